Source: an optimization exercise on an open RTL-to-GDS flow (aim: small area). Production flows keep margins and buffers that such runs may drop.
In this exercise RTL edits were held to simulation tests only and were not proved equivalent to the original.
Order is by start time. A run may have started before the one above it ended, and the first run may already hold edits.
Not every run is shown, and edits may drop behaviour that the tests do not exercise.
Power is estimated from default activity; no workload was simulated. No driver is modelled on the clock port, so clocking that relies on it looks cheaper here than on a real chip.

==> flow/design.v <==
module assoc_metadata #(
   parameter int NUM_SETS       = 16,
   parameter int SET_SIZE       = 4,
   parameter int NUM_WAYS       = 4,
   parameter int TAG_SIZE       = 28,
   parameter int READ_ONLY      = 0,
   parameter int PERF_CNT_WIDTH = 32,
   localparam int WAY_BITS      = $clog2(NUM_WAYS)
) (
   input  logic                clk,
   input  logic                reset,
   input  logic [SET_SIZE-1:0] set,
   input  logic [TAG_SIZE-1:0] tag,
   input  logic                lookup,
   input  logic                clear_selected_valid_bit,
   input  logic                finish_new_line_install,
   input  logic                set_selected_dirty_bit,
   input  logic                clear_selected_dirty_bit,
   input  logic                invalidate_all_req,
   output logic                valid_block_match,
   output logic [WAY_BITS-1:0] hit_way,
   output logic [WAY_BITS-1:0] victim_way,
   output logic [TAG_SIZE-1:0] victim_tag,
   output logic                victim_valid_dirty,
   output logic                invalidate_busy
);
   typedef enum logic {IDLE, SWEEP} state_t;
   state_t              state_q;
   logic [SET_SIZE-1:0] cnt_q;
   logic [TAG_SIZE-1:0] tag_q   [NUM_SETS][NUM_WAYS];
   logic [NUM_WAYS-1:0] valid_q [NUM_SETS];
   logic [NUM_WAYS-1:0] dirty_q [NUM_SETS];
   logic [NUM_WAYS-2:0] plru_q  [NUM_SETS];
   logic [NUM_WAYS-1:0] match, valid_set, dirty_set, valid_set_d, dirty_set_d;
   logic [NUM_WAYS-2:0] plru_set, plru_set_d;
   logic [WAY_BITS-1:0] plru_way, inv_way, touch_way;
   logic                busy, hit, install, touch;
   int                  node, tnode;
   assign busy            = state_q == SWEEP;
   assign invalidate_busy = busy;
   assign valid_set       = valid_q[set];
   assign dirty_set       = dirty_q[set];
   assign plru_set        = plru_q[set];
   always_comb begin
      match   = '0;
      hit_way = '0;
      inv_way = '0;
      for (int w = 0; w < NUM_WAYS; w++)
         match[w] = valid_set[w] && tag_q[set][w] == tag;
      for (int w = NUM_WAYS - 1; w >= 0; w--) begin
         if (match[w]) hit_way = WAY_BITS'(w);
         if (!valid_set[w]) inv_way = WAY_BITS'(w);
      end
      hit = !busy && |match;
      hit_way = hit ? hit_way : '0;
      node = 0;
      plru_way = '0;
      for (int l = 0; l < WAY_BITS; l++) begin
         plru_way[WAY_BITS-1-l] = plru_set[node];
         node = 2 * node + 1 + int'(plru_set[node]);
      end
   end
   assign valid_block_match  = hit;
   assign victim_way         = &valid_set ? plru_way : inv_way;
   assign victim_tag         = tag_q[set][victim_way];
   assign victim_valid_dirty = READ_ONLY == 0 && valid_set[victim_way] && dirty_set[victim_way];
   assign install            = !busy && !clear_selected_valid_bit && finish_new_line_install;
   assign touch              = install || (lookup && hit);
   assign touch_way          = install ? victim_way : hit_way;
   always_comb begin
      valid_set_d = valid_set;
      dirty_set_d = dirty_set;
      if (clear_selected_valid_bit) begin
         if (hit) valid_set_d[hit_way] = 1'b0;
      end else if (install) begin
         valid_set_d[victim_way] = 1'b1;
         dirty_set_d[victim_way] = 1'b0;
      end else if (clear_selected_dirty_bit) begin
         if (hit) dirty_set_d[hit_way] = 1'b0;
      end else if (set_selected_dirty_bit && hit) begin
         dirty_set_d[hit_way] = 1'b1;
      end
      dirty_set_d = READ_ONLY != 0 ? '0 : dirty_set_d;
      plru_set_d = plru_set;
      tnode = 0;
      for (int l = 0; l < WAY_BITS; l++) begin
         if (touch) plru_set_d[tnode] = ~touch_way[WAY_BITS-1-l];
         tnode = 2 * tnode + 1 + int'(touch_way[WAY_BITS-1-l]);
      end
   end
   always_ff @(posedge clk)
      if (install) tag_q[set][victim_way] <= tag;
   always_ff @(posedge clk or posedge reset)
      if (reset) begin
         state_q <= IDLE;
         cnt_q   <= '0;
         for (int s = 0; s < NUM_SETS; s++) begin
            valid_q[s] <= '0;
            dirty_q[s] <= '0;
            plru_q[s]  <= '0;
         end
      end else if (busy) begin
         valid_q[cnt_q] <= '0;
         dirty_q[cnt_q] <= '0;
         plru_q[cnt_q]  <= '0;
         cnt_q          <= cnt_q + 1'b1;
         if (cnt_q == SET_SIZE'(NUM_SETS - 1)) state_q <= IDLE;
      end else begin
         valid_q[set] <= valid_set_d;
         dirty_q[set] <= dirty_set_d;
         plru_q[set]  <= plru_set_d;
         if (invalidate_all_req) state_q <= SWEEP;
      end
endmodule
==> flow/run.sh <==
#!/bin/bash
# synth_recipe.tcl (not shown) runs the flow's synth.tcl, then flattens the netlist and writes it again
# the make line also repeats each setting of config.mk as NAME=value (left out here)
make -C /OpenROAD-flow-scripts/flow DESIGN_CONFIG=/design/flow/config.mk WORK_HOME=/design/flow/orfs CLKGATE_MAP_FILE= SYNTH_SCRIPT=/design/flow/synth_recipe.tcl finish
==> flow/config.mk <==
export PLATFORM = sky130hd
export DESIGN_NAME = assoc_metadata
export DESIGN_NICKNAME = assoc_metadata
export VERILOG_FILES = /design/flow/design.v
export SDC_FILE = /design/flow/constraint.sdc
export NUM_CORES = 4
export LEC_CHECK = 0
export CAP_MARGIN = 20
export CORE_MARGIN = 2
export CORE_UTILIZATION = 40
export PLACE_DENSITY = 0.45
export SLEW_MARGIN = 20
==> flow/constraint.sdc <==
create_clock -name core_clock -period 12.0 [get_ports {clk}]
set_input_delay 2.4000 -clock core_clock [delete_from_list [all_inputs] [get_ports {clk}]]
set_output_delay 2.4000 -clock core_clock [all_outputs]
set_load 0.01 [all_outputs]
==> results by group, run 1 <==
STA
  – Fin. max-slew vios: 0
  – RSZ-0062 raised after global routing: no
  – Final min period: 11.42 ns
  – Final TNS setup: 0 ns
  – Max-slew headroom at the worst pin: 18.0%
  – Final setup vio count: 0
  – Final period util: 95.2%
  – Skew final: about 0.029 ns
  – Achievable frequency: 87.5 MHz
  – Worst-Margin Slew: approximately 1.2 ns
  – Final hold vios: 0

Worst setup path
  – CP startpoint: set[1]
  – RR Startpoint: plru_q[12][1]
  – Critical Path Fanout Max: 76
  – Worst Setup Start Kind: input port
  – CP Data Required Time: 9.60 ns
  – Crit Path Class: in -> out
  – CP Buf/Inv Count: 6
  – Stages on the worst setup path: 15
  – Worst setup endpoint: hit_way[1]
  – Reg2reg setup slack: 6.00 ns
  – Depth of the most critical reg-to-reg path: 10
  – CP cell instances: buf_8, and2_4, buf_4, buf_4, a22oi_1, nand2_1, xor2_1, nand4_1, a2111oi_0, buf_4, nand4_1, and2_1, nor4_1, buf_4, clkdlybuf4s50_1
  – Delay-heaviest family, CP: buffers and inverters
  – Critical Path Slowest Stage Cell: a2111oi_0
  – RR Endpoint: tag_q[34][13]
  – Setup crit end kind: primary output
  – Worst EP arrival: 9.02 ns
  – Critical path's largest stage delay: 0.77 ns
  – Cell mode on critical path: buf_4

Detailed routing
  – Post-DRT Antenna Nets: 0
  – Routed len/inst: 49.0 µm
  – DR vias: 63900
  – # DRC: 0
  – Post-Route WL: ~450 mm
  – Drt pass-1 iters: 6
  – Iteration-0 DRC Markers: 12000
  – Vias per inst: 6.93

Clock network
  – Worst-skew pair later-pin latency: between 0.8 and 0.9 ns
  – Reg clk slew, reported paths: approximately 0.06 ns
  – CTS tree: built
  – H-Tree Depth: 4
  – TritonCTS buffer count: 218
  – Clock sink count: around 2000
  – Post-CTS setup repair buffer count: 0
  – Clk Tree Root Cell: clkbuf_16
  – Post-cts repair resize count: 0
  – Hold_buf cts: 0
  – Longest Clk Path Bufs: 3

Yosys
  – Number of synthesized flops with an enable pin: 1792
  – Sequential share of the synthesized area: 62.3%
  – Syn nets: 5780
  – Synth async-reset ratio: a little under a tenth
  – Most common cell in the synthesized netlist: edfxtp_1
  – Syn Area/Cell: 16.3 µm²
  – Cell count after synthesis: 5736
  – Synth unique cells: 107
  – Top FF cell, synth: edfxtp_1
  – Synth Register Bits: 1973
  – Synth area leaders: edfxtp_1 57%, mux4_2 15%, mux2i_1 5.4%, dfrtp_1 4.8%, nand2_1 1.9%
  – Post-synth top area share: 57.5%
  – Top cells by count, synth: 1792 x edfxtp_1, 609 x mux4_2, 509 x mux2i_1
  – Mapped Area: 93600 µm²
  – Yosys warning total: 4
  – Cell taking the most area after synthesis: edfxtp_1

Layout
  – Post-Layout Cell Count: 9211
  – Area growth, synth to finish: 13.4%
  – Layout Nets: 5924
  – Share of layout cells above drive strength 1: 25.4%

Die
  – # IOs: 75
  – Die height: 488 µm
  – Std cell rows: 177
  – Initial Util: roughly two fifths
  – DIE AREA: 238000 µm²
  – Core area: 233000 µm²
  – Die width: 488 µm

Placement
  – Buffers on Ports: between 70 and 80
  – DPL Wire Length: 282 mm
  – DP Cell Count: between 8000 and 9000
  – Final GP Congestion: around 0.96

Power
  – Power Total: 17.3 mW
  – Internal Power: 12.5 mW
  – Leak pwr: 34.6 nW
  – Sw frac: 28.1%
  – Reg power frac: 44.4%
  – Comb pwr share: 15.9%
  – Power Dens Cells: 163 nW/µm²
  – Clock share of power: 39.7%
  – VDD IR-drop max: around 0.12 mV
  – Switching pwr: ~4.9 mW

GRT
  – Largest net degree at the start of global routing: 114
  – Total track usage: 37.5%
  – First-pass GRT wire length: 591 mm
  – Grt total ovfl: 0
  – Number of global-route vias before repair: 60600
  – Initial antenna violation count: 39

Run
  – Number of max-cap violations: 0

Worst hold path
  – Worst min path class: reg -> reg

Outcome
  – Status: timing/DRC/antenna clean
routing by layer:
layer | up-vias | track usage [%] | routed length, µm
li1 | 23800 | - | -
met1 | 34600 | 52.3 | 180000
met2 | 4543 | 55.4 | 197000
met3 | 944 | 8.94 | 48400
met4 | 14 | 17.9 | 25700
met5 | - | 0 | 91
sequential cells by signal (all words and copies together) (netlist names):
register / count
cnt_q: 4
dirty_q: 64
plru_q: 48
state_q: 1
tag_q: 1792
valid_q: 64
stage by stage:
stage / hold WS (ns) / worst slack (ns) / utilization (%) / instance area (µm²)
2_1_floorplan: 0.440 / 3.39 / - / 93600
3_3_place_gp: 0.458 / 0.402 / 42.4 / 98800
3_5_place_dp: 0.464 / 0.779 / 42.5 / 99000
4_1_cts: 0.478 / 0.753 / 45.6 / 106000
5_1_grt: 0.507 / 0.599 / 45.6 / 106000
6_report: 0.478 / 0.578 / 45.6 / 106000
power by group through the flow:
stage	Sequential, mW	Combinational [mW]	Clock [mW]
CTS	7.69	2.70	6.93
finish	7.69	2.75	6.89
detailed placement	7.83	2.70	0
floorplan	7.80	1.63	0
global placement	7.84	2.70	0
global route	7.70	2.82	7.20
worst register-to-register path: cells and delay by family (launching register included):
| kind | cells | cell delay, ns |
|---|---|---|
| buffers and inverters | 2 | 1.15 |
| AO/OA/AOI/OAI | 5 | 1.87 |
| flip-flops | 1 | 0.43 |
| AND/OR/NAND/NOR | 3 | 2.13 |
cells by family (layout without fill, tap and decap cells):
group                      after synthesis  in the layout  synth area share (%)
AOI/OAI and AO/OA                      953            953                  7.03
other                                    0             12                     0
and+or+nand+nor                        947            947                  4.68
xor gates and xnor gates               153            153                  1.43
DFF                                   1973           1973                  62.3
buffers and inverters                  469            800                  2.98
muxes                                 1237           1237                  21.5
adders and majority gates                4              4                0.0534
cell usage in the layout (no fill, tap or decap), types with 96 or more instances in the layout:
cell / instances
clkbuf_16: 220
dfrtp_1: 180
nand2_1: 459
mux4_2: 609
xnor2_1: 96
a21oi_1: 204
a22oi_1: 114
o22ai_1: 113
mux2_2: 117
edfxtp_1: 1792
mux2i_1: 509
buf_4: 263
area by class of cell:
type,instances,area (µm²)
inverter,20,129
fill,20200,127000
antenna,12,30.0
sequential,1973,58300
multi-input combinational,3294,33300
clock inverter,138,1430
timing repair buffer,373,3350
tap,3132,3920
clock buffer,269,5750
worst min path at each step:
stage	start	end	slack, ns	depth (start not counted)
after global placement	dirty_q[5][3]	dirty_q[5][3]	0.46	2
after global routing	plru_q[11][2]	plru_q[11][2]	0.51	2
after floorplan	valid_q[12][1]	valid_q[12][1]	0.44	2
final	valid_q[2][1]	valid_q[2][1]	0.48	2
after detailed placement	valid_q[2][1]	valid_q[2][1]	0.46	2
after CTS	valid_q[2][1]	valid_q[2][1]	0.48	2
==> inputs of run 2 (changes only) <==
==> flow/design.v (replaced) <==
module assoc_metadata #(
   parameter int NUM_SETS       = 16,
   parameter int SET_SIZE       = 4,
   parameter int NUM_WAYS       = 4,
   parameter int TAG_SIZE       = 28,
   parameter int READ_ONLY      = 0,
   parameter int PERF_CNT_WIDTH = 32,
   localparam int WAY_BITS      = $clog2(NUM_WAYS)
) (
   input  logic                clk,
   input  logic                reset,
   input  logic [SET_SIZE-1:0] set,
   input  logic [TAG_SIZE-1:0] tag,
   input  logic                lookup,
   input  logic                clear_selected_valid_bit,
   input  logic                finish_new_line_install,
   input  logic                set_selected_dirty_bit,
   input  logic                clear_selected_dirty_bit,
   input  logic                invalidate_all_req,
   output logic                valid_block_match,
   output logic [WAY_BITS-1:0] hit_way,
   output logic [WAY_BITS-1:0] victim_way,
   output logic [TAG_SIZE-1:0] victim_tag,
   output logic                victim_valid_dirty,
   output logic                invalidate_busy
);
   logic                busy_q;
   logic [SET_SIZE-1:0] cnt_q;
   logic                phase_q;
   logic [TAG_SIZE-1:0] tag_q   [NUM_SETS][NUM_WAYS];    
   logic [NUM_WAYS-1:0] valid_q [NUM_SETS];
   logic [NUM_WAYS-1:0] dirty_q [NUM_SETS];
   logic [2:0]          plru_q  [NUM_SETS];
   logic [NUM_SETS-1:0] sel;
   logic [TAG_SIZE-1:0] col;                             
   logic [TAG_SIZE-1:0] way_q [NUM_WAYS];                 
   logic [TAG_SIZE-1:0] way_qn [NUM_WAYS];
   logic [NUM_WAYS-1:0] valid_set, dirty_set, match;
   logic [2:0]          plru_set;
   logic [WAY_BITS-1:0] hw, inv_way, plru_way, vw, touch_way;
   logic                busy, hit, all_valid, install, touch, dirty_op, dirty_val;
   logic [NUM_WAYS-1:0] vw_oh, hw_oh;
   assign busy = busy_q;
   assign col  = tag ^ {TAG_SIZE{phase_q}};
   always_comb
      for (int s = 0; s < NUM_SETS; s++) sel[s] = set == SET_SIZE'(s);
   for (genvar w = 0; w < NUM_WAYS; w++) begin : g_rd
      logic [NUM_SETS*TAG_SIZE-1:0] words;
      for (genvar s = 0; s < NUM_SETS; s++) begin : g_s
         assign words[s*TAG_SIZE +: TAG_SIZE] = tag_q[s][w];
      end
      assoc_metadata_read_way #(.W(TAG_SIZE), .N(NUM_SETS)) u_rd (
         .words(words), .sel_n(~sel), .q_n(way_qn[w]));
      assign way_q[w] = ~way_qn[w];
   end
   assign valid_set = valid_q[set];
   assign dirty_set = dirty_q[set];
   assign plru_set  = plru_q[set];
   always_comb
      for (int w = 0; w < NUM_WAYS; w++)
         match[w] = valid_set[w] && (way_q[w] == col);
   assign hit = !busy && |match;
   assign hw  = match[0] ? 2'd0 : match[1] ? 2'd1 : match[2] ? 2'd2 : 2'd3;
   assign hit_way           = hit ? hw : 2'd0;
   assign valid_block_match = hit;
   assign all_valid = &valid_set;
   assign inv_way   = !valid_set[0] ? 2'd0 : !valid_set[1] ? 2'd1 : !valid_set[2] ? 2'd2 : 2'd3;
   assign plru_way  = {plru_set[0], plru_set[0] ? plru_set[2] : plru_set[1]};
   assign vw        = all_valid ? plru_way : inv_way;
   assign victim_way = vw;
   assign victim_tag         = way_q[plru_way] ^ {TAG_SIZE{phase_q}};
   assign victim_valid_dirty = READ_ONLY == 0 && all_valid && dirty_set[plru_way];
   assign invalidate_busy    = busy;
   assign install   = !busy && !clear_selected_valid_bit && finish_new_line_install;
   assign touch     = install || (lookup && hit);
   assign touch_way = install ? vw : hw;
   assign dirty_op  = !clear_selected_valid_bit && !finish_new_line_install && hit &&
                      (clear_selected_dirty_bit || set_selected_dirty_bit);
   assign dirty_val = !clear_selected_dirty_bit && READ_ONLY == 0;
   always_comb
      for (int w = 0; w < NUM_WAYS; w++) begin
         vw_oh[w] = vw == WAY_BITS'(w);
         hw_oh[w] = hw == WAY_BITS'(w);
      end
   always_ff @(posedge clk or posedge reset)
      if (reset) phase_q <= 1'b0;
      else       phase_q <= !phase_q;
   for (genvar s = 0; s < NUM_SETS; s++) begin : g_set
      for (genvar w = 0; w < NUM_WAYS; w++) begin : g_way
         logic we, keep_n, load_n;
         assign we     = install && sel[s] && vw_oh[w];
         assign load_n = !we;
         assign keep_n = we || !valid_q[s][w];
         logic [TAG_SIZE-1:0] tag_d;
         assoc_metadata_tag_row #(.W(TAG_SIZE)) u_row (
            .q(tag_q[s][w]), .col(col), .keep_n(keep_n), .load_n(load_n), .d(tag_d));
         always_ff @(posedge clk)
            tag_q[s][w] <= tag_d;
         always_ff @(posedge clk or posedge reset)
            if (reset)
               valid_q[s][w] <= 1'b0;
            else if (busy)
               valid_q[s][w] <= 1'b0;
            else if (sel[s] && clear_selected_valid_bit && hit && hw_oh[w])
               valid_q[s][w] <= 1'b0;
            else if (we)
               valid_q[s][w] <= 1'b1;
         always_ff @(posedge clk)
            if (we)
               dirty_q[s][w] <= 1'b0;
            else if (sel[s] && dirty_op && hw_oh[w])
               dirty_q[s][w] <= dirty_val;
      end
      always_ff @(posedge clk)
         if (sel[s] && touch) begin
            plru_q[s][0] <= !touch_way[1];
            if (!touch_way[1]) plru_q[s][1] <= !touch_way[0];
            else               plru_q[s][2] <= !touch_way[0];
         end
   end
   always_ff @(posedge clk or posedge reset)
      if (reset) begin
         busy_q <= 1'b0;
         cnt_q  <= '0;
      end else if (busy) begin
         cnt_q <= cnt_q + 1'b1;
         if (cnt_q == SET_SIZE'(NUM_SETS - 1)) busy_q <= 1'b0;
      end else if (invalidate_all_req) begin
         busy_q <= 1'b1;
      end
endmodule
module assoc_metadata_tag_row #(
   parameter int W = 28
) (
   input  logic [W-1:0] q,
   input  logic [W-1:0] col,
   input  logic         keep_n,
   input  logic         load_n,
   output logic [W-1:0] d
);
   for (genvar b = 0; b < W; b++) begin : g_b
      assoc_metadata_oai22 u_bit (.a1(q[b]), .a2(keep_n), .b1(col[b]), .b2(load_n), .y(d[b]));
   end
endmodule
module assoc_metadata_read_way #(
   parameter int W = 28,
   parameter int N = 16
) (
   input  logic [N*W-1:0] words,
   input  logic [N-1:0]   sel_n,
   output logic [W-1:0]   q_n
);
   for (genvar b = 0; b < W; b++) begin : g_b
      logic [N-1:0] col;
      for (genvar s = 0; s < N; s++) begin : g_s
         assign col[s] = words[s*W + b];
      end
      assoc_metadata_read_bit #(.N(N)) u_bit (.d(col), .sel_n(sel_n), .q_n(q_n[b]));
   end
endmodule
module assoc_metadata_read_bit #(
   parameter int N = 16
) (
   input  logic [N-1:0] d,
   input  logic [N-1:0] sel_n,
   output logic         q_n
);
   logic [N/2-1:0] pair_n;    
   for (genvar p = 0; p < N / 2; p++) begin : g_p
      assoc_metadata_oai22 u_pair (
         .a1(sel_n[2*p]), .a2(d[2*p]), .b1(sel_n[2*p+1]), .b2(d[2*p+1]), .y(pair_n[p]));
   end
   assoc_metadata_or_tree #(.N(N / 2)) u_or (.a(pair_n), .y(q_n));
endmodule
module assoc_metadata_or_tree #(
   parameter int N = 8
) (
   input  logic [N-1:0] a,
   output logic         y
);
   assign y = |a;
endmodule
module assoc_metadata_oai22 (
   input  logic a1,
   input  logic a2,
   input  logic b1,
   input  logic b2,
   output logic y
);
   assign y = ~((a1 | a2) & (b1 | b2));
endmodule
--- a/flow/config.mk
+++ b/flow/config.mk
@@ -12 +12,3 @@
 export SLEW_MARGIN = 20
+export SYNTH_HIERARCHICAL = 1
+export SYNTH_MINIMUM_KEEP_SIZE = 0
==> results by group, run 2 <==
STA
  – RSZ-0062 raised after global routing: no
  – Final TNS setup: 0 ns
  – Final min period: 11.77 ns
  – Worst-Margin Slew: 1.22 ns
  – Final period util: 98.1%
  – Max-slew headroom at the worst pin: 18.5%
  – Skew final: 0.0362 ns
  – Achievable frequency: roughly 85 MHz
  – Fin. max-slew vios: 0
  – Final hold vios: 0
  – Final setup vio count: 0

Detailed routing
  – Met1 WL: 140 mm
  – Drt pass-1 iters: 6
  – Post-DRT Antenna Nets: 0
  – Iteration-0 DRC Markers: 7125
  – Top sig layer: met5
  – Met3 wire len: 29.9 mm
  – Vias per inst: 6.97
  – Met2 wire length: between 100 and 150 mm
  – Post-Route WL: approximately 340 mm
  – DR vias: ~65000
  – # DRC: 0
  – Routed len/inst: 36.8 µm

Die
  – Std cell rows: 151
  – DIE AREA: 173000 µm²
  – Die width: 416 µm
  – Initial Util: 40.2%
  – Die height: roughly 420 µm
  – Core area: 169000 µm²
  – # IOs: 75

Yosys
  – Sequential share of the synthesized area: 59.4%
  – Syn nets: roughly 6400
  – Cell count after synthesis: 6377
  – Yosys warning total: 18
  – Post-synth top area share: between 50% and 60%
  – Synth async-reset ratio: 3.55%
  – Syn Area/Cell: 10.7 µm²
  – Cell taking the most area after synthesis: dfxtp_1
  – Top cells by count, synth: 2690 x o22ai_1, 1856 x dfxtp_1, 257 x nand2_1
  – Most common cell in the synthesized netlist: o22ai_1
  – Top FF cell, synth: dfxtp_1
  – Synth area leaders: dfxtp_1 55%, o22ai_1 25%, dfrtp_1 2.6%, nor4_1 2.3%, edfxtp_1 2.1%
  – Synth unique cells: 98
  – Number of synthesized flops with an enable pin: 48
  – Synth Register Bits: 1974
  – Mapped Area: roughly 68000 µm²

Run
  – Number of max-cap violations: 0

Layout
  – Leading cell types in the layout, fill and taps excluded: 2690 x o22ai_1, 1856 x dfxtp_1, 346 x buf_4
  – Max reg flops: 1792
  – Biggest register: tag_q
  – Share of layout cells above drive strength 1: between 10% and 20%
  – Top flop regs: tag_q (1792), dirty_q (64), valid_q (64)
  – Most common cell after layout, fill and taps aside: o22ai_1
  – Layout Nets: 6907
  – Post-Layout Cell Count: 9261
  – Area growth, synth to finish: 19.5%

Worst setup path
  – Worst EP arrival: 9.37 ns
  – Critical Path Fanout Max: 53
  – Setup crit end kind: primary output
  – Worst Setup Start Kind: input port
  – Crit Path Class: in -> out
  – CP Data Required Time: 9.60 ns

Clock network
  – Post-CTS setup repair buffer count: 0
  – CTS tree: built
  – Clk Tree Root Cell: clkbuf_16
  – TritonCTS buffer count: 209
  – H-Tree Depth: 4
  – Longest Clk Path Bufs: 3
  – Hold_buf cts: 0
  – Post-cts repair resize count: 0
  – Worst-skew pair later-pin latency: between 0.8 and 0.9 ns
  – Clock sink count: between 1500 and 2000
  – Reg clk slew, reported paths: ~0.050 ns

Power
  – Power Dens Cells: 179 nW/µm²
  – VDD IR-drop max: ~0.14 mV
  – Leak pwr: 31.0 nW

GRT
  – Largest net degree at the start of global routing: 65
  – Number of global-route vias before repair: roughly 60000
  – Initial antenna violation count: 14
  – Total track usage: between 30% and 40%
  – First-pass GRT wire length: 475 mm
  – Grt total ovfl: 0

Placement
  – DPL Wire Length: 206 mm
  – Buffers on Ports: 74
  – Final GP Congestion: 1.03
  – DP Cell Count: between 8000 and 9000

Worst hold path
  – Worst min path class: reg -> reg

Outcome
  – Status: timing/DRC/antenna clean
==> run 2: report_power, final <==
group	internal [mW]	total [mW]	switching (mW)
combinational	0.372	1.36	0.986
sequential	6.61	6.62	0.0119
clock	3.82	6.59	2.77
total	10.8	14.6	3.77
==> run 2: worst max-delay path: stages <==
cell and delay [ns]:
buf_2 0.72, and2b_1 0.40, and2_0 0.36, inv_6 0.63
buf_4 0.41, o22ai_1 0.11, nor4_1 0.76, nand2_1 0.45
xnor2_1 0.41, nor4_1 0.11, nand3_1 0.12, nor3_1 0.05
o21ai_1 0.49, buf_4 0.32, nand2b_1 0.13, nand2_1 0.07
nor2_1 0.59, buf_4 0.22, clkdlybuf4s50_1 0.52
==> run 2: metrics by stage <==
| stage | cell area (µm²) | setup slack [ns] | util, % | total power, mW | hold WS, ns |
|---|---|---|---|---|---|
| after floorplan | 67900 | 1.78 | - | 7.39 | 0.422 |
| after global placement | 74200 | 0.422 | 43.9 | 8.07 | 0.429 |
| after detailed placement | 74200 | 0.501 | 43.9 | 8.07 | 0.437 |
| after CTS | 81200 | 0.485 | 48.0 | 14.6 | 0.445 |
| after global routing | 81200 | 0.114 | 48.0 | 14.9 | 0.450 |
| final | 81200 | 0.231 | 48.0 | 14.6 | 0.441 |
==> run 2: per-layer routing <==
metal / vias to the layer above / global-route usage [%]
met5: - / 0.417
met4: 10 / 22.5
met3: 870 / 8.18
met2: 3517 / 57.5
met1: 32700 / 49.9
li1: 27500 / -
==> run 2: Yosys stat by module, one instance, submodules excluded, a selection <==
module | area [µm²] | copies in the design | cells inside | flip-flops and latches
assoc_metadata_oai22 | 6.26 | 2688 | 1 | 0
assoc_metadata | 49300 | 1 | 3353 | 1974
==> run 2: cell type report <==
cell class                      count  area, µm²
Multi-Input combinational cell   4219      27400
Clock inverter                     59        596
Timing Repair Buffer              429       3500
Sequential cell                  1974      40400
Tap cell                         2218       2780
Inverter                           33        205
Clock buffer                      327       6390
Antenna cell                        2       5.00
Fill cell                       15900      87900
==> run 2: logic make-up (layout without fill, tap and decap cells) <==
family | after synthesis | in the layout | share of synthesized area, %
buffers and inverters | 184 | 848 | 1.31
adders and majority gates | 1 | 1 | 0.0184
other | 0 | 2 | 0
DFF | 1974 | 1974 | 59.4
AOI/OAI and AO/OA | 3094 | 3094 | 29.1
muxes | 62 | 62 | 0.969
and+or+nand+nor | 891 | 891 | 7.00
xor gates and xnor gates | 171 | 171 | 2.20
==> run 2: final timing paths <==
kind / cells after the start / slack, ns / end / startpoint
worst max register to register: 8 / 6.75 / tag_q[9][0] / valid_q[14][2]
worst min register to register: 1 / 0.44 / tag_q[46][27] / tag_q[46][27]
worst max-delay path: 19 / 0.23 / hit_way[0] / set[2]
min in group asynchronous: 2 / 1.93 / phase_q / reset
worst min-delay path: 1 / 0.44 / tag_q[46][27] / tag_q[46][27]
max in group asynchronous: 3 / 8.80 / valid_q[13][3] / reset
==> inputs of run 3 (changes only) <==
--- a/flow/config.mk
+++ b/flow/config.mk
@@ -9,4 +9,4 @@
 export CORE_MARGIN = 2
-export CORE_UTILIZATION = 40
-export PLACE_DENSITY = 0.45
+export CORE_UTILIZATION = 60
+export PLACE_DENSITY = 0.65
 export SLEW_MARGIN = 20
==> results by group, run 3 <==
Detailed routing
  – # DRC: 0
  – Iteration-0 DRC Markers: 9576
  – Drt pass-1 iters: 8
  – Post-DRT Antenna Nets: 0
  – Post-Route WL: 296 mm
  – Vias per inst: 7.86
  – Routed len/inst: 35.0 µm
  – DR vias: 66500

Clock network
  – Post-CTS setup repair buffer count: 0
  – Hold_buf cts: 0
  – H-Tree Depth: 4
  – TritonCTS buffer count: 188
  – Reg clk slew, reported paths: 0.06 ns
  – Longest Clk Path Bufs: 3
  – Post-cts repair resize count: 0
  – Clk Tree Root Cell: clkbuf_16
  – CTS tree: built
  – Worst-skew pair later-pin latency: a little over 0.8 ns
  – Clock sink count: slightly below 2000

Placement
  – Final GP Congestion: between 1 and 1.5
  – Buffers on Ports: 74
  – Worst slack at placement: 1.15 ns
  – DPL Wire Length: between 150 and 200 mm

Yosys
  – Mapped Area: about 68000 µm²
  – Synth Register Bits: 1974
  – Syn nets: 6418
  – Syn Area/Cell: 10.7 µm²
  – Post-synth top area share: between 50% and 60%
  – Number of synthesized flops with an enable pin: 48
  – Yosys warning total: 18
  – Cell taking the most area after synthesis: dfxtp_1
  – Top cells by count, synth: 2690 x o22ai_1, 1856 x dfxtp_1, 257 x nand2_1
  – Synth async-reset ratio: 3.55%
  – Synth unique cells: 98
  – Synth area leaders: dfxtp_1 55%, o22ai_1 25%, dfrtp_1 2.6%, nor4_1 2.3%, edfxtp_1 2.1%
  – Most common cell in the synthesized netlist: o22ai_1
  – Cell count after synthesis: around 6400
  – Top FF cell, synth: dfxtp_1
  – Sequential share of the synthesized area: 59.4%

STA
  – RSZ-0062 raised after global routing: no
  – Final min period: 11.24 ns
  – Max-slew headroom at the worst pin: 15.3%
  – Skew final: 0.0474 ns
  – Worst-Margin Slew: 1.27 ns
  – Fin. max-slew vios: 0
  – Final hold vios: 0
  – Achievable frequency: just under 90 MHz
  – Worst setup margin: 0.756 ns
  – Final setup vio count: 0
  – Final TNS setup: 0 ns
  – Final period util: 93.7%

Run
  – Number of max-cap violations: 0

GRT
  – Grt total ovfl: 0
  – First-pass GRT wire length: 426 mm
  – Number of global-route vias before repair: between 60000 and 70000
  – Largest net degree at the start of global routing: 66
  – Initial antenna violation count: 8
  – Total track usage: 49.2%

Layout
  – Leading cell types in the layout, fill and taps excluded: 2690 x o22ai_1, 1856 x dfxtp_1, 282 x buf_4
  – Top flop regs: tag_q (1792), dirty_q (64), valid_q (64)
  – Layout Nets: just under 7000
  – Biggest register: tag_q
  – Fill cells: a little over 8000
  – Most common cell after layout, fill and taps aside: o22ai_1
  – Share of layout cells above drive strength 1: a little over a tenth
  – Area growth, synth to finish: 16.9%
  – Seq. cell area: 40400 µm²
  – Max reg flops: about 1800
  – Multi-input gate area: ~27000 µm²

Worst setup path
  – Worst Setup Start Kind: input port
  – Critical path's largest stage delay: 0.82 ns
  – CP cell instances: buf_2, nor2_1, and2_1, inv_4, buf_4, o22ai_1, nor4_1, nand2_1, xor2_1, nand4_1, nor3_1, o211ai_1, or4b_1, a41o_1, inv_1, and3_1, clkdlybuf4s50_1
  – CP Data Required Time: 9.60 ns
  – Worst EP arrival: between 8 and 9 ns
  – Critical Path Slowest Stage Cell: nor4_1
  – Setup crit end kind: primary output
  – Crit Path Class: in -> out
  – Critical Path Fanout Max: 58

Power
  – Power Dens Cells: 176 nW/µm²
  – VDD IR-drop max: 0.161 mV
  – Leak pwr: 30.5 nW

Worst hold path
  – Worst min path class: reg -> reg

Outcome
  – Status: timing/DRC/antenna clean

Die
  – DIE AREA: 116000 µm²
  – Initial Util: 60.5%
  – Std cell rows: between 100 and 150
  – # IOs: 75
  – Die width: around 340 µm
  – Core area: ~110000 µm²
  – Die height: 340 µm
-- run 3: worst max-delay path: cells and delay by family --
family | cells | cell delay [ns]
buf+inv | 5 | 2.53
simple gates | 8 | 2.87
xor+xnor | 1 | 0.28
compound gates | 3 | 0.64
-- run 3: final timing paths --
| path | cells after the start | start | end | slack (ns) |
|---|---|---|---|---|
| max in group asynchronous | 3 | reset | phase_q | 8.90 |
| setup / recovery | 17 | set[2] | hit_way[1] | 0.76 |
| hold / removal | 1 | tag_q[21][11] | tag_q[21][11] | 0.44 |
| setup reg to reg | 11 | plru_q[1][0] | tag_q[35][24] | 6.34 |
| min in group asynchronous | 2 | reset | cnt_q[2] | 1.76 |
| hold reg to reg | 1 | tag_q[21][11] | tag_q[21][11] | 0.44 |
-- run 3: per-module statistics from Yosys, one instance, submodules excluded, excerpt --
| module | cells | flops+latches |
|---|---|---|
| assoc_metadata | 3353 | 1974 |
| assoc_metadata_oai22 | 1 | 0 |
-- run 3: layer usage --
metal / vias to the layer above / wire length (µm) / track usage [%]
li1: 27400 / - / -
met1: 32300 / 106000 / 62.0
met2: 5438 / 120000 / 69.0
met3: 1417 / 43200 / 18.2
met4: 4 / 26700 / 36.0
met5: - / 24 / 0
-- run 3: logic make-up (layout without fill, tap and decap cells) --
| kind of cell | Yosys count | in the layout | share of synthesized area [%] |
|---|---|---|---|
| AO/OA/AOI/OAI | 3094 | 3094 | 29.1 |
| flip-flops | 1974 | 1974 | 59.4 |
| AND/OR/NAND/NOR | 891 | 891 | 7.00 |
| buffers and inverters | 184 | 754 | 1.31 |
| XOR/XNOR | 171 | 171 | 2.20 |
| multiplexers | 62 | 62 | 0.969 |
| adder cells (fa/ha/maj) | 1 | 1 | 0.0184 |
| other | 0 | 6 | 0 |
-- run 3: where the power goes --
part | total, mW | switching (mW) | internal [mW]
Clock | 6.09 | 2.61 | 3.48
Sequential | 6.63 | 0.0228 | 6.60
Combinational | 1.27 | 0.910 | 0.362
-- run 3: final cells by class --
cell class	count	area share [%]
Antenna cell	6	0.0189
Clock buffer	276	7.05
Clock inverter	65	0.959
Inverter	33	0.211
Multi-Input combinational cell	4219	34.4
Sequential cell	1974	50.8
Tap cell	1500	2.36
Timing Repair Buffer	380	4.22
-- run 3: per-stage QoR --
stage	area (µm²)	power (mW)	utilization (%)	cells	hold slack (ns)
CTS	79300	13.9	70.6	8442	0.445
detailed placement	72900	7.94	64.9	8101	0.437
finish	79400	14.0	70.7	8453	0.441
global placement	72800	7.93	64.8	8097	0.429
floorplan	67900	7.39	-	6377	0.422
global route	79400	14.2	70.7	8447	0.452
==> inputs of run 4 (changes only) <==
--- a/flow/design.v
+++ b/flow/design.v
@@ -55,5 +55,13 @@
    end
-   assign valid_set = valid_q[set];
-   assign dirty_set = dirty_q[set];
-   assign plru_set  = plru_q[set];
+   logic [10:0] meta_set_n;
+   for (genvar i = 0; i < 11; i++) begin : g_meta
+      logic [NUM_SETS-1:0] col_bits;
+      for (genvar s = 0; s < NUM_SETS; s++) begin : g_s
+         assign col_bits[s] = i < 4 ? valid_q[s][i % 4] : i < 8 ? dirty_q[s][i % 4] : plru_q[s][i - 8];
+      end
+      assoc_metadata_read_bit #(.N(NUM_SETS)) u_bit (.d(col_bits), .sel_n(~sel), .q_n(meta_set_n[i]));
+   end
+   assign valid_set = ~meta_set_n[3:0];
+   assign dirty_set = ~meta_set_n[7:4];
+   assign plru_set  = ~meta_set_n[10:8];
    always_comb
--- a/flow/config.mk
+++ b/flow/config.mk
@@ -9,4 +9,6 @@
 export CORE_MARGIN = 2
-export CORE_UTILIZATION = 60
-export PLACE_DENSITY = 0.65
+export CORE_UTILIZATION = 40
+export CTS_CLUSTER_DIAMETER = 90
+export CTS_CLUSTER_SIZE = 26
+export PLACE_DENSITY = 0.45
 export SLEW_MARGIN = 20
==> results by group, run 4 <==
Yosys
  – Top cells by count, synth: 2795 x o22ai_1, 1856 x dfxtp_1, 260 x nor4_1
  – Syn Area/Cell: around 10 µm²
  – Synth Register Bits: 1974
  – Synth unique cells: 70
  – Number of synthesized flops with an enable pin: 48
  – Sequential share of the synthesized area: approximately three fifths
  – Cell taking the most area after synthesis: dfxtp_1
  – Synth area leaders: dfxtp_1 55%, o22ai_1 26%, dfrtp_1 2.6%, nor4_1 2.4%, edfxtp_1 2.1%
  – Yosys warning total: 18
  – Most common cell in the synthesized netlist: o22ai_1
  – Syn nets: 6443
  – Cell count after synthesis: 6402
  – Mapped Area: about 67000 µm²
  – Post-synth top area share: 55.3%
  – Top FF cell, synth: dfxtp_1
  – Synth async-reset ratio: 3.55%

Clock network
  – Hold_buf cts: 0
  – TritonCTS buffer count: 94
  – CTS tree: built
  – Reg clk slew, reported paths: 0.09 ns
  – Clk Tree Root Cell: clkbuf_16
  – Post-CTS setup repair buffer count: 0
  – H-Tree Depth: 3
  – Post-cts repair resize count: 0
  – Worst-skew pair later-pin latency: ~0.78 ns
  – Longest Clk Path Bufs: 3
  – Clock sink count: 1974

Placement
  – DPL Wire Length: 194 mm
  – Buffers on Ports: 74
  – Final GP Congestion: roughly 1
  – Worst slack at placement: 1.13 ns

Layout
  – Leading cell types in the layout, fill and taps excluded: 2795 x o22ai_1, 1856 x dfxtp_1, 288 x buf_4
  – Biggest register: tag_q
  – Area growth, synth to finish: 13.7%
  – Share of layout cells above drive strength 1: 7.61%
  – Post-route core utilization: 45.8%
  – Top flop regs: tag_q (1792), dirty_q (64), valid_q (64)
  – Most common cell after layout, fill and taps aside: o22ai_1
  – Layout Nets: 6820
  – Max reg flops: 1792

Power
  – Comb pwr share: a little under an eighth
  – Switching pwr: 3.32 mW
  – VDD IR-drop max: 0.153 mV
  – Leak pwr: 28.8 nW
  – Clock share of power: 32.9%
  – Power Dens Cells: around 160 nW/µm²
  – Sw frac: 27.8%
  – Reg power frac: 55.3%
  – Internal Power: 8.62 mW

STA
  – Worst setup margin: 0.654 ns
  – Final setup vio count: 0
  – RSZ-0062 raised after global routing: no
  – Skew final: 0.0565 ns
  – Achievable frequency: 88.1 MHz
  – Fin. max-slew vios: 0
  – Worst-Margin Slew: 1.27 ns
  – Final TNS setup: 0 ns
  – Max-slew headroom at the worst pin: between 15 and 20%
  – Final hold vios: 0
  – Final period util: between 90% and 100%
  – Final min period: 11.35 ns

Die
  – Core area: approximately 170000 µm²
  – Die width: 414 µm
  – Die height: 414 µm
  – Std cell rows: 150
  – DIE AREA: about 170000 µm²
  – Initial Util: 40.2%
  – # IOs: 75

Worst setup path
  – Worst EP arrival: 8.95 ns
  – Setup crit end kind: primary output
  – CP Data Required Time: 9.60 ns
  – Critical Path Fanout Max: 68
  – Crit Path Class: in -> out
  – Reg2reg setup slack: 5.86 ns
  – Worst Setup Start Kind: input port

GRT
  – Initial antenna violation count: 7
  – Largest net degree at the start of global routing: 73
  – Total track usage: between 30% and 40%
  – Number of global-route vias before repair: between 50000 and 60000
  – First-pass GRT wire length: approximately 450 mm
  – Grt total ovfl: 0

Detailed routing
  – Met3 wire len: 26.2 mm
  – # DRC: 0
  – Vias per inst: 6.96
  – Top sig layer: met5
  – Routed len/inst: 35.3 µm
  – Met2 wire length: 139 mm
  – Met1 WL: 138 mm
  – Post-Route WL: 320 mm
  – DR vias: approximately 63000
  – Drt pass-1 iters: 6
  – Iteration-0 DRC Markers: ~7000
  – Post-DRT Antenna Nets: 0

Outcome
  – Status: timing/DRC/antenna clean

Run
  – Number of max-cap violations: 0

Worst hold path
  – Worst min path class: reg -> reg
[run 4: changes by cell type in the layout (fill, tap and decap cells not counted), moves of 24 or more]
cell       delta
clkbuf_1     -26
and3_1       -24
xor2_1       -33
clkbuf_8     -41
nor2_1      +114
nand2_1      -32
inv_1        +90
clkinv_2     -31
o22ai_1     +105
clkbuf_16    -96
nand4_1      -43
[run 4: cell type report]
cell class	instances	area, µm²
inverters	114	473
multi-input cells	4212	26600
repair buffers	383	3300
fillers	16100	90600
clock inverters	36	444
well taps	2204	2760
clock buffers	113	2540
flip-flops and latches	1974	40400
diodes	5	12.5
[run 4: worst paths after layout]
path | startpoint | end | depth (start not counted)
setup / recovery | set[2] | victim_tag[4] | 14
hold / removal | tag_q[7][1] | tag_q[7][1] | 1
setup reg to reg | plru_q[2][2] | tag_q[29][22] | 16
hold reg to reg | tag_q[7][1] | tag_q[7][1] | 1
max in group asynchronous | reset | phase_q | 3
min in group asynchronous | reset | valid_q[0][3] | 2
[run 4: power groups by stage]
stage | combinational [mW] | clock [mW] | sequential, mW
2_1_floorplan | 0.671 | 0 | 6.76
3_5_place_dp | 1.36 | 0 | 6.76
6_report | 1.41 | 3.93 | 6.61
5_1_grt | 1.43 | 4.21 | 6.62
4_1_cts | 1.36 | 3.99 | 6.61
3_3_place_gp | 1.36 | 0 | 6.76
[run 4: worst max-delay path, cell delays in order]
cell and delay (ns):
clkdlybuf4s50_1 0.66, nor2b_1 0.27, nor2b_1 0.26, inv_6 0.66, buf_4 0.46, o22ai_1 0.11
nor4_1 0.70, nand2_2 0.66, buf_4 0.38, nor2b_1 0.45, a211oi_1 0.24, a21oi_1 0.86
xnor2_1 0.20, clkdlybuf4s50_1 0.56
[run 4: cells by family (layout without fill, tap and decap cells)]
kind of cell	count (synthesis)	after routing	synth area share, %
xor+xnor	125	125	1.63
other cells	0	5	0
simple gates	904	904	6.75
mux	35	35	0.525
flops	1974	1974	60.0
fa+ha+maj	1	1	0.0186
compound gates	3147	3147	29.7
buf+inv	216	646	1.33
[run 4: per-module statistics from Yosys (local to each module, per instance), excerpt]
module	cells inside	flip-flops and latches	cell area [µm²]
assoc_metadata	3257	1974	47800
assoc_metadata_oai22	1	0	6.26
[run 4: metal layers]
layer	global-route usage, %	vias to the layer above
li1	-	27200
met2	54.5	3060
met5	0	-
met4	17.2	2
met3	6.58	638
met1	49.7	32000
[run 4: metrics by stage]
stage,instances,power [mW],hold slack [ns],cell area [µm²]
2_1_floorplan,6402,7.43,0.422,67200
3_3_place_gp,8885,8.13,0.429,73400
3_5_place_dp,8886,8.12,0.437,73400
4_1_cts,9035,12.0,0.450,76400
5_1_grt,9036,12.3,0.456,76400
6_report,9041,11.9,0.444,76400
==> inputs of run 5 (changes only) <==
--- a/flow/config.mk
+++ b/flow/config.mk
@@ -7,9 +7,9 @@
 export LEC_CHECK = 0
-export CAP_MARGIN = 20
+export CAP_MARGIN = 0
 export CORE_MARGIN = 2
-export CORE_UTILIZATION = 40
+export CORE_UTILIZATION = 60
 export CTS_CLUSTER_DIAMETER = 90
 export CTS_CLUSTER_SIZE = 26
-export PLACE_DENSITY = 0.45
-export SLEW_MARGIN = 20
+export PLACE_DENSITY = 0.65
+export SLEW_MARGIN = 0
 export SYNTH_HIERARCHICAL = 1
==> results by group, run 5 <==
Outcome
  – Status: timing/DRC/antenna clean

Detailed routing
  – Routed len/inst: 34.3 µm
  – Met2 wire length: 114 mm
  – Met1 WL: 104 mm
  – Vias per inst: 7.86
  – Top sig layer: met5
  – Post-DRT Antenna Nets: 0
  – Drt pass-1 iters: 7
  – # DRC: 0
  – Iteration-0 DRC Markers: ~9600
  – Met3 wire len: between 40 and 50 mm
  – Post-Route WL: between 200 and 300 mm
  – DR vias: 64500

GRT
  – Total track usage: 47.0%
  – Grt total ovfl: 0
  – Initial antenna violation count: 8
  – First-pass GRT wire length: slightly above 400 mm
  – Largest net degree at the start of global routing: 80
  – Number of global-route vias before repair: 60100

Clock network
  – TritonCTS buffer count: 87
  – Reg clk slew, reported paths: approximately 0.10 ns
  – CTS tree: built
  – Post-CTS setup repair buffer count: 0
  – Hold_buf cts: 0
  – Longest Clk Path Bufs: 3
  – Clk Tree Root Cell: clkbuf_16
  – Clock sink count: just under 2000
  – H-Tree Depth: 3
  – Post-cts repair resize count: 0
  – Worst-skew pair later-pin latency: ~0.74 ns

Die
  – DIE AREA: 115000 µm²
  – Std cell rows: 122
  – Die height: 339 µm
  – Core area: approximately 110000 µm²
  – Initial Util: 60.6%
  – # IOs: between 70 and 80
  – Die width: 339 µm

Yosys
  – Top cells by count, synth: 2795 x o22ai_1, 1856 x dfxtp_1, 260 x nor4_1
  – Mapped Area: 67200 µm²
  – Synth Register Bits: approximately 2000
  – Cell count after synthesis: 6402
  – Yosys warning total: 18
  – Post-synth top area share: 55.3%
  – Number of synthesized flops with an enable pin: 48
  – Syn nets: 6443
  – Top FF cell, synth: dfxtp_1
  – Synth area leaders: dfxtp_1 55%, o22ai_1 26%, dfrtp_1 2.6%, nor4_1 2.4%, edfxtp_1 2.1%
  – Most common cell in the synthesized netlist: o22ai_1
  – Sequential share of the synthesized area: about three fifths
  – Syn Area/Cell: 10.5 µm²
  – Cell taking the most area after synthesis: dfxtp_1
  – Synth unique cells: 70
  – Synth async-reset ratio: 3.55%

STA
  – Fin. max-slew vios: 0
  – Final hold vios: 0
  – RSZ-0062 raised after global routing: no
  – Worst-Margin Slew: 1.43 ns
  – Max-slew headroom at the worst pin: 4.66%
  – Achievable frequency: 91.2 MHz
  – Final TNS setup: 0 ns
  – Final setup vio count: 0
  – Final period util: between 90% and 100%
  – Worst setup margin: between 1 and 1.5 ns
  – Final min period: ~11 ns
  – Skew final: 0.0270 ns

Power
  – VDD IR-drop max: 0.161 mV
  – Leak pwr: roughly 28 nW
  – Power Dens Cells: 153 nW/µm²

Worst setup path
  – Critical Path Fanout Max: 63
  – Depth of the most critical reg-to-reg path: 13
  – Reg2reg setup slack: 5.84 ns
  – Worst EP arrival: 8.57 ns
  – Crit Path Class: in -> out
  – RR Startpoint: plru_q[2][0]
  – Worst Setup Start Kind: input port
  – CP cell instances: clkdlybuf4s50_1, nor2b_1, nor2b_1, inv_6, buf_4, o22ai_1, nor4_1, nand2_2, buf_4, nor2_1, a211oi_1, a21oi_1, xnor2_1, clkdlybuf4s50_1
  – Setup crit end kind: primary output
  – CP Data Required Time: 9.60 ns
  – Critical path's largest stage delay: 0.92 ns
  – Critical Path Slowest Stage Cell: a211oi_1
  – RR Endpoint: tag_q[1][27]

Layout
  – Final Cell Area: 74300 µm²
  – Area growth, synth to finish: 10.6%
  – Leading cell types in the layout, fill and taps excluded: 2795 x o22ai_1, 1856 x dfxtp_1, 260 x nor4_1
  – Max reg flops: 1792
  – Most common cell after layout, fill and taps aside: o22ai_1
  – Top flop regs: tag_q (1792), dirty_q (64), valid_q (64)
  – Biggest register: tag_q
  – Share of layout cells above drive strength 1: 5.93%
  – Layout Nets: 6730

Worst hold path
  – Worst min path class: reg -> reg
  – HP Start: tag_q[52][18]
  – Worst Hold Endpoint: tag_q[52][18]
  – Hold Path Stages: 1

Run
  – Number of max-cap violations: 0

Placement
  – DPL Wire Length: between 150 and 200 mm
  – Worst slack at placement: 1.48 ns
  – Placed cell area: 71900 µm²
  – Final GP Congestion: 1.14
  – Buffers on Ports: 74
## run 5: cell counts after synthesis
Identical to the previous run, type by type.
## run 5: power by group
part / internal, mW / switching (mW) / total, mW
logic: 0.374 / 0.927 / 1.30
registers: 6.60 / 0.0313 / 6.63
clock network: 1.38 / 2.08 / 3.46
total: 8.35 / 3.03 / 11.4
## run 5: layout make-up
| type | instances | area, µm² |
|---|---|---|
| flip-flops and latches | 1974 | 40400 |
| inverters | 114 | 473 |
| clock inverters | 9 | 109 |
| multi-input cells | 4212 | 26600 |
| diodes | 7 | 17.5 |
| well taps | 1488 | 1860 |
| fillers | 8922 | 36500 |
| repair buffers | 300 | 2620 |
| clock buffers | 108 | 2310 |
## run 5: logic make-up (layout without fill, tap and decap cells)
logic type      Yosys count  in the layout  synth area share (%)
compound gates         3147           3147                  29.7
xor+xnor                125            125                  1.63
fa+ha+maj                 1              1                0.0186
buf+inv                 216            531                  1.33
flops                  1974           1974                  60.0
mux                      35             35                 0.525
other cells               0              7                     0
simple gates            904            904                  6.75
## run 5: critical path, delay by kind of cell
family | cells | cell delay, ns
xor+xnor | 1 | 0.29
compound gates | 3 | 1.40
buf+inv | 5 | 2.46
simple gates | 5 | 1.97
## run 5: worst max path at each step
stage / slack, ns / start / end
2_1_floorplan: 2.46 / set[3] / hit_way[0]
3_3_place_gp: 1.46 / set[2] / hit_way[0]
3_5_place_dp: 1.48 / set[2] / hit_way[0]
4_1_cts: 1.45 / set[2] / hit_way[0]
5_1_grt: 1.00 / set[0] / victim_tag[7]
6_report: 1.03 / set[0] / victim_tag[27]
## run 5: per-layer routing
metal	GRT usage, %	up-vias
met3	17.7	1025
met4	27.3	14
met2	65.9	5085
li1	-	27000
met1	61.7	31400
met5	1.21	-
## run 5: Yosys stat by module, one instance, submodules excluded, excerpt
module	cells inside	area, µm²
assoc_metadata_oai22	1	6.26
assoc_metadata	3257	47800
## run 5: through the flow
step | util [%] | power, mW | hold slack [ns] | instances
final | 67.0 | 11.4 | 0.447 | 8212
after global routing | 67.0 | 11.6 | 0.459 | 8205
after CTS | 67.0 | 11.3 | 0.451 | 8205
after floorplan | - | 7.43 | 0.422 | 6402
after detailed placement | 64.8 | 7.99 | 0.437 | 8088
after global placement | 64.8 | 7.98 | 0.429 | 8088
==> inputs of run 6 (changes only) <==
--- a/flow/design.v
+++ b/flow/design.v
@@ -33,6 +33,5 @@
    logic [2:0]          plru_q  [NUM_SETS];
-   logic [NUM_SETS-1:0] sel;
+   logic [NUM_SETS-1:0] sel, sel_n;
    logic [TAG_SIZE-1:0] col;                             
-   logic [TAG_SIZE-1:0] way_q [NUM_WAYS];                 
-   logic [TAG_SIZE-1:0] way_qn [NUM_WAYS];
+   logic [TAG_SIZE-1:0] way_qn [NUM_WAYS];                
    logic [NUM_WAYS-1:0] valid_set, dirty_set, match;
@@ -40,4 +39,5 @@
    logic [WAY_BITS-1:0] hw, inv_way, plru_way, vw, touch_way;
-   logic                busy, hit, all_valid, install, touch, dirty_op, dirty_val;
-   logic [NUM_WAYS-1:0] vw_oh, hw_oh;
+   logic                busy, hit, all_valid, install, touch, dirty_op, dirty_val, dirty_wval;
+   logic [NUM_WAYS-1:0] vw_oh, hw_oh, pw_n, inst_w, clr_w, dop_w;
+   logic                tch_n, tch_lo_n, tch_hi_n;
    assign busy = busy_q;
@@ -46,2 +46,3 @@
       for (int s = 0; s < NUM_SETS; s++) sel[s] = set == SET_SIZE'(s);
+   assign sel_n = ~sel;
    for (genvar w = 0; w < NUM_WAYS; w++) begin : g_rd
@@ -52,4 +53,3 @@
       assoc_metadata_read_way #(.W(TAG_SIZE), .N(NUM_SETS)) u_rd (
-         .words(words), .sel_n(~sel), .q_n(way_qn[w]));
-      assign way_q[w] = ~way_qn[w];
+         .words(words), .sel_n(sel_n), .q_n(way_qn[w]));
    end
@@ -61,3 +61,3 @@
       end
-      assoc_metadata_read_bit #(.N(NUM_SETS)) u_bit (.d(col_bits), .sel_n(~sel), .q_n(meta_set_n[i]));
+      assoc_metadata_read_bit #(.N(NUM_SETS)) u_bit (.d(col_bits), .sel_n(sel_n), .q_n(meta_set_n[i]));
    end
@@ -68,3 +68,3 @@
       for (int w = 0; w < NUM_WAYS; w++)
-         match[w] = valid_set[w] && (way_q[w] == col);
+         match[w] = valid_set[w] && &(way_qn[w] ^ col);
    assign hit = !busy && |match;
@@ -78,15 +78,29 @@
    assign victim_way = vw;
-   assign victim_tag         = way_q[plru_way] ^ {TAG_SIZE{phase_q}};
+   always_comb
+      for (int w = 0; w < NUM_WAYS; w++) pw_n[w] = plru_way != WAY_BITS'(w);
+   for (genvar b = 0; b < TAG_SIZE; b++) begin : g_vt
+      logic qn_sel;
+      assoc_metadata_sel4 u_sel (
+         .x({way_qn[3][b], way_qn[2][b], way_qn[1][b], way_qn[0][b]}), .s_n(pw_n), .y(qn_sel));
+      assign victim_tag[b] = !(qn_sel ^ phase_q);
+   end
    assign victim_valid_dirty = READ_ONLY == 0 && all_valid && dirty_set[plru_way];
    assign invalidate_busy    = busy;
-   assign install   = !busy && !clear_selected_valid_bit && finish_new_line_install;
-   assign touch     = install || (lookup && hit);
-   assign touch_way = install ? vw : hw;
-   assign dirty_op  = !clear_selected_valid_bit && !finish_new_line_install && hit &&
-                      (clear_selected_dirty_bit || set_selected_dirty_bit);
-   assign dirty_val = !clear_selected_dirty_bit && READ_ONLY == 0;
+   assign install    = !busy && !clear_selected_valid_bit && finish_new_line_install;
+   assign touch      = install || (lookup && hit);
+   assign touch_way  = install ? vw : hw;
+   assign dirty_op   = !clear_selected_valid_bit && !finish_new_line_install && hit &&
+                       (clear_selected_dirty_bit || set_selected_dirty_bit);
+   assign dirty_val  = !clear_selected_dirty_bit && READ_ONLY == 0;
+   assign dirty_wval = !install && dirty_val;           
+   assign tch_n      = !touch;
+   assign tch_lo_n   = !(touch && !touch_way[1]);
+   assign tch_hi_n   = !(touch && touch_way[1]);
    always_comb
       for (int w = 0; w < NUM_WAYS; w++) begin
-         vw_oh[w] = vw == WAY_BITS'(w);
-         hw_oh[w] = hw == WAY_BITS'(w);
+         vw_oh[w]  = vw == WAY_BITS'(w);
+         hw_oh[w]  = hw == WAY_BITS'(w);
+         inst_w[w] = install && vw_oh[w];
+         clr_w[w]  = clear_selected_valid_bit && hit && hw_oh[w];
+         dop_w[w]  = dirty_op && hw_oh[w];
       end
@@ -97,6 +111,7 @@
       for (genvar w = 0; w < NUM_WAYS; w++) begin : g_way
-         logic we, keep_n, load_n;
-         assign we     = install && sel[s] && vw_oh[w];
-         assign load_n = !we;
-         assign keep_n = we || !valid_q[s][w];
+         logic keep_n, load_n, valid_d, dirty_en;
+         assoc_metadata_line_ctl u_ctl (
+            .sel(sel[s]), .inst(inst_w[w]), .clr(clr_w[w]), .dop(dop_w[w]), .busy(busy),
+            .valid(valid_q[s][w]), .load_n(load_n), .keep_n(keep_n), .valid_d(valid_d),
+            .dirty_en(dirty_en));
          logic [TAG_SIZE-1:0] tag_d;
@@ -107,22 +122,15 @@
          always_ff @(posedge clk or posedge reset)
-            if (reset)
-               valid_q[s][w] <= 1'b0;
-            else if (busy)
-               valid_q[s][w] <= 1'b0;
-            else if (sel[s] && clear_selected_valid_bit && hit && hw_oh[w])
-               valid_q[s][w] <= 1'b0;
-            else if (we)
-               valid_q[s][w] <= 1'b1;
+            if (reset) valid_q[s][w] <= 1'b0;
+            else       valid_q[s][w] <= valid_d;
          always_ff @(posedge clk)
-            if (we)
-               dirty_q[s][w] <= 1'b0;
-            else if (sel[s] && dirty_op && hw_oh[w])
-               dirty_q[s][w] <= dirty_val;
-      end
-      always_ff @(posedge clk)
-         if (sel[s] && touch) begin
-            plru_q[s][0] <= !touch_way[1];
-            if (!touch_way[1]) plru_q[s][1] <= !touch_way[0];
-            else               plru_q[s][2] <= !touch_way[0];
-         end
+            if (dirty_en) dirty_q[s][w] <= dirty_wval;
+      end
+      logic [2:0] plru_en;
+      assoc_metadata_plru_ctl u_pctl (
+         .sel_n(sel_n[s]), .tch_n(tch_n), .tch_lo_n(tch_lo_n), .tch_hi_n(tch_hi_n), .en(plru_en));
+      always_ff @(posedge clk) begin
+         if (plru_en[0]) plru_q[s][0] <= !touch_way[1];
+         if (plru_en[1]) plru_q[s][1] <= !touch_way[0];
+         if (plru_en[2]) plru_q[s][2] <= !touch_way[0];
+      end
    end
@@ -139,2 +147,38 @@
 endmodule
+module assoc_metadata_line_ctl (
+   input  logic sel,         
+   input  logic inst,        
+   input  logic clr,         
+   input  logic dop,         
+   input  logic busy,
+   input  logic valid,
+   output logic load_n,
+   output logic keep_n,
+   output logic valid_d,
+   output logic dirty_en
+);
+   assign load_n   = !(sel && inst);
+   assign keep_n   = !(load_n && valid);
+   assign valid_d  = !load_n || (valid && !(sel && clr) && !busy);
+   assign dirty_en = !load_n || (sel && dop);
+endmodule
+module assoc_metadata_plru_ctl (
+   input  logic       sel_n,
+   input  logic       tch_n,
+   input  logic       tch_lo_n,
+   input  logic       tch_hi_n,
+   output logic [2:0] en
+);
+   assign en = {!(sel_n || tch_hi_n), !(sel_n || tch_lo_n), !(sel_n || tch_n)};
+endmodule
+module assoc_metadata_sel4 (
+   input  logic [3:0] x,
+   input  logic [3:0] s_n,
+   output logic       y
+);
+   logic [1:0] pair_n;
+   assoc_metadata_oai22 u_p0 (.a1(s_n[0]), .a2(x[0]), .b1(s_n[1]), .b2(x[1]), .y(pair_n[0]));
+   assoc_metadata_oai22 u_p1 (.a1(s_n[2]), .a2(x[2]), .b1(s_n[3]), .b2(x[3]), .y(pair_n[1]));
+   assign y = !(pair_n[0] || pair_n[1]);
+endmodule
 module assoc_metadata_tag_row #(
--- a/flow/config.mk
+++ b/flow/config.mk
@@ -7,9 +7,9 @@
 export LEC_CHECK = 0
-export CAP_MARGIN = 0
+export CAP_MARGIN = 20
 export CORE_MARGIN = 2
-export CORE_UTILIZATION = 60
+export CORE_UTILIZATION = 40
 export CTS_CLUSTER_DIAMETER = 90
 export CTS_CLUSTER_SIZE = 26
-export PLACE_DENSITY = 0.65
-export SLEW_MARGIN = 0
+export PLACE_DENSITY = 0.45
+export SLEW_MARGIN = 20
 export SYNTH_HIERARCHICAL = 1
==> results by group, run 6 <==
STA
  – Skew final: 0.0558 ns
  – Final min period: 11.66 ns
  – Max-slew headroom at the worst pin: 12.2%
  – Final setup vio count: 0
  – Final TNS setup: 0 ns
  – Final period util: 97.2%
  – Final hold vios: 0
  – Worst-Margin Slew: 1.30 ns
  – RSZ-0062 raised after global routing: no
  – Fin. max-slew vios: 0
  – Achievable frequency: 85.7 MHz

Worst setup path
  – CP Data Required Time: 9.60 ns
  – Reg2reg setup slack: 6.31 ns
  – RR Startpoint: valid_q[14][1]
  – Depth of the most critical reg-to-reg path: 12
  – Critical Path Fanout Max: 25
  – CP cell instances: clkdlybuf4s50_1, nor2b_1, nand3_4, buf_4, o22ai_1, nor4_1, nand2_1, xnor2_1, o211ai_1, nor3_1, o221ai_1, a2111o_1, and2_4, a21oi_1, clkdlybuf4s50_1
  – Critical path's largest stage delay: 1.01 ns
  – Worst EP arrival: between 9 and 10 ns
  – Setup crit end kind: primary output
  – CP Buf/Inv Count: 3
  – Critical Path Slowest Stage Cell: nor4_1
  – Cell mode on critical path: clkdlybuf4s50_1
  – Worst Setup Start Kind: input port
  – RR Endpoint: tag_q[23][18]
  – Delay-heaviest family, CP: simple AND/OR/NAND/NOR gates
  – Crit Path Class: in -> out

Layout
  – Biggest register: tag_q
  – Layout Nets: between 6000 and 7000
  – Leading cell types in the layout, fill and taps excluded: 2851 x o22ai_1, 1792 x dfxtp_1, 335 x buf_4
  – Most common cell after layout, fill and taps aside: o22ai_1
  – Top flop regs: tag_q (1792), dirty_q (64), valid_q (64)
  – Max reg flops: about 1800
  – Share of layout cells above drive strength 1: a little under a tenth
  – Area growth, synth to finish: 15.3%

Detailed routing
  – Post-DRT Antenna Nets: 0
  – Drt pass-1 iters: 8
  – Vias per inst: 6.97
  – # DRC: 0
  – DR vias: 61600
  – Iteration-0 DRC Markers: 7518
  – Routed len/inst: around 35 µm
  – Post-Route WL: 307 mm

Outcome
  – Status: timing/DRC/antenna clean

GRT
  – Number of global-route vias before repair: 57800
  – First-pass GRT wire length: approximately 430 mm
  – Total track usage: 35.1%
  – Initial antenna violation count: 10
  – Grt total ovfl: 0
  – Largest net degree at the start of global routing: 65

Yosys
  – Yosys warning total: 16
  – Compound-Gate Fraction of Synth Area: 29.7%
  – Mapped Area: 66300 µm²
  – Sequential share of the synthesized area: 61.8%
  – Post-synth top area share: 54.1%
  – Number of synthesized flops with an enable pin: 112
  – Simple-gate portion of the synthesized area: 5.74%
  – Synth Register Bits: 1974
  – Synth async-reset ratio: 3.55%
  – Most common cell in the synthesized netlist: o22ai_1
  – XOR/XNOR Fraction of Synth Area: around 1.8%
  – Synth area leaders: dfxtp_1 54%, o22ai_1 27%, edfxtp_1 5.1%, dfrtp_1 2.6%, nor4_1 2.5%
  – Syn Area/Cell: 10.9 µm²
  – Synth unique cells: 67
  – Cell count after synthesis: 6104
  – Cell taking the most area after synthesis: dfxtp_1
  – Mux cell area share after synthesis: 0.0660%
  – Top FF cell, synth: dfxtp_1
  – Main combinational cell family by area after synthesis: compound AO/OA/AOI/OAI gates
  – Post-synthesis adder-cell area fraction: less than 1%
  – Top cells by count, synth: 2851 x o22ai_1, 1792 x dfxtp_1, 338 x nand2_1
  – Syn nets: about 6000

Run
  – Number of max-cap violations: 0

Die
  – Core area: ~160000 µm²
  – Std cell rows: around 150
  – # IOs: 75
  – Initial Util: 40.2%
  – DIE AREA: 169000 µm²
  – Die height: 411 µm
  – Die width: 411 µm

Placement
  – Buffers on Ports: 74
  – DPL Wire Length: about 190 mm
  – Final GP Congestion: ~0.94

Clock network
  – Clk Tree Root Cell: clkbuf_16
  – H-Tree Depth: 3
  – CTS tree: built
  – Post-cts repair resize count: 0
  – Post-CTS setup repair buffer count: 0
  – Worst-skew pair later-pin latency: 0.79 ns
  – Hold_buf cts: 0
  – TritonCTS buffer count: between 90 and 100
  – Clock sink count: 1974
  – Longest Clk Path Bufs: 3
  – Reg clk slew, reported paths: ~0.090 ns

Worst hold path
  – Worst Hold Endpoint: tag_q[61][6]
  – HP Start: tag_q[61][6]
  – Worst min path class: reg -> reg
  – Hold Path Stages: 1

Power
  – Power Total: 12.0 mW
  – Leak pwr: around 30 nW
  – Power Dens Cells: about 160 nW/µm²
  – VDD IR-drop max: around 0.11 mV
run 6: changes by cell type after synthesis, moves of 38 or more:
cell      previous run  this run
dfxtp_1           1856      1792
nor2_1             224       104
a211oi_1            80         1
o21a_1               0        66
o22ai_1           2795      2851
a32o_2               0        64
edfxtp_1            48       112
clkbuf_1            50        12
nand2_1            229       338
a21oi_1            107        12
run 6: kinds of logic after synthesis:
kind of cell	count (synthesis)
flip-flops	1974
AO/OA/AOI/OAI	3059
AND/OR/NAND/NOR	783
buffers and inverters	146
XOR/XNOR	137
adder cells (fa/ha/maj)	1
multiplexers	4
run 6: routing by layer:
layer,global-route usage (%),part of all wire (%),up-vias
li1,-,-,26500
met3,6.78,9.1,569
met1,51.3,45,31500
met5,0,0.0042,-
met2,50.9,42,3072
met4,12.9,4.1,2
run 6: final cells by class:
class	count	area, µm²
clock inverter	24	389
fill	15700	88300
inverter	109	410
antenna	3	7.51
timing repair buffer	442	3920
multi-input combinational	3984	25500
tap	2189	2740
clock buffer	117	2540
sequential	1974	41000
run 6: worst max path at each step:
| stage | startpoint | endpoint | slack (ns) | depth (start not counted) |
|---|---|---|---|---|
| global route | set[1] | valid_block_match | 0.36 | 15 |
| CTS | set[1] | valid_block_match | 0.61 | 15 |
| finish | set[1] | valid_block_match | 0.34 | 15 |
| floorplan | set[2] | tag_q[11][15] | 1.26 | 12 |
| global placement | set[1] | valid_block_match | 0.51 | 15 |
| detailed placement | set[1] | valid_block_match | 0.65 | 15 |
run 6: through the flow:
stage / worst slack (ns) / hold WS [ns] / cell area [µm²] / cells / utilization (%)
after floorplan: 1.26 / 0.422 / 66300 / 6104 / -
after global placement: 0.514 / 0.429 / 73500 / 8695 / 44.6
after detailed placement: 0.646 / 0.437 / 73500 / 8696 / 44.6
after CTS: 0.606 / 0.450 / 76400 / 8837 / 46.4
after global routing: 0.357 / 0.457 / 76500 / 8840 / 46.4
final: 0.337 / 0.447 / 76500 / 8842 / 46.4
run 6: report_power, final:
group | switching, mW | total (mW) | internal, mW
clock network | 2.26 | 3.91 | 1.65
logic | 1.02 | 1.42 | 0.397
registers | 0.0274 | 6.68 | 6.65
run 6: Yosys stat by module (local to each module, per instance), excerpt:
module | area [µm²] | cells
assoc_metadata | 44200 | 2443
assoc_metadata_line_ctl | 33.8 | 6
assoc_metadata_oai22 | 6.26 | 1
assoc_metadata_sel4 | 3.75 | 1
assoc_metadata_plru_ctl | 11.3 | 3
==> inputs of run 7 (changes only) <==
--- a/flow/design.v
+++ b/flow/design.v
@@ -40,3 +40,3 @@
    logic                busy, hit, all_valid, install, touch, dirty_op, dirty_val, dirty_wval;
-   logic [NUM_WAYS-1:0] vw_oh, hw_oh, pw_n, inst_w, clr_w, dop_w;
+   logic [NUM_WAYS-1:0] vw_oh, hw_oh, pw_n, inst_w, clr_w, dop_w, dw_n;
    logic                tch_n, tch_lo_n, tch_hi_n;
@@ -105,2 +105,3 @@
          dop_w[w]  = dirty_op && hw_oh[w];
+         dw_n[w]   = !(inst_w[w] || dop_w[w]);
       end
@@ -111,5 +112,7 @@
       for (genvar w = 0; w < NUM_WAYS; w++) begin : g_way
-         logic keep_n, load_n, valid_d, dirty_en;
+         logic [1:0] keep_n, load_n;
+         logic valid_d, dirty_en;
          assoc_metadata_line_ctl u_ctl (
-            .sel(sel[s]), .inst(inst_w[w]), .clr(clr_w[w]), .dop(dop_w[w]), .busy(busy),
+            .sel(sel[s]), .sel_n(sel_n[s]), .inst(inst_w[w]), .clr(clr_w[w]), .dw_n(dw_n[w]),
+            .busy_n(!busy),
             .valid(valid_q[s][w]), .load_n(load_n), .keep_n(keep_n), .valid_d(valid_d),
@@ -117,4 +120,8 @@
          logic [TAG_SIZE-1:0] tag_d;
-         assoc_metadata_tag_row #(.W(TAG_SIZE)) u_row (
-            .q(tag_q[s][w]), .col(col), .keep_n(keep_n), .load_n(load_n), .d(tag_d));
+         assoc_metadata_tag_row #(.W(TAG_SIZE / 2)) u_row0 (
+            .q(tag_q[s][w][TAG_SIZE/2-1:0]), .col(col[TAG_SIZE/2-1:0]), .keep_n(keep_n[0]),
+            .load_n(load_n[0]), .d(tag_d[TAG_SIZE/2-1:0]));
+         assoc_metadata_tag_row #(.W(TAG_SIZE - TAG_SIZE / 2)) u_row1 (
+            .q(tag_q[s][w][TAG_SIZE-1:TAG_SIZE/2]), .col(col[TAG_SIZE-1:TAG_SIZE/2]),
+            .keep_n(keep_n[1]), .load_n(load_n[1]), .d(tag_d[TAG_SIZE-1:TAG_SIZE/2]));
          always_ff @(posedge clk)
@@ -149,9 +156,10 @@
    input  logic sel,         
+   input  logic sel_n,       
    input  logic inst,        
    input  logic clr,         
-   input  logic dop,         
-   input  logic busy,
+   input  logic dw_n,        
+   input  logic busy_n,
    input  logic valid,
-   output logic load_n,
-   output logic keep_n,
+   output logic [1:0] load_n,   
+   output logic [1:0] keep_n,
    output logic valid_d,
@@ -159,6 +167,33 @@
 );
-   assign load_n   = !(sel && inst);
-   assign keep_n   = !(load_n && valid);
-   assign valid_d  = !load_n || (valid && !(sel && clr) && !busy);
-   assign dirty_en = !load_n || (sel && dop);
+   logic clr_n, hold_n;
+   assoc_metadata_nand2 u_load0 (.a(sel), .b(inst), .y(load_n[0]));
+   assoc_metadata_nand2 u_load1 (.a(sel), .b(inst), .y(load_n[1]));
+   assoc_metadata_nand2 u_keep0 (.a(load_n[0]), .b(valid), .y(keep_n[0]));
+   assoc_metadata_nand2 u_keep1 (.a(load_n[1]), .b(valid), .y(keep_n[1]));
+   assoc_metadata_nand2 u_clr (.a(sel), .b(clr), .y(clr_n));
+   assoc_metadata_nand3 u_hold (.a(valid), .b(clr_n), .c(busy_n), .y(hold_n));
+   assoc_metadata_nand2 u_vd (.a(load_n[0]), .b(hold_n), .y(valid_d));
+   assoc_metadata_nor2 u_den (.a(sel_n), .b(dw_n), .y(dirty_en));
+endmodule
+module assoc_metadata_nand2 (
+   input  logic a,
+   input  logic b,
+   output logic y
+);
+   assign y = !(a && b);
+endmodule
+module assoc_metadata_nand3 (
+   input  logic a,
+   input  logic b,
+   input  logic c,
+   output logic y
+);
+   assign y = !(a && b && c);
+endmodule
+module assoc_metadata_nor2 (
+   input  logic a,
+   input  logic b,
+   output logic y
+);
+   assign y = !(a || b);
 endmodule
--- a/flow/config.mk
+++ b/flow/config.mk
@@ -7,9 +7,9 @@
 export LEC_CHECK = 0
-export CAP_MARGIN = 20
+export CAP_MARGIN = 10
 export CORE_MARGIN = 2
-export CORE_UTILIZATION = 40
+export CORE_UTILIZATION = 70
 export CTS_CLUSTER_DIAMETER = 90
 export CTS_CLUSTER_SIZE = 26
-export PLACE_DENSITY = 0.45
-export SLEW_MARGIN = 20
+export PLACE_DENSITY = 0.75
+export SLEW_MARGIN = 10
 export SYNTH_HIERARCHICAL = 1
==> results by group, run 7 <==
Worst setup path
  – CP Data Required Time: 9.60 ns
  – Critical Path Fanout Max: 54
  – Worst EP arrival: 8.59 ns
  – Crit Path Class: in -> out
  – RR Endpoint: tag_q[21][2]
  – Worst Setup Start Kind: input port
  – Depth of the most critical reg-to-reg path: 11
  – Reg2reg setup slack: 5.53 ns
  – RR Startpoint: plru_q[2][0]
  – Setup crit end kind: primary output
  – CP startpoint: set[3]

Die
  – Die height: 312 µm
  – DIE AREA: 97100 µm²
  – Std cell rows: 112
  – Initial Util: between 70% and 80%
  – # IOs: 75
  – Core area: about 94000 µm²
  – Die width: 312 µm

STA
  – Final setup vio count: 0
  – Final period util: around nine tenths
  – Final hold vios: 0
  – Worst-Margin Slew: 1.42 ns
  – Max-slew headroom at the worst pin: 4.97%
  – RSZ-0062 raised after global routing: no
  – Skew final: approximately 0.048 ns
  – Fin. max-slew vios: 0
  – Final TNS setup: 0 ns
  – Hold Slack: ~0.45 ns
  – Achievable frequency: 91.0 MHz
  – Worst setup margin: 1.01 ns
  – Final min period: 10.99 ns

Yosys
  – Number of synthesized flops with an enable pin: about 110
  – Top FF cell, synth: dfxtp_1
  – Synth Register Bits: 1974
  – Top cells by count, synth: 2849 x o22ai_1, 1792 x dfxtp_1, 533 x nand2_1
  – Cell count after synthesis: 6242
  – Synth async-reset ratio: 3.55%
  – Syn Area/Cell: 10.6 µm²
  – Synth unique cells: 61
  – Syn nets: 6283
  – Yosys warning total: 16
  – Mapped Area: 66200 µm²
  – Post-synth top area share: 54.2%
  – Cell taking the most area after synthesis: dfxtp_1
  – Synth area leaders: dfxtp_1 54%, o22ai_1 27%, edfxtp_1 5.1%, nand2_1 3.0%, dfrtp_1 2.6%
  – Most common cell in the synthesized netlist: o22ai_1
  – Sequential share of the synthesized area: about 62%

Placement
  – Placed cell area: 70200 µm²
  – DP Cell Count: 7649
  – Final GP Congestion: 1.03
  – Buffers on Ports: 74
  – Worst slack at placement: around 1.6 ns
  – DPL Wire Length: 155 mm

Outcome
  – Status: timing/DRC/antenna clean

Detailed routing
  – Post-Route WL: between 200 and 300 mm
  – # DRC: 0
  – Vias per inst: 8.12
  – Drt pass-1 iters: 9
  – Post-DRT Antenna Nets: 0
  – Iteration-0 DRC Markers: between 10000 and 15000
  – Routed len/inst: approximately 32 µm
  – DR vias: 63200

GRT
  – Grt met2 use: 69.6%
  – Number of global-route vias before repair: between 50000 and 60000
  – First-pass GRT wire length: 369 mm
  – Total track usage: 49.6%
  – Initial antenna violation count: 14
  – Top Usage Layer GRT: met2
  – Grt total ovfl: 0
  – Largest net degree at the start of global routing: 76
  – M1 GR Usage: 65.5%
  – Global Route met3 Usage: roughly a fifth

Power
  – Power Dens Cells: 156 nW/µm²
  – VDD IR-drop max: 0.180 mV
  – Leak pwr: ~28 nW
  – Power Total: 11.3 mW

Layout
  – Leading cell types in the layout, fill and taps excluded: 2849 x o22ai_1, 1792 x dfxtp_1, 524 x nand2_1
  – Area growth, synth to finish: 9.68%
  – Post-route core utilization: between 70 and 80%
  – Share of layout cells above drive strength 1: approximately 4.2%
  – Final Cell Area: 72600 µm²
  – Top flop regs: tag_q (1792), dirty_q (64), valid_q (64)
  – Max reg flops: roughly 1800
  – Biggest register: tag_q
  – Layout Nets: 6525
  – Post-Layout Cell Count: 7779
  – Most common cell after layout, fill and taps aside: o22ai_1

Clock network
  – Longest Clk Path Bufs: 3
  – Reg clk slew, reported paths: around 0.09 ns
  – Clock sink count: 1974
  – Post-CTS setup repair buffer count: 0
  – Clk Tree Root Cell: clkbuf_16
  – Post-cts repair resize count: 0
  – Worst-skew pair later-pin latency: 0.75 ns
  – H-Tree Depth: 3
  – Hold_buf cts: 0
  – CTS tree: built
  – TritonCTS buffer count: 86

Worst hold path
  – HP Start: tag_q[11][23]
  – Worst min path class: reg -> reg
  – Hold Path Stages: 1
  – Worst Hold Endpoint: tag_q[11][23]

Run
  – Number of max-cap violations: 0
## run 7: cell type report
| class | count | area (µm²) |
|---|---|---|
| fill | 6368 | 21000 |
| inverter | 45 | 170 |
| clock buffer | 119 | 2380 |
| sequential | 1974 | 41000 |
| timing repair buffer | 191 | 1880 |
| tap | 1254 | 1570 |
| clock inverter | 4 | 68.8 |
| multi-input combinational | 4186 | 25600 |
| antenna | 6 | 15.0 |
## run 7: worst max-delay path, stage by stage
cell and delay, ns:
clkdlybuf4s50_1 0.74, nor2b_1 0.28, nand2_4 0.59, buf_12 0.38, o22ai_1 0.13, nor4_1 0.90
nand2_1 0.43, a222oi_1 0.47, nand4_1 0.13, o21ai_0 0.27, nand3_1 0.58, and2_4 0.43
nor3_1 0.17, clkdlybuf4s50_1 0.58
## run 7: how the worst max path moves through the flow
| stage | endpoint | depth (start not counted) | slack [ns] |
|---|---|---|---|
| floorplan | hit_way[1] | 11 | 1.93 |
| detailed placement | hit_way[1] | 16 | 1.63 |
| finish | hit_way[1] | 14 | 1.01 |
| global route | hit_way[1] | 14 | 0.98 |
| CTS | hit_way[1] | 16 | 1.61 |
| global placement | valid_block_match | 15 | 1.65 |
## run 7: logic make-up after synthesis
| logic type | share of synthesized area (%) |
|---|---|
| XOR/XNOR | 1.82 |
| AND/OR/NAND/NOR | 7.76 |
| adder cells (fa/ha/maj) | 0.0189 |
| multiplexers | 0.0321 |
| flip-flops | 61.9 |
| AO/OA/AOI/OAI | 27.9 |
| buffers and inverters | 0.595 |
## run 7: where the power goes
group          internal [mW]  switching (mW)
Combinational          0.346           0.861
Clock                   1.40            2.05
Sequential              6.65          0.0268
Total                   8.40            2.94
## run 7: routing by layer
metal | vias up | routed length, µm
met1 | 30000 | 87900
met4 | 14 | 18400
met2 | 5701 | 102000
met3 | 1160 | 42200
li1 | 26200 | -
met5 | - | 123
## run 7: per-module statistics from Yosys (local to each module, per instance), a selection
module                   times used  flip-flops and latches  cells
assoc_metadata                    1                    1974   2453
assoc_metadata_plru_ctl          16                       0      3
assoc_metadata_oai22           2832                       0      1
assoc_metadata_nand3             64                       0      1
assoc_metadata_nand2            384                       0      1
assoc_metadata_nor2              64                       0      1
assoc_metadata_sel4              28                       0      1
==> inputs of run 8 (changes only) <==
==> flow/flow/run.sh (new file) <==
#!/bin/bash
# Own layout flow: the standard ORFS flow (standard.sh, unchanged synthesis) with
#  - a clock tree built without dummy balancing loads, clustered as config.mk's CTS settings say
#  - ports buffered with a small plain buffer instead of the default delay-cell buffer
#  - power (area) recovery after global routing on paths with slack.
# Every tool's output goes to the ORFS logs under orfs/logs; make's own output to flow_make.log.
set -euo pipefail
export CTS_ARGS="-sink_clustering_enable -repair_clock_nets -sink_clustering_size 26 -sink_clustering_max_diameter 90 -dont_use_dummy_load"
export BUFFER_PORTS_ARGS="-buffer_cell sky130_fd_sc_hd__buf_2"
export RECOVER_POWER=100
bash standard.sh finish > flow_make.log 2>&1
==> flow/standard.sh (new file) <==
#!/bin/bash
# synth_recipe.tcl (not shown) runs the flow's synth.tcl, then flattens the netlist and writes it again
# the make line also repeats each setting of config.mk as NAME=value (left out here)
make -C /OpenROAD-flow-scripts/flow DESIGN_CONFIG=/design/flow/config.mk WORK_HOME=/design/flow/orfs CLKGATE_MAP_FILE= SYNTH_SCRIPT=/design/flow/synth_recipe.tcl "${@:-finish}"
removed: flow/run.sh
==> results by group, run 8 <==
Worst setup path
  – Worst EP arrival: 8.39 ns
  – Crit Path Class: in -> out
  – RR Endpoint: tag_q[3][27]
  – CP Data Required Time: 9.60 ns
  – Setup crit end kind: primary output
  – Critical Path Fanout Max: between 40 and 50
  – RR Startpoint: plru_q[3][2]
  – Depth of the most critical reg-to-reg path: 12
  – CP startpoint: set[1]
  – Worst setup endpoint: victim_tag[7]
  – Worst Setup Start Kind: input port
  – Reg2reg setup slack: about 5 ns

GRT
  – Top Usage Layer GRT: met2
  – Total track usage: 48.9%
  – Grt total ovfl: 0
  – Largest net degree at the start of global routing: 115
  – Number of global-route vias before repair: 57600
  – First-pass GRT wire length: 363 mm
  – M1 GR Usage: roughly 64%
  – Grt met2 use: just under 70%
  – Initial antenna violation count: 9
  – Global Route met3 Usage: between 15 and 20%

Yosys
  – Most common cell in the synthesized netlist: o22ai_1
  – Syn nets: 6283
  – Post-synth top area share: between 50% and 60%
  – Synth unique cells: 61
  – Sequential share of the synthesized area: 61.9%
  – Number of synthesized flops with an enable pin: 112
  – Cell taking the most area after synthesis: dfxtp_1
  – Top cells by count, synth: 2849 x o22ai_1, 1792 x dfxtp_1, 533 x nand2_1
  – Yosys warning total: 16
  – Top FF cell, synth: dfxtp_1
  – Synth area leaders: dfxtp_1 54%, o22ai_1 27%, edfxtp_1 5.1%, nand2_1 3.0%, dfrtp_1 2.6%
  – Synth Register Bits: 1974
  – Cell count after synthesis: 6242
  – Syn Area/Cell: 10.6 µm²
  – Mapped Area: 66200 µm²
  – Synth async-reset ratio: around 3.5%

Outcome
  – Violated checks: max-capacitance violations, max-slew violations
  – Status: finished with violations

Power
  – Power Dens Cells: about 160 nW/µm²
  – Power Total: 11.1 mW
  – Leak pwr: 27.1 nW
  – VDD IR-drop max: roughly 0.16 mV

Detailed routing
  – # DRC: 0
  – Iteration-0 DRC Markers: about 11000
  – Drt pass-1 iters: 11
  – DR vias: 62800
  – Post-Route WL: 247 mm
  – Routed len/inst: 32.0 µm
  – Post-DRT Antenna Nets: 0
  – Vias per inst: ~8.1

Layout
  – Most common cell after layout, fill and taps aside: o22ai_1
  – Post-Layout Cell Count: 7724
  – Top flop regs: tag_q (1792), dirty_q (64), valid_q (64)
  – Max reg flops: about 1800
  – Area growth, synth to finish: 8.09%
  – Fill cells: 6535
  – Layout Nets: 6507
  – Post-route core utilization: 76.5%
  – Biggest register: tag_q
  – Leading cell types in the layout, fill and taps excluded: 2849 x o22ai_1, 1792 x dfxtp_1, 524 x nand2_1
  – Share of layout cells above drive strength 1: 3.98%
  – Final Cell Area: 71600 µm²

Clock network
  – Post-cts repair resize count: 0
  – Post-CTS setup repair buffer count: 0
  – H-Tree Depth: 3
  – CTS tree: built
  – Reg clk slew, reported paths: 0.06 ns
  – Worst-skew pair later-pin latency: 0.73 ns
  – Hold_buf cts: 0
  – TritonCTS buffer count: 86
  – Clk Tree Root Cell: clkbuf_16
  – Longest Clk Path Bufs: 3
  – Clock sink count: between 1500 and 2000

Placement
  – DPL Wire Length: 153 mm
  – Placed cell area: 69600 µm²
  – Final GP Congestion: roughly 1.0
  – Buffers on Ports: 74
  – Worst slack at placement: between 2 and 2.5 ns
  – DP Cell Count: 7630

Die
  – Die height: 312 µm
  – Core area: around 94000 µm²
  – DIE AREA: 97100 µm²
  – Die width: 312 µm
  – Initial Util: 70.7%
  – # IOs: 75
  – Std cell rows: about 110

STA
  – Skew final: 0.0392 ns
  – Final period util: 89.9%
  – Final setup vio count: 0
  – Max-slew headroom at the worst pin: -71.4%
  – Fin. max-slew vios: roughly 300
  – Final min period: 10.79 ns
  – RSZ-0062 raised after global routing: no
  – Final hold vios: 0
  – Achievable frequency: between 90 and 100 MHz
  – Final TNS setup: 0 ns
  – Worst-Margin Slew: 2.57 ns
  – Worst setup margin: 1.21 ns
  – Hold Slack: between 0.4 and 0.5 ns

Worst hold path
  – Worst min path class: reg -> reg
  – HP Start: tag_q[23][4]

Run
  – Number of max-cap violations: 9
## run 8: cell counts after synthesis
Identical to the previous run, type by type.
## run 8: per-layer routing
layer,up-vias,part of all wire (%)
li1,26100,-
met1,30000,36
met2,5479,41
met3,1168,16
met4,10,7.6
met5,-,0.059
## run 8: layout make-up
type                            count  area, µm²  share of cell area [%]
Antenna cell                        6       15.0                  0.0210
Clock buffer                       86       2150                    3.01
Inverter                           45        170                   0.238
Multi-Input combinational cell   4186      25500                    35.6
Sequential cell                  1974      41000                    57.3
Tap cell                         1254       1570                    2.19
Timing Repair Buffer              173       1180                    1.65
## run 8: worst min-delay path by stage
| stage | to | slack (ns) | depth (start not counted) |
|---|---|---|---|
| 2_1_floorplan | tag_q[0][0] | 0.42 | 1 |
| 3_3_place_gp | tag_q[40][21] | 0.43 | 1 |
| 3_5_place_dp | tag_q[51][23] | 0.44 | 1 |
| 4_1_cts | tag_q[55][8] | 0.45 | 1 |
| 5_1_grt | tag_q[38][7] | 0.46 | 1 |
| 6_report | tag_q[23][4] | 0.45 | 1 |
## run 8: cell families after synthesis
| kind of cell | share of synthesized area (%) |
|---|---|
| AOI/OAI and AO/OA | 27.9 |
| xor gates and xnor gates | 1.82 |
| DFF | 61.9 |
| buffers and inverters | 0.595 |
| muxes | 0.0321 |
| adders and majority gates | 0.0189 |
| and+or+nand+nor | 7.76 |
## run 8: Yosys stat by module (local to each module, per instance), excerpt
module / copies in the design / cell area [µm²] / cells / flops+latches
assoc_metadata_nand3: 64 / 5.00 / 1 / 0
assoc_metadata_plru_ctl: 16 / 11.3 / 3 / 0
assoc_metadata_nor2: 64 / 3.75 / 1 / 0
assoc_metadata: 1 / 44200 / 2453 / 1974
assoc_metadata_sel4: 28 / 3.75 / 1 / 0
assoc_metadata_oai22: 2832 / 6.26 / 1 / 0
assoc_metadata_nand2: 384 / 3.75 / 1 / 0
## run 8: report_power, final
| part | total [mW] | switching, mW | internal, mW |
|---|---|---|---|
| Combinational | 1.15 | 0.856 | 0.298 |
| Clock | 3.27 | 1.98 | 1.29 |
| Sequential | 6.68 | 0.0283 | 6.65 |
## run 8: critical path, cell delays in order
cell      delay [ns]
clkbuf_1        0.39
nor2b_1         0.66
nand2_4         0.68
clkbuf_1        0.79
o22ai_1         0.46
nor4_1          0.12
nand2_1         0.22
nand2b_1        0.67
clkbuf_1        0.82
o22ai_1         0.21
nor2_1          0.57
xnor2_1         0.20
clkbuf_1        0.17
==> inputs of run 9 (changes only) <==
--- a/flow/flow/run.sh
+++ b/flow/flow/run.sh
@@ -4,3 +4,2 @@
 #  - ports buffered with a small plain buffer instead of the default delay-cell buffer
-#  - power (area) recovery after global routing on paths with slack.
 # Every tool's output goes to the ORFS logs under orfs/logs; make's own output to flow_make.log.
@@ -9,3 +8,2 @@
 export BUFFER_PORTS_ARGS="-buffer_cell sky130_fd_sc_hd__buf_2"
-export RECOVER_POWER=100
 bash standard.sh finish > flow_make.log 2>&1
==> results by group, run 9 <==
Yosys
  – Synth unique cells: between 60 and 70
  – Cell count after synthesis: around 6200
  – Syn Area/Cell: 10.6 µm²
  – Synth async-reset ratio: 3.55%
  – Synth area leaders: dfxtp_1 54%, o22ai_1 27%, edfxtp_1 5.1%, nand2_1 3.0%, dfrtp_1 2.6%
  – Top FF cell, synth: dfxtp_1
  – Synth Register Bits: 1974
  – Cell taking the most area after synthesis: dfxtp_1
  – Number of synthesized flops with an enable pin: between 100 and 150
  – Yosys warning total: 16
  – Mapped Area: between 60000 and 70000 µm²
  – Post-synth top area share: 54.2%
  – Top cells by count, synth: 2849 x o22ai_1, 1792 x dfxtp_1, 533 x nand2_1
  – Most common cell in the synthesized netlist: o22ai_1
  – Syn nets: roughly 6300
  – Sequential share of the synthesized area: 61.9%

Clock network
  – Longest Clk Path Bufs: 3
  – Post-cts repair resize count: 0
  – TritonCTS buffer count: 86
  – Worst-skew pair later-pin latency: 0.73 ns
  – Reg clk slew, reported paths: 0.06 ns
  – Post-CTS setup repair buffer count: 0
  – H-Tree Depth: 3
  – Hold_buf cts: 0
  – Clock sink count: 1974
  – CTS tree: built
  – Clk Tree Root Cell: clkbuf_16

STA
  – Worst-Margin Slew: roughly 1.4 ns
  – Worst setup margin: 1.86 ns
  – Final setup vio count: 0
  – Max-slew headroom at the worst pin: 3.46%
  – Fin. max-slew vios: 0
  – Final min period: about 10 ns
  – Final hold vios: 0
  – Achievable frequency: 98.6 MHz
  – RSZ-0062 raised after global routing: no
  – Final period util: around 85%
  – Final TNS setup: 0 ns
  – Skew final: 0.0412 ns

Outcome
  – Status: timing/DRC/antenna clean

Worst hold path
  – Worst min path class: reg -> reg

Die
  – Initial Util: 70.7%
  – DIE AREA: 97100 µm²
  – Die width: 312 µm
  – Die height: 312 µm
  – Core area: roughly 94000 µm²
  – # IOs: 75
  – Std cell rows: 112

Worst setup path
  – Worst EP arrival: 7.74 ns
  – Critical Path Fanout Max: 53
  – Setup crit end kind: primary output
  – CP Data Required Time: 9.60 ns
  – Crit Path Class: in -> out
  – Worst Setup Start Kind: input port

GRT
  – First-pass GRT wire length: roughly 360 mm
  – Largest net degree at the start of global routing: 115
  – Number of global-route vias before repair: roughly 58000
  – Grt total ovfl: 0
  – Total track usage: 48.9%
  – Initial antenna violation count: 9

Layout
  – Multi-input gate area: between 20000 and 30000 µm²
  – Post-route core utilization: about three quarters
  – Biggest register: tag_q
  – Leading cell types in the layout, fill and taps excluded: 2849 x o22ai_1, 1792 x dfxtp_1, 524 x nand2_1
  – Seq. cell area: a little over 40000 µm²
  – Fill cells: 6480
  – Layout Nets: about 6500
  – Max reg flops: 1792
  – Final Cell Area: 71800 µm²
  – Most common cell after layout, fill and taps aside: o22ai_1
  – Area growth, synth to finish: 8.35%
  – Top flop regs: tag_q (1792), dirty_q (64), valid_q (64)
  – Share of layout cells above drive strength 1: 5.00%

Placement
  – Worst slack at placement: 2.27 ns
  – Final GP Congestion: 1.05
  – Buffers on Ports: between 70 and 80
  – DPL Wire Length: between 150 and 200 mm
  – Placed cell area: 69600 µm²

Detailed routing
  – Drt pass-1 iters: 9
  – Met2 wire length: 101 mm
  – Met1 WL: 87.6 mm
  – Post-Route WL: between 200 and 250 mm
  – Vias per inst: between 8 and 9
  – Met3 wire len: 39.4 mm
  – # DRC: 0
  – Routed len/inst: 32.0 µm
  – Iteration-0 DRC Markers: about 12000
  – Post-DRT Antenna Nets: 0
  – Top sig layer: met5
  – DR vias: approximately 63000

Run
  – Number of max-cap violations: 0

Power
  – Leak pwr: 27.3 nW
  – VDD IR-drop max: 0.163 mV
  – Power Dens Cells: 155 nW/µm²
  – Power Total: 11.1 mW
run 9: path summary, 6_finish.rpt:
check | cells past startpoint | endpoint | slack (ns) | start
worst max-delay path | 16 | hit_way[1] | 1.86 | set[3]
worst min-delay path | 1 | tag_q[23][4] | 0.45 | tag_q[23][4]
worst max register to register | 12 | tag_q[61][10] | 6.34 | plru_q[3][2]
worst min register to register | 1 | tag_q[23][4] | 0.45 | tag_q[23][4]
max in group asynchronous | 3 | phase_q | 9.17 | reset
min in group asynchronous | 2 | valid_q[15][3] | 1.74 | reset
run 9: area by class of cell:
type / instances / share of cell area, %
sequential: 1974 / 57.1
multi-input combinational: 4186 / 35.6
clock buffer: 86 / 3.00
tap: 1254 / 2.19
timing repair buffer: 173 / 1.82
inverter: 45 / 0.237
antenna: 7 / 0.0244
run 9: worst max-delay path, cell delays in order:
cell	delay [ns]
buf_2	0.17
nor2b_1	0.28
nand2_4	0.66
buf_4	0.53
buf_4	0.55
o22ai_1	0.14
nor4_1	0.22
nand2_1	0.14
xnor2_1	0.49
nand3_1	0.13
or4_1	0.48
a21oi_1	0.24
nand3_1	0.40
and2_4	0.34
nor3_1	0.29
buf_2	0.20
run 9: cells by family after synthesis:
| group | after synthesis | synth area share, % |
|---|---|---|
| flip-flops | 1974 | 61.9 |
| AO/OA/AOI/OAI | 2932 | 27.9 |
| buffers and inverters | 82 | 0.595 |
| multiplexers | 2 | 0.0321 |
| XOR/XNOR | 137 | 1.82 |
| adder cells (fa/ha/maj) | 1 | 0.0189 |
| AND/OR/NAND/NOR | 1114 | 7.76 |
run 9: report_power, final:
group	internal (mW)	switching, mW	total [mW]
Sequential	6.65	0.0283	6.68
Combinational	0.308	0.858	1.17
Clock	1.29	1.98	3.27
Total	8.25	2.87	11.1
run 9: stage by stage:
step	std cells	hold slack [ns]
after floorplan	6242	0.422
after global placement	7630	0.429
after detailed placement	7630	0.437
after CTS	7716	0.447
after global routing	7721	0.456
final	7725	0.445
run 9: layer usage:
layer,vias to the layer above,track usage (%)
li1,26100,-
met1,30000,64.3
met2,5447,69.3
met3,1140,17.9
met4,10,28.6
met5,-,0.148
run 9: modules after synthesis (local to each module, per instance), excerpt:
module | flops+latches | cell area [µm²] | copies in the design | cells inside
assoc_metadata | 1974 | 44200 | 1 | 2453
assoc_metadata_nand2 | 0 | 3.75 | 384 | 1
assoc_metadata_nand3 | 0 | 5.00 | 64 | 1
assoc_metadata_nor2 | 0 | 3.75 | 64 | 1
assoc_metadata_oai22 | 0 | 6.26 | 2832 | 1
assoc_metadata_plru_ctl | 0 | 11.3 | 16 | 3
assoc_metadata_sel4 | 0 | 3.75 | 28 | 1
==> inputs of run 10 (changes only) <==
--- a/flow/flow/run.sh
+++ b/flow/flow/run.sh
@@ -6,3 +6,3 @@
 set -euo pipefail
-export CTS_ARGS="-sink_clustering_enable -repair_clock_nets -sink_clustering_size 26 -sink_clustering_max_diameter 90 -dont_use_dummy_load"
+export CTS_ARGS="-sink_clustering_enable -repair_clock_nets -sink_clustering_size 30 -sink_clustering_max_diameter 90 -dont_use_dummy_load"
 export BUFFER_PORTS_ARGS="-buffer_cell sky130_fd_sc_hd__buf_2"
--- a/flow/config.mk
+++ b/flow/config.mk
@@ -11,3 +11,3 @@
 export CTS_CLUSTER_DIAMETER = 90
-export CTS_CLUSTER_SIZE = 26
+export CTS_CLUSTER_SIZE = 30
 export PLACE_DENSITY = 0.75
==> results by group, run 10 <==
Outcome
  – Status: timing/DRC/antenna clean

Die
  – DIE AREA: 97100 µm²
  – Std cell rows: 112
  – # IOs: 75
  – Initial Util: 70.7%
  – Core area: 93600 µm²
  – Die width: about 310 µm
  – Die height: 312 µm

STA
  – Worst-Margin Slew: 1.37 ns
  – Fin. max-slew vios: 0
  – Final hold vios: 0
  – Final period util: 83.9%
  – Final min period: 10.07 ns
  – Worst setup margin: 1.93 ns
  – Skew final: about 0.065 ns
  – Max-slew headroom at the worst pin: 8.32%
  – Final TNS setup: 0 ns
  – Final setup vio count: 0
  – Achievable frequency: 99.3 MHz
  – RSZ-0062 raised after global routing: no

Yosys
  – Top cells by count, synth: 2849 x o22ai_1, 1792 x dfxtp_1, 533 x nand2_1
  – Syn nets: between 6000 and 7000
  – Most common cell in the synthesized netlist: o22ai_1
  – Synth async-reset ratio: under 10%
  – Top FF cell, synth: dfxtp_1
  – Syn Area/Cell: 10.6 µm²
  – Cell taking the most area after synthesis: dfxtp_1
  – Synth Register Bits: between 1500 and 2000
  – Post-synth top area share: 54.2%
  – Synth area leaders: dfxtp_1 54%, o22ai_1 27%, edfxtp_1 5.1%, nand2_1 3.0%, dfrtp_1 2.6%
  – Cell count after synthesis: between 6000 and 7000
  – Yosys warning total: 16
  – Number of synthesized flops with an enable pin: roughly 110
  – Synth unique cells: 61
  – Mapped Area: 66200 µm²
  – Sequential share of the synthesized area: 61.9%

Layout
  – Biggest register: tag_q
  – Fill cells: 6537
  – Top flop regs: tag_q (1792), dirty_q (64), valid_q (64)
  – Area growth, synth to finish: 7.99%
  – Share of layout cells above drive strength 1: 4.85%
  – Most common cell after layout, fill and taps aside: o22ai_1
  – Max reg flops: 1792
  – Layout Nets: 6497
  – Leading cell types in the layout, fill and taps excluded: 2849 x o22ai_1, 1792 x dfxtp_1, 524 x nand2_1

Detailed routing
  – DR vias: roughly 63000
  – Post-DRT Antenna Nets: 0
  – Iteration-0 DRC Markers: 11400
  – Routed len/inst: around 32 µm
  – # DRC: 0
  – Vias per inst: 8.11
  – Post-Route WL: 247 mm
  – Drt pass-1 iters: 12

Worst setup path
  – Worst EP arrival: 7.67 ns
  – Critical Path Fanout Max: 53
  – Worst Setup Start Kind: input port
  – Reg2reg setup slack: 6.29 ns
  – Setup crit end kind: primary output
  – Crit Path Class: in -> out
  – RR Startpoint: plru_q[3][2]
  – CP Data Required Time: 9.60 ns
  – CP startpoint: set[3]

Clock network
  – Longest Clk Path Bufs: 3
  – H-Tree Depth: 3
  – Clk Tree Root Cell: clkbuf_16
  – Post-CTS setup repair buffer count: 0
  – TritonCTS buffer count: 76
  – Worst-skew pair later-pin latency: ~0.73 ns
  – Clock sink count: 1974
  – Reg clk slew, reported paths: around 0.06 ns
  – CTS tree: built
  – Post-cts repair resize count: 0
  – Hold_buf cts: 0

Placement
  – Worst slack at placement: 2.27 ns
  – Final GP Congestion: around 1.0
  – DPL Wire Length: 153 mm
  – Buffers on Ports: 74

Worst hold path
  – Worst min path class: reg -> reg
  – HP Start: tag_q[23][6]

GRT
  – Largest net degree at the start of global routing: 115
  – Grt total ovfl: 0
  – Initial antenna violation count: 10
  – Total track usage: 48.6%
  – Number of global-route vias before repair: 57300
  – First-pass GRT wire length: between 300 and 400 mm

Run
  – Number of max-cap violations: 0

Power
  – Power Dens Cells: 153 nW/µm²
  – VDD IR-drop max: between 0.15 and 0.2 mV
  – Leak pwr: 27.2 nW
run 10: power by group:
group | leakage [nW] | total (mW) | switching [mW] | internal (mW)
combinational | 9.82 | 1.16 | 0.854 | 0.308
sequential | 16.4 | 6.68 | 0.0283 | 6.65
clock | 0.937 | 3.09 | 1.94 | 1.15
total | 27.2 | 10.9 | 2.82 | 8.11
run 10: worst max-delay path: stages:
cell	delay [ns]
buf_2	0.17
nor2b_1	0.28
nand2_4	0.64
buf_4	0.54
buf_4	0.54
o22ai_1	0.15
nor4_1	0.22
nand2_1	0.14
xnor2_1	0.50
nand3_1	0.14
or4_1	0.48
a21oi_1	0.26
nand3_1	0.36
and2_4	0.32
nor3_1	0.28
buf_2	0.20
run 10: stage by stage:
| step | area [µm²] | hold slack (ns) | total power, mW | cells | utilization, % |
|---|---|---|---|---|---|
| after floorplan | 66200 | 0.422 | 7.44 | 6242 | - |
| after global placement | 69600 | 0.429 | 7.89 | 7630 | 74.3 |
| after detailed placement | 69600 | 0.437 | 7.90 | 7630 | 74.3 |
| after CTS | 71500 | 0.448 | 10.8 | 7706 | 76.3 |
| after global routing | 71500 | 0.459 | 11.1 | 7711 | 76.4 |
| final | 71500 | 0.443 | 10.9 | 7719 | 76.4 |
run 10: kinds of logic (layout without fill, tap and decap cells):
| family | after synthesis | after routing | synth area share, % |
|---|---|---|---|
| AOI/OAI and AO/OA | 2932 | 2932 | 27.9 |
| DFF | 1974 | 1974 | 61.9 |
| and+or+nand+nor | 1114 | 1114 | 7.76 |
| xor gates and xnor gates | 137 | 137 | 1.82 |
| buffers and inverters | 82 | 294 | 0.595 |
| muxes | 2 | 2 | 0.0321 |
| adders and majority gates | 1 | 1 | 0.0189 |
| other | 0 | 11 | 0 |
run 10: layer usage:
metal  wire (µm)  up-vias  GRT usage, %
met1       88500    30000          63.5
met2      101000     5389          68.8
met4       18000        4          28.1
met5          23        -             0
met3       38800     1102          18.5
li1            -    26100             -
run 10: Yosys stat by module, one instance, submodules excluded, excerpt:
module / copies in the design / flip-flops and latches / cells
assoc_metadata: 1 / 1974 / 2453
assoc_metadata_nor2: 64 / 0 / 1
assoc_metadata_plru_ctl: 16 / 0 / 3
assoc_metadata_sel4: 28 / 0 / 1
assoc_metadata_oai22: 2832 / 0 / 1
assoc_metadata_nand3: 64 / 0 / 1
assoc_metadata_nand2: 384 / 0 / 1
run 10: worst paths after layout:
path	to	depth (start not counted)
max in group asynchronous	phase_q	3
min in group asynchronous	valid_q[7][3]	2
worst min register to register	tag_q[23][6]	1
worst max register to register	tag_q[61][5]	12
worst max-delay path	hit_way[1]	16
worst min-delay path	tag_q[23][6]	1
run 10: cell type report:
type | count | area [µm²] | share of cell area, %
flip-flops and latches | 1974 | 41000 | 57.3
multi-input cells | 4186 | 25600 | 35.7
clock buffers | 76 | 1900 | 2.66
well taps | 1254 | 1570 | 2.19
repair buffers | 173 | 1310 | 1.83
inverters | 45 | 170 | 0.238
diodes | 11 | 27.5 | 0.0385
==> inputs of run 11 (changes only) <==
--- a/flow/design.v
+++ b/flow/design.v
@@ -31,3 +31,3 @@
    logic [NUM_WAYS-1:0] valid_q [NUM_SETS];
-   logic [NUM_WAYS-1:0] dirty_q [NUM_SETS];
+   logic [NUM_WAYS-1:0] dirty_q [NUM_SETS];               
    logic [2:0]          plru_q  [NUM_SETS];
@@ -40,3 +40,4 @@
    logic                busy, hit, all_valid, install, touch, dirty_op, dirty_val, dirty_wval;
-   logic [NUM_WAYS-1:0] vw_oh, hw_oh, pw_n, inst_w, clr_w, dop_w, dw_n;
+   logic                dirty_col, vd_sel_n;
+   logic [NUM_WAYS-1:0] vw_oh, hw_oh, pw_n, inst_w, clr_w, dop_w, wr_w;
    logic                tch_n, tch_lo_n, tch_hi_n;
@@ -64,3 +65,3 @@
    assign valid_set = ~meta_set_n[3:0];
-   assign dirty_set = ~meta_set_n[7:4];
+   assign dirty_set = ~meta_set_n[7:4];                  
    assign plru_set  = ~meta_set_n[10:8];
@@ -86,3 +87,4 @@
    end
-   assign victim_valid_dirty = READ_ONLY == 0 && all_valid && dirty_set[plru_way];
+   assoc_metadata_sel4 u_vd_sel (.x(meta_set_n[7:4]), .s_n(pw_n), .y(vd_sel_n));
+   assign victim_valid_dirty = READ_ONLY == 0 && all_valid && (vd_sel_n ^ !phase_q);
    assign invalidate_busy    = busy;
@@ -95,2 +97,3 @@
    assign dirty_wval = !install && dirty_val;           
+   assign dirty_col  = dirty_wval ^ phase_q;
    assign tch_n      = !touch;
@@ -105,3 +108,3 @@
          dop_w[w]  = dirty_op && hw_oh[w];
-         dw_n[w]   = !(inst_w[w] || dop_w[w]);
+         wr_w[w]   = inst_w[w] || dop_w[w];
       end
@@ -113,8 +116,6 @@
          logic [1:0] keep_n, load_n;
-         logic valid_d, dirty_en;
+         logic valid_d;
          assoc_metadata_line_ctl u_ctl (
-            .sel(sel[s]), .sel_n(sel_n[s]), .inst(inst_w[w]), .clr(clr_w[w]), .dw_n(dw_n[w]),
-            .busy_n(!busy),
-            .valid(valid_q[s][w]), .load_n(load_n), .keep_n(keep_n), .valid_d(valid_d),
-            .dirty_en(dirty_en));
+            .sel(sel[s]), .wr(wr_w[w]), .clr(clr_w[w]), .busy_n(!busy),
+            .valid(valid_q[s][w]), .load_n(load_n), .keep_n(keep_n), .valid_d(valid_d));
          logic [TAG_SIZE-1:0] tag_d;
@@ -131,4 +132,7 @@
             else       valid_q[s][w] <= valid_d;
+         logic dirty_d;
+         assoc_metadata_oai22 u_dirty (
+            .a1(dirty_q[s][w]), .a2(keep_n[0]), .b1(dirty_col), .b2(load_n[0]), .y(dirty_d));
          always_ff @(posedge clk)
-            if (dirty_en) dirty_q[s][w] <= dirty_wval;
+            dirty_q[s][w] <= dirty_d;
       end
@@ -156,6 +160,4 @@
    input  logic sel,         
-   input  logic sel_n,       
-   input  logic inst,        
+   input  logic wr,          
    input  logic clr,         
-   input  logic dw_n,        
    input  logic busy_n,
@@ -164,8 +166,7 @@
    output logic [1:0] keep_n,
-   output logic valid_d,
-   output logic dirty_en
+   output logic valid_d
 );
    logic clr_n, hold_n;
-   assoc_metadata_nand2 u_load0 (.a(sel), .b(inst), .y(load_n[0]));
-   assoc_metadata_nand2 u_load1 (.a(sel), .b(inst), .y(load_n[1]));
+   assoc_metadata_nand2 u_load0 (.a(sel), .b(wr), .y(load_n[0]));
+   assoc_metadata_nand2 u_load1 (.a(sel), .b(wr), .y(load_n[1]));
    assoc_metadata_nand2 u_keep0 (.a(load_n[0]), .b(valid), .y(keep_n[0]));
@@ -175,3 +176,2 @@
    assoc_metadata_nand2 u_vd (.a(load_n[0]), .b(hold_n), .y(valid_d));
-   assoc_metadata_nor2 u_den (.a(sel_n), .b(dw_n), .y(dirty_en));
 endmodule
==> results by group, run 11 <==
Run
  – Number of max-cap violations: 0

STA
  – Final setup vio count: 0
  – Worst-Margin Slew: 1.30 ns
  – Final min period: 10.54 ns
  – Skew final: approximately 0.034 ns
  – Final period util: slightly below 90%
  – RSZ-0062 raised after global routing: no
  – Max-slew headroom at the worst pin: 12.3%
  – Achievable frequency: 94.9 MHz
  – Fin. max-slew vios: 0
  – Final TNS setup: 0 ns
  – Worst setup margin: around 1.5 ns
  – Final hold vios: 0

Clock network
  – CTS tree: built
  – H-Tree Depth: 3
  – Worst-skew pair later-pin latency: 0.72 ns
  – Reg clk slew, reported paths: 0.10 ns
  – Clk Tree Root Cell: clkbuf_16
  – Post-cts repair resize count: 0
  – TritonCTS buffer count: 75
  – Longest Clk Path Bufs: 3
  – Clock sink count: between 1500 and 2000
  – Post-CTS setup repair buffer count: 0
  – Hold_buf cts: 0

Outcome
  – Status: timing/DRC/antenna clean

Detailed routing
  – # DRC: 0
  – DR vias: 63400
  – Routed len/inst: 31.8 µm
  – Post-DRT Antenna Nets: 0
  – Iteration-0 DRC Markers: between 10000 and 15000
  – Post-Route WL: 247 mm
  – Drt pass-1 iters: 9
  – Vias per inst: ~8

Power
  – Power Dens Cells: 154 nW/µm²
  – Leak pwr: 27.3 nW
  – Clock share of power: 28.2%
  – Internal Power: 8.07 mW
  – Reg power frac: 60.8%
  – Sw frac: 26.2%
  – Switching pwr: roughly 2.9 mW
  – VDD IR-drop max: ~0.16 mV
  – Comb pwr share: ~11%
  – Power Total: 10.9 mW

GRT
  – Initial antenna violation count: 8
  – Largest net degree at the start of global routing: 73
  – Grt total ovfl: 0
  – First-pass GRT wire length: 361 mm
  – Total track usage: 48.5%
  – Number of global-route vias before repair: 57700

Die
  – Core area: a little over 90000 µm²
  – DIE AREA: 97000 µm²
  – # IOs: 75
  – Std cell rows: 112
  – Die width: 311 µm
  – Initial Util: 70.8%
  – Die height: 311 µm

Yosys
  – Syn Area/Cell: 10.5 µm²
  – Top cells by count, synth: 2908 x o22ai_1, 1856 x dfxtp_1, 536 x nand2_1
  – Yosys warning total: 16
  – Cell taking the most area after synthesis: dfxtp_1
  – Number of synthesized flops with an enable pin: 48
  – Synth area leaders: dfxtp_1 56%, o22ai_1 28%, nand2_1 3.0%, dfrtp_1 2.6%, nor4_1 2.5%
  – Most common cell in the synthesized netlist: o22ai_1
  – Mapped Area: about 66000 µm²
  – Synth unique cells: 68
  – Sequential share of the synthesized area: 61.0%
  – Cell count after synthesis: 6304
  – Syn nets: 6345
  – Synth Register Bits: between 1500 and 2000
  – Synth async-reset ratio: 3.55%
  – Top FF cell, synth: dfxtp_1
  – Post-synth top area share: 56.2%

Worst setup path
  – Delay-heaviest family, CP: simple AND/OR/NAND/NOR gates
  – Critical Path Fanout Max: 59
  – Setup crit end kind: primary output
  – Cell mode on critical path: buf_2
  – Worst EP arrival: 8.14 ns
  – CP Data Required Time: approximately 9.6 ns
  – RR Startpoint: phase_q
  – Depth of the most critical reg-to-reg path: 11
  – Reg2reg setup slack: 5.22 ns
  – Crit Path Class: in -> out
  – Stages on the worst setup path: 15
  – Critical Path Slowest Stage Cell: nor4_1
  – CP cell instances: buf_2, nor2_1, nand2_4, buf_4, o22ai_1, nor4_1, nand2_1, xor2_1, a211oi_1, o2111a_1, o221ai_1, nor4_4, a211oi_2, a2111oi_2, buf_2
  – Worst Setup Start Kind: input port
  – CP Buf/Inv Count: 3
  – RR Endpoint: tag_q[11][22]
  – Critical path's largest stage delay: 0.94 ns

Layout
  – Area growth, synth to finish: 7.68%
  – Share of layout cells above drive strength 1: under 10%
  – Leading cell types in the layout, fill and taps excluded: 2908 x o22ai_1, 1856 x dfxtp_1, 527 x nand2_1
  – Biggest register: tag_q
  – Layout Nets: 6540
  – Most common cell after layout, fill and taps aside: o22ai_1
  – Final Cell Area: 71200 µm²
  – Fill cells: 6541
  – Top flop regs: tag_q (1792), dirty_q (64), valid_q (64)
  – Post-route core utilization: 76.2%
  – Max reg flops: between 1500 and 2000

Placement
  – Worst slack at placement: 2.01 ns
  – Placed cell area: 69300 µm²
  – Buffers on Ports: 74
  – Final GP Congestion: 1.02
  – DPL Wire Length: 156 mm

Worst hold path
  – Hold Path Stages: 1
  – Worst Hold Endpoint: tag_q[13][0]
  – Worst min path class: reg -> reg
  – HP Start: tag_q[13][0]
-- run 11: cell count changes after synthesis, moves of 9 or more --
cell | previous run | this run
nor2_1 | 169 | 112
nand2b_1 | 13 | 23
o22ai_1 | 2849 | 2908
dfxtp_1 | 1792 | 1856
nor3_1 | 8 | 17
edfxtp_1 | 112 | 48
o21ai_0 | 3 | 15
-- run 11: cell type report --
type                       instances  area [µm²]  share of cell area (%)
sequential                      1974       40400                    56.7
multi-input combinational       4246       26100                    36.6
clock buffer                      75        1880                    2.64
tap                             1254        1570                    2.20
timing repair buffer             157        1140                    1.61
inverter                          45         170                   0.239
antenna                            6        15.0                  0.0211
-- run 11: routing by layer --
layer	vias up	global-route usage [%]	wire length, µm	part of all wire (%)
li1	26400	-	-	-
met1	30400	65.0	89000	36
met2	5367	70.4	103000	42
met3	1140	14.3	36400	15
met4	6	27.0	18200	7.4
met5	-	0	34	0.014
-- run 11: worst max-delay path by stage --
stage | endpoint | start | slack [ns]
CTS | hit_way[0] | set[3] | 1.99
global placement | hit_way[0] | set[0] | 2.00
floorplan | dirty_q[0][1] | set[2] | 1.39
finish | hit_way[0] | set[0] | 1.46
global route | hit_way[0] | set[3] | 1.46
detailed placement | hit_way[0] | set[3] | 2.01
-- run 11: cells by family after synthesis --
kind of cell / count (synthesis) / synth area share [%]
multiplexers: 2 / 0.0322
flip-flops: 1974 / 61.0
AO/OA/AOI/OAI: 3024 / 28.8
XOR/XNOR: 132 / 1.78
adder cells (fa/ha/maj): 1 / 0.0189
buffers and inverters: 84 / 0.588
AND/OR/NAND/NOR: 1087 / 7.73
-- run 11: metrics by stage --
step                hold WS, ns  instances
floorplan                 0.422       6304
global placement          0.429       7676
detailed placement        0.437       7676
CTS                       0.452       7751
global route              0.459       7752
finish                    0.449       7757
-- run 11: per-module statistics from Yosys (local to each module, per instance), a selection --
module	copies in the design	area (µm²)	cells inside	flops+latches
assoc_metadata_oai22	2898	6.26	1	0
assoc_metadata_plru_ctl	16	11.3	3	0
assoc_metadata_nand2	384	3.75	1	0
assoc_metadata	1	44000	2512	1974
assoc_metadata_nand3	64	5.00	1	0
assoc_metadata_sel4	29	3.75	1	0
-- run 11: worst reg2reg max path, cell delays in order (launching register included) --
cell	delay [ns]
dfrtp_4	0.91
buf_4	0.82
xor2_4	0.24
buf_4	0.77
xor2_1	0.28
nand3_1	0.13
a221o_1	0.30
nor3_1	0.41
a31o_2	0.91
nand2_1	0.82
nand2_1	0.84
o22ai_1	0.21
-- run 11: power groups by stage --
stage / clock [mW] / sequential, mW / combinational (mW)
after floorplan: 0 / 6.78 / 0.648
after global placement: 0 / 6.79 / 1.10
after detailed placement: 0 / 6.79 / 1.11
after CTS: 3.04 / 6.65 / 1.12
after global routing: 3.26 / 6.65 / 1.21
final: 3.08 / 6.65 / 1.20
==> inputs of run 12 (changes only) <==
--- a/flow/design.v
+++ b/flow/design.v
@@ -67,5 +67,6 @@
    assign plru_set  = ~meta_set_n[10:8];
-   always_comb
-      for (int w = 0; w < NUM_WAYS; w++)
-         match[w] = valid_set[w] && &(way_qn[w] ^ col);
+   for (genvar w = 0; w < NUM_WAYS; w++) begin : g_cmp
+      assoc_metadata_match #(.W(TAG_SIZE)) u_cmp (
+         .q_n(way_qn[w]), .col(col), .valid(valid_set[w]), .match(match[w]));
+   end
    assign hit = !busy && |match;
@@ -278 +279,40 @@
 endmodule
+module assoc_metadata_match #(
+   parameter int W = 28
+) (
+   input  logic [W-1:0] q_n,
+   input  logic [W-1:0] col,
+   input  logic         valid,
+   output logic         match
+);
+   localparam int G = (W + 3) / 4;
+   logic [G*4-1:0] eq;
+   logic [G-1:0]   grp_n;
+   for (genvar b = 0; b < G * 4; b++) begin : g_b
+      if (b < W) begin : g_x
+         assoc_metadata_xor2 u_x (.a(q_n[b]), .b(col[b]), .y(eq[b]));
+      end else begin : g_pad
+         assign eq[b] = 1'b1;
+      end
+   end
+   for (genvar g = 0; g < G; g++) begin : g_g
+      assoc_metadata_nand4 u_n (.a(eq[4*g]), .b(eq[4*g+1]), .c(eq[4*g+2]), .d(eq[4*g+3]), .y(grp_n[g]));
+   end
+   assign match = valid && !(|grp_n);
+endmodule
+module assoc_metadata_xor2 (
+   input  logic a,
+   input  logic b,
+   output logic y
+);
+   assign y = a ^ b;
+endmodule
+module assoc_metadata_nand4 (
+   input  logic a,
+   input  logic b,
+   input  logic c,
+   input  logic d,
+   output logic y
+);
+   assign y = !(a && b && c && d);
+endmodule
==> results by group, run 12 <==
GRT
  – Grt total ovfl: 0
  – Largest net degree at the start of global routing: 128
  – First-pass GRT wire length: 353 mm
  – Initial antenna violation count: 2
  – Number of global-route vias before repair: 56300
  – Total track usage: 49.1%

STA
  – Final TNS setup: 0 ns
  – RSZ-0062 raised after global routing: no
  – Worst setup margin: roughly 1.4 ns
  – Final period util: 88.3%
  – Achievable frequency: 94.3 MHz
  – Worst-Margin Slew: approximately 1.4 ns
  – Final setup vio count: 0
  – Fin. max-slew vios: 0
  – Final hold vios: 0
  – Max-slew headroom at the worst pin: 6.33%
  – Final min period: roughly 11 ns
  – Skew final: 0.0565 ns

Die
  – Initial Util: 70.7%
  – Die width: between 300 and 400 µm
  – Die height: 308 µm
  – Std cell rows: 111
  – DIE AREA: 95100 µm²
  – # IOs: 75
  – Core area: 91800 µm²

Yosys
  – Most common cell in the synthesized netlist: o22ai_1
  – Yosys warning total: 16
  – Top cells by count, synth: 2898 x o22ai_1, 1856 x dfxtp_1, 518 x nand2_1
  – Top FF cell, synth: dfxtp_1
  – Syn Area/Cell: 10.7 µm²
  – Cell taking the most area after synthesis: dfxtp_1
  – Cell count after synthesis: 6083
  – Sequential share of the synthesized area: between 60 and 70%
  – Mapped Area: 64900 µm²
  – Syn nets: 6124
  – Synth unique cells: 40
  – Number of synthesized flops with an enable pin: between 40 and 50
  – Synth async-reset ratio: around 3.5%
  – Synth area leaders: dfxtp_1 57%, o22ai_1 28%, nand2_1 3.0%, dfrtp_1 2.7%, nor4_1 2.4%
  – Synth Register Bits: between 1500 and 2000
  – Post-synth top area share: 57.3%

Clock network
  – CTS tree: built
  – Post-cts repair resize count: 0
  – Worst-skew pair later-pin latency: 0.74 ns
  – Reg clk slew, reported paths: 0.11 ns
  – Longest Clk Path Bufs: 3
  – Post-CTS setup repair buffer count: 0
  – H-Tree Depth: 3
  – TritonCTS buffer count: between 70 and 80
  – Clk Tree Root Cell: clkbuf_16
  – Hold_buf cts: 0
  – Clock sink count: 1974

Placement
  – Final GP Congestion: 0.995
  – Placed cell area: between 60000 and 70000 µm²
  – Buffers on Ports: 74
  – DPL Wire Length: 151 mm
  – Worst slack at placement: 1.86 ns

Detailed routing
  – Routed len/inst: between 30 and 40 µm
  – Iteration-0 DRC Markers: 10100
  – Post-DRT Antenna Nets: 0
  – Vias per inst: 8.07
  – DR vias: 61200
  – # DRC: 0
  – Drt pass-1 iters: 6
  – Post-Route WL: 242 mm

Worst setup path
  – CP Data Required Time: 9.60 ns
  – Worst EP arrival: 8.20 ns
  – Setup crit end kind: primary output
  – Reg2reg setup slack: approximately 3.7 ns
  – Critical Path Fanout Max: 48
  – Crit Path Class: in -> out
  – Depth of the most critical reg-to-reg path: 14
  – Worst Setup Start Kind: input port

Layout
  – Post-route core utilization: 76.5%
  – Most common cell after layout, fill and taps aside: o22ai_1
  – Area growth, synth to finish: 8.25%
  – Top flop regs: tag_q (1792), dirty_q (64), valid_q (64)
  – Biggest register: tag_q
  – Final Cell Area: about 70000 µm²
  – Fill cells: 6439
  – Share of layout cells above drive strength 1: 5.05%
  – Leading cell types in the layout, fill and taps excluded: 2898 x o22ai_1, 1856 x dfxtp_1, 509 x nand2_1
  – Max reg flops: 1792
  – Layout Nets: 6382

Outcome
  – Status: timing/DRC/antenna clean

Power
  – Leak pwr: 27.1 nW
  – Power Dens Cells: 154 nW/µm²
  – VDD IR-drop max: around 0.14 mV

Run
  – Number of max-cap violations: 0

Worst hold path
  – Hold Path Stages: 1
  – Worst min path class: reg -> reg
run 12: cell count changes in the layout (fill, tap and decap cells not counted), sizes merged, moves of 15 or more:
cell    delta
a21oi     -16
buf       +33
inv       -18
nand2     -18
nand2b    -21
nor2      -19
nor3      -15
o21ai     -16
xnor2     -39
xor2      +80
run 12: path summary, 6_finish.rpt:
path	from	to
max	set[1]	hit_way[0]
min in group asynchronous	reset	valid_q[11][0]
min reg2reg	tag_q[20][18]	tag_q[20][18]
min	tag_q[20][18]	tag_q[20][18]
max in group asynchronous	reset	phase_q
max reg2reg	phase_q	dirty_q[9][1]
run 12: power breakdown:
group | leakage [nW] | switching [mW] | internal (mW) | total (mW)
clock | 0.924 | 1.94 | 1.14 | 3.08
combinational | 9.82 | 0.793 | 0.288 | 1.08
sequential | 16.4 | 0.0315 | 6.62 | 6.65
run 12: worst max-delay path, stage by stage:
cell,delay [ns]
buf_2,0.22
nor2b_1,0.64
nand3_4,0.84
buf_4,0.55
o22ai_1,0.21
nor4_1,0.13
nand2_1,0.23
xor2_1,0.18
nand4_1,0.36
nor4_1,0.77
and4b_1,0.50
nor4_2,0.14
nor2_1,0.61
and2_1,0.23
buf_2,0.13
run 12: per-stage QoR:
stage | instances | hold WS, ns | power, mW
2_1_floorplan | 6083 | 0.422 | 7.36
3_3_place_gp | 7507 | 0.429 | 7.78
3_5_place_dp | 7507 | 0.437 | 7.79
4_1_cts | 7582 | 0.451 | 10.7
5_1_grt | 7582 | 0.459 | 11.0
6_report | 7587 | 0.447 | 10.8
run 12: logic make-up (layout without fill, tap and decap cells):
family	count (synthesis)	count (layout)	synth area share [%]
DFF	1974	1974	62.2
muxes	2	2	0.0328
AOI/OAI and AO/OA	2909	2909	28.1
buffers and inverters	37	293	0.228
and+or+nand+nor	987	987	7.08
other	0	5	0
adders and majority gates	1	1	0.0193
xor gates and xnor gates	173	173	2.34
run 12: layer usage:
| metal | wire, µm | vias to the layer above | track usage (%) |
|---|---|---|---|
| li1 | - | 25700 | - |
| met1 | 87700 | 29400 | 64.9 |
| met2 | 97900 | 5086 | 68.2 |
| met3 | 37300 | 1077 | 17.4 |
| met4 | 18900 | 2 | 31.3 |
| met5 | 9 | - | 0 |
run 12: layout make-up:
class / count / area [µm²] / share of cell area [%]
repair buffers: 190 / 1270 / 1.80
well taps: 1243 / 1560 / 2.21
clock buffers: 75 / 1880 / 2.67
inverters: 28 / 108 / 0.153
diodes: 5 / 12.5 / 0.0178
multi-input cells: 4072 / 25100 / 35.7
flip-flops and latches: 1974 / 40400 / 57.5
run 12: per-module statistics from Yosys, one instance, submodules excluded, excerpt:
module	cell area, µm²	times used	cells inside
assoc_metadata_xor2	8.76	112	1
assoc_metadata_nand2	3.75	384	1
assoc_metadata	41500	1	2139
assoc_metadata_sel4	3.75	29	1
assoc_metadata_nand3	5.00	64	1
assoc_metadata_plru_ctl	11.3	16	3
assoc_metadata_nand4	6.26	28	1
assoc_metadata_oai22	6.26	2898	1
==> inputs of run 13 (changes only) <==
--- a/flow/config.mk
+++ b/flow/config.mk
@@ -7,3 +7,3 @@
 export LEC_CHECK = 0
-export CAP_MARGIN = 10
+export CAP_MARGIN = 5
 export CORE_MARGIN = 2
@@ -13,3 +13,3 @@
 export PLACE_DENSITY = 0.75
-export SLEW_MARGIN = 10
+export SLEW_MARGIN = 5
 export SYNTH_HIERARCHICAL = 1
==> results by group, run 13 <==
Layout
  – Biggest register: tag_q
  – Leading cell types in the layout, fill and taps excluded: 2898 x o22ai_1, 1856 x dfxtp_1, 509 x nand2_1
  – Share of layout cells above drive strength 1: 5.05%
  – Seq. cell area: slightly above 40000 µm²
  – Area growth, synth to finish: 8.25%
  – Top flop regs: tag_q (1792), dirty_q (64), valid_q (64)
  – Max reg flops: around 1800
  – Fill cells: between 6000 and 7000
  – Layout Nets: 6382
  – Final Cell Area: 70200 µm²
  – Multi-input gate area: 25100 µm²
  – Most common cell after layout, fill and taps aside: o22ai_1

Clock network
  – CTS tree: built
  – TritonCTS buffer count: 75
  – H-Tree Depth: 3
  – Post-cts repair resize count: 0
  – Clk Tree Root Cell: clkbuf_16
  – Longest Clk Path Bufs: 3
  – Clock sink count: 1974
  – Reg clk slew, reported paths: ~0.11 ns
  – Hold_buf cts: 0
  – Worst-skew pair later-pin latency: 0.74 ns
  – Post-CTS setup repair buffer count: 0

Yosys
  – Most common cell in the synthesized netlist: o22ai_1
  – Compound-Gate Fraction of Synth Area: about 28%
  – Yosys warning total: 16
  – Synth unique cells: 40
  – Mapped Area: 64900 µm²
  – Post-synthesis adder-cell area fraction: 0.0193%
  – Main combinational cell family by area after synthesis: compound AO/OA/AOI/OAI gates
  – Syn Area/Cell: 10.7 µm²
  – Number of synthesized flops with an enable pin: 48
  – Sequential share of the synthesized area: 62.2%
  – Syn nets: 6124
  – Simple-gate portion of the synthesized area: about 7.1%
  – Mux cell area share after synthesis: 0.0328%
  – Cell taking the most area after synthesis: dfxtp_1
  – Synth async-reset ratio: approximately 3.5%
  – Synth area leaders: dfxtp_1 57%, o22ai_1 28%, nand2_1 3.0%, dfrtp_1 2.7%, nor4_1 2.4%
  – Post-synth top area share: 57.3%
  – Synth Register Bits: 1974
  – Cell count after synthesis: 6083
  – XOR/XNOR Fraction of Synth Area: 2.34%
  – Top cells by count, synth: 2898 x o22ai_1, 1856 x dfxtp_1, 518 x nand2_1
  – Top FF cell, synth: dfxtp_1

Detailed routing
  – Drt pass-1 iters: 6
  – Vias per inst: just over 8
  – DR vias: 61200
  – Routed len/inst: 31.9 µm
  – Post-Route WL: roughly 240 mm
  – # DRC: 0
  – Post-DRT Antenna Nets: 0
  – Iteration-0 DRC Markers: between 10000 and 15000

Worst setup path
  – CP startpoint: set[1]
  – Critical Path Fanout Max: 48
  – Setup crit end kind: primary output
  – Delay-heaviest family, CP: simple AND/OR/NAND/NOR gates
  – Critical path's largest stage delay: 0.84 ns
  – CP Data Required Time: 9.60 ns
  – Critical Path Slowest Stage Cell: nand3_4
  – Crit Path Class: in -> out
  – CP Buf/Inv Count: 3
  – Worst EP arrival: 8.20 ns
  – RR Startpoint: phase_q
  – Worst Setup Start Kind: input port
  – CP cell instances: buf_2, nor2b_1, nand3_4, buf_4, o22ai_1, nor4_1, nand2_1, xor2_1, nand4_1, nor4_1, and4b_1, nor4_2, nor2_1, and2_1, buf_2

Die
  – Std cell rows: 111
  – # IOs: 75
  – Die width: 308 µm
  – Core area: 91800 µm²
  – DIE AREA: roughly 95000 µm²
  – Die height: between 300 and 400 µm
  – Initial Util: 70.7%

GRT
  – Grt met2 use: 68.2%
  – Total track usage: 49.1%
  – Largest net degree at the start of global routing: around 130
  – Initial antenna violation count: 2
  – M1 GR Usage: about two thirds
  – First-pass GRT wire length: approximately 350 mm
  – Grt total ovfl: 0
  – Top Usage Layer GRT: met2
  – Number of global-route vias before repair: 56300
  – Global Route met3 Usage: 17.4%

STA
  – Final period util: 88.3%
  – Fin. max-slew vios: 0
  – Max-slew headroom at the worst pin: 6.33%
  – RSZ-0062 raised after global routing: no
  – Final setup vio count: 0
  – Achievable frequency: approximately 94 MHz
  – Final min period: 10.60 ns
  – Final TNS setup: 0 ns
  – Final hold vios: 0
  – Worst-Margin Slew: 1.40 ns
  – Skew final: 0.0565 ns

Placement
  – Final GP Congestion: around 1
  – DPL Wire Length: around 150 mm
  – Buffers on Ports: 74
  – Placed cell area: ~68000 µm²

Power
  – VDD IR-drop max: 0.136 mV
  – Leak pwr: 27.1 nW
  – Power Dens Cells: 154 nW/µm²

Worst hold path
  – Worst min path class: reg -> reg
  – HP Start: tag_q[20][18]

Run
  – Number of max-cap violations: 0

Outcome
  – Status: timing/DRC/antenna clean
-- run 13: where the power goes --
group	total [mW]	internal (mW)	leakage [nW]	switching [mW]
Clock	3.08	1.14	0.924	1.94
Combinational	1.08	0.288	9.82	0.793
Sequential	6.65	6.62	16.4	0.0315
Total	10.8	8.04	27.1	2.77
-- run 13: cell type report --
class / instances / share of cell area, %
well taps: 1243 / 2.21
flip-flops and latches: 1974 / 57.5
clock buffers: 75 / 2.67
inverters: 28 / 0.153
diodes: 5 / 0.0178
multi-input cells: 4072 / 35.7
repair buffers: 190 / 1.80
-- run 13: cell families (layout without fill, tap and decap cells) --
logic type      after synthesis  after routing
flops                      1974           1974
simple gates                987            987
buf+inv                      37            293
xor+xnor                    173            173
other cells                   0              5
compound gates             2909           2909
fa+ha+maj                     1              1
mux                           2              2
-- run 13: worst register-to-register path: stages, from the launching register on --
cell and delay [ns]:
dfrtp_4 0.91, buf_4 0.85, xor2_4 1.00, buf_4 0.71
xor2_1 0.23, nand4_1 0.33, nor2_1 0.18, and4b_1 0.41
nor4_2 0.14, nor4b_1 0.70, a32o_1 0.72, buf_4 0.36
nand2_1 0.54, nand2_1 0.82, o22ai_1 0.23
-- run 13: worst paths after layout --
path	end	slack, ns	cells past startpoint
setup / recovery	hit_way[0]	1.40	15
hold / removal	tag_q[20][18]	0.45	1
setup reg to reg	dirty_q[9][1]	3.69	14
hold reg to reg	tag_q[20][18]	0.45	1
max in group asynchronous	phase_q	8.98	3
min in group asynchronous	valid_q[11][0]	1.77	2
-- run 13: routing by layer --
metal  part of all wire (%)  routed length, µm
met5                 0.0037                  9
met1                     36              87700
met2                     40              97900
met4                    7.8              18900
met3                     15              37300
-- run 13: stage by stage --
stage / power (mW) / hold slack [ns] / setup WS (ns) / utilization [%] / cells
after floorplan: 7.36 / 0.422 / 2.32 / - / 6083
after global placement: 7.78 / 0.429 / 2.15 / 74.4 / 7507
after detailed placement: 7.79 / 0.437 / 1.86 / 74.4 / 7507
after CTS: 10.7 / 0.451 / 2.01 / 76.5 / 7582
after global routing: 11.0 / 0.459 / 1.55 / 76.5 / 7582
final: 10.8 / 0.447 / 1.40 / 76.5 / 7587
-- run 13: Yosys stat by module, one instance, submodules excluded, a selection --
module	area, µm²	flops+latches
assoc_metadata_nand2	3.75	0
assoc_metadata_nand4	6.26	0
assoc_metadata_xor2	8.76	0
assoc_metadata_nand3	5.00	0
assoc_metadata_oai22	6.26	0
assoc_metadata	41500	1974
==> inputs of run 14 (changes only) <==
--- a/flow/flow/run.sh
+++ b/flow/flow/run.sh
@@ -6,3 +6,3 @@
 set -euo pipefail
-export CTS_ARGS="-sink_clustering_enable -repair_clock_nets -sink_clustering_size 30 -sink_clustering_max_diameter 90 -dont_use_dummy_load"
+export CTS_ARGS="-sink_clustering_enable -repair_clock_nets -sink_clustering_size 32 -sink_clustering_max_diameter 80 -dont_use_dummy_load"
 export BUFFER_PORTS_ARGS="-buffer_cell sky130_fd_sc_hd__buf_2"
--- a/flow/config.mk
+++ b/flow/config.mk
@@ -7,9 +7,9 @@
 export LEC_CHECK = 0
-export CAP_MARGIN = 5
+export CAP_MARGIN = 10
 export CORE_MARGIN = 2
 export CORE_UTILIZATION = 70
-export CTS_CLUSTER_DIAMETER = 90
-export CTS_CLUSTER_SIZE = 30
+export CTS_CLUSTER_DIAMETER = 80
+export CTS_CLUSTER_SIZE = 32
 export PLACE_DENSITY = 0.75
-export SLEW_MARGIN = 5
+export SLEW_MARGIN = 10
 export SYNTH_HIERARCHICAL = 1
==> results by group, run 14 <==
Outcome
  – Status: timing/DRC/antenna clean

Clock network
  – CTS tree: built
  – Hold_buf cts: 0
  – Clk Tree Root Cell: clkbuf_16
  – Post-cts repair resize count: 0
  – TritonCTS buffer count: just over 70
  – Worst-skew pair later-pin latency: 0.73 ns
  – Clock sink count: 1974
  – H-Tree Depth: 3
  – Longest Clk Path Bufs: 3
  – Post-CTS setup repair buffer count: 0
  – Reg clk slew, reported paths: 0.08 ns

Worst setup path
  – Worst setup endpoint: hit_way[0]
  – Worst EP arrival: 8.15 ns
  – CP Data Required Time: 9.60 ns
  – Setup crit end kind: primary output
  – Critical Path Slowest Stage Cell: nand3_4
  – CP startpoint: set[3]
  – Reg2reg setup slack: roughly 3.7 ns
  – Critical path's largest stage delay: 0.77 ns
  – CP Buf/Inv Count: 3
  – Worst Setup Start Kind: input port
  – RR Startpoint: phase_q
  – RR Endpoint: tag_q[37][6]
  – Stages on the worst setup path: 15
  – CP cell instances: buf_2, nor2b_1, nand3_4, buf_4, o22ai_1, nor4_1, nand2_1, xor2_1, nand4_1, nor4_1, and4b_1, nor4_2, nor2_1, and2_1, buf_2
  – Depth of the most critical reg-to-reg path: 14
  – Delay-heaviest family, CP: simple AND/OR/NAND/NOR gates
  – Critical Path Fanout Max: 45
  – Crit Path Class: in -> out

Layout
  – Area growth, synth to finish: 8.15%
  – Top flop regs: tag_q (1792), dirty_q (64), valid_q (64)
  – Most common cell after layout, fill and taps aside: o22ai_1
  – Layout Nets: 6379
  – Leading cell types in the layout, fill and taps excluded: 2898 x o22ai_1, 1856 x dfxtp_1, 509 x nand2_1
  – Share of layout cells above drive strength 1: ~5%
  – Biggest register: tag_q
  – Max reg flops: about 1800
  – Post-route core utilization: 76.4%
  – Fill cells: 6420

GRT
  – Total track usage: 49.0%
  – Largest net degree at the start of global routing: approximately 130
  – First-pass GRT wire length: 353 mm
  – Number of global-route vias before repair: 56300
  – Initial antenna violation count: 4
  – Grt total ovfl: 0

STA
  – Final TNS setup: 0 ns
  – Hold Slack: 0.448 ns
  – Fin. max-slew vios: 0
  – Max-slew headroom at the worst pin: 4.27%
  – Worst setup margin: 1.45 ns
  – Worst-Margin Slew: 1.43 ns
  – Final period util: 87.9%
  – Final min period: about 11 ns
  – RSZ-0062 raised after global routing: no
  – Achievable frequency: approximately 95 MHz
  – Final setup vio count: 0
  – Skew final: 0.0641 ns
  – Final hold vios: 0

Yosys
  – Synth unique cells: 40
  – Syn nets: 6124
  – Synth area leaders: dfxtp_1 57%, o22ai_1 28%, nand2_1 3.0%, dfrtp_1 2.7%, nor4_1 2.4%
  – Cell taking the most area after synthesis: dfxtp_1
  – Sequential share of the synthesized area: roughly 62%
  – Cell count after synthesis: 6083
  – Top cells by count, synth: 2898 x o22ai_1, 1856 x dfxtp_1, 518 x nand2_1
  – Synth Register Bits: 1974
  – Yosys warning total: 16
  – Number of synthesized flops with an enable pin: 48
  – Post-synth top area share: 57.3%
  – Top FF cell, synth: dfxtp_1
  – Syn Area/Cell: 10.7 µm²
  – Synth async-reset ratio: 3.55%
  – Most common cell in the synthesized netlist: o22ai_1
  – Mapped Area: 64900 µm²

Detailed routing
  – Drt pass-1 iters: 9
  – DR vias: 61100
  – # DRC: 0
  – Post-DRT Antenna Nets: 0
  – Post-Route WL: 241 mm
  – Routed len/inst: 31.8 µm
  – Vias per inst: 8.06
  – Iteration-0 DRC Markers: 10100

Die
  – Initial Util: 70.7%
  – Die height: 308 µm
  – Core area: 91800 µm²
  – Std cell rows: 111
  – Die width: 308 µm
  – # IOs: 75
  – DIE AREA: approximately 95000 µm²

Worst hold path
  – Hold Path Stages: 1
  – Worst min path class: reg -> reg

Run
  – Number of max-cap violations: 0

Power
  – VDD IR-drop max: approximately 0.17 mV
  – Power Dens Cells: 153 nW/µm²
  – Leak pwr: 27.1 nW

Placement
  – DPL Wire Length: 151 mm
  – Buffers on Ports: 74
  – Final GP Congestion: 0.995
  – Worst slack at placement: 1.86 ns
-- run 14: cell counts after synthesis --
Identical to the previous run, type by type.
-- run 14: cells by family (layout without fill, tap and decap cells) --
family	after synthesis	count (layout)	synth area share (%)
compound gates	2909	2909	28.1
flops	1974	1974	62.2
simple gates	987	987	7.08
xor+xnor	173	173	2.34
buf+inv	37	290	0.228
mux	2	2	0.0328
fa+ha+maj	1	1	0.0193
other cells	0	4	0
-- run 14: cell type report --
type,count,area (µm²),area share [%]
sequential,1974,40400,57.5
timing repair buffer,190,1270,1.80
clock buffer,72,1800,2.57
tap,1243,1560,2.22
inverter,28,108,0.153
antenna,4,10.0,0.0143
multi-input combinational,4072,25100,35.7
-- run 14: stage by stage --
stage	cell area, µm²	power, mW	cells
floorplan	64900	7.36	6083
global placement	68300	7.78	7507
detailed placement	68300	7.79	7507
CTS	70100	10.6	7579
global route	70200	10.9	7579
finish	70200	10.8	7583
-- run 14: worst min-delay path by stage --
stage | startpoint | to
3_3_place_gp | tag_q[48][25] | tag_q[48][25]
5_1_grt | tag_q[33][0] | tag_q[33][0]
6_report | tag_q[12][11] | tag_q[12][11]
3_5_place_dp | tag_q[40][3] | tag_q[40][3]
2_1_floorplan | dirty_q[0][0] | dirty_q[0][0]
4_1_cts | tag_q[62][16] | tag_q[62][16]
-- run 14: power breakdown --
| group | internal, mW | leakage [nW] | switching, mW | total (mW) |
|---|---|---|---|---|
| clock | 1.09 | 0.887 | 1.93 | 3.02 |
| combinational | 0.288 | 9.82 | 0.793 | 1.08 |
| sequential | 6.62 | 16.4 | 0.0313 | 6.65 |
-- run 14: metal layers --
layer,track usage (%),routed length (µm)
met1,64.2,86900
met2,68.0,97800
met3,18.5,37600
met4,31.5,18900
met5,0,109
-- run 14: worst register-to-register path, cell delays in order, from the launching register on --
cell and delay [ns]:
dfrtp_4 0.92, buf_4 0.85, xor2_4 1.00, buf_4 0.72, xor2_1 0.22, nand4_1 0.30
nor2_1 0.16, and4b_1 0.42, nor4_2 0.14, nor4b_1 0.70, a32o_1 0.75, buf_4 0.37
nand2_1 0.53, nand2_1 0.82, o22ai_1 0.21
-- run 14: modules after synthesis, one instance, submodules excluded, a selection --
module	copies in the design	area, µm²	cells
assoc_metadata_nand2	384	3.75	1
assoc_metadata_nand3	64	5.00	1
assoc_metadata_xor2	112	8.76	1
assoc_metadata_nand4	28	6.26	1
assoc_metadata_sel4	29	3.75	1
assoc_metadata_plru_ctl	16	11.3	3
assoc_metadata	1	41500	2139

static timing again, ports no longer ideal:
In the flow no input, the clock included, has a driving cell. The finished layouts below were timed again as built, in two steps. Step 1, drivers: a clkbuf_16 drives clk and a buf_2 each remaining input, both assumed. Step 2 times the ports against the registers' clock, not the clock port: input delays grow and output delays shrink by t, the midpoint of the rising clock arrivals with the driver on. Slacks: ideal / step 1 / step 2; pairs: ideal / step 1.
| run | t, ns | setup slack, ns | worst setup path at the end | cell pins on the clock port's net |
|---|---|---|---|---|
| run 1 | 0.968 | 0.578 / 0.531 / 0.531 | input to output | 1 |
| run 2 | 0.946 | 0.231 / 0.205 / 0.205 | input to output | 1 |
| run 3 | 0.887 | 0.756 / 0.610 / 0.610 | input to output | 1 |
| run 4 | 0.841 | 0.654 / 0.561 / 0.561 | input to output | 1 |
| run 5 | 0.804 | 1.029 / 1.004 / 1.004 | input to output | 1 |
| run 6 | 0.846 | 0.337 / 0.301 / 0.301 | input to output | 1 |
| run 7 | 0.806 | 1.013 / 0.988 / 0.988 | input to output | 1 |
| run 8 | 0.790 | 1.213 / 1.185 / 0.597 | input to register | 1 |
| run 9 | 0.792 | 1.857 / 1.836 / 1.836 | input to output | 1 |
| run 10 | 0.777 | 1.926 / 1.904 / 1.904 | input to output | 1 |
| run 11 | 0.778 | 1.462 / 1.432 / 1.432 | input to output | 1 |
| run 12 | 0.783 | 1.400 / 1.369 / 1.204 | input to register | 1 |
| run 13 | 0.783 | 1.400 / 1.369 / 1.204 | input to register | 1 |
| run 14 | 0.769 | 1.451 / 1.421 / 1.273 | input to register | 1 |
The setup slack of run 8, which loses most, moves by -0.028 ns with the drivers and by -0.616 ns with both steps.
